This design comes from an exercise in tuning for small area and a short achievable clock period on the open sky130 flow, not from production work. Only simulation tests tie the RTL to the original design; equivalence was not proved. Order is by start time. A run may have started before the one above it ended, and the first run may already hold edits. The series may have gaps, and a smaller design here may also do less where the tests do not look. Power figures rest on the tool's default switching activity, not on a simulated workload.

--- flow/run.sh ---
#!/bin/bash
# synth_recipe.tcl (not shown) runs the flow's synth.tcl, then flattens the netlist and writes it again
# the make line also repeats each setting of config.mk as NAME=value (left out here)
make -C /OpenROAD-flow-scripts/flow DESIGN_CONFIG=/design/flow/config.mk WORK_HOME=/design/flow/orfs CLKGATE_MAP_FILE= SYNTH_SCRIPT=/design/flow/synth_recipe.tcl finish
--- flow/config.mk ---
export PLATFORM = sky130hd
export DESIGN_NAME = regfile_sb
export DESIGN_NICKNAME = regfile_sb
export VERILOG_FILES = /design/flow/design.v
export SDC_FILE = /design/flow/constraint.sdc
export NUM_CORES = 4
export LEC_CHECK = 0
export CAP_MARGIN = 20
export CORE_MARGIN = 2
export CORE_UTILIZATION = 40
export SLEW_MARGIN = 20
--- flow/design.v ---
package regfile_pkg;
  localparam int DATA_W_DEF = 32;
  localparam int ADDR_W_DEF = 5;
  function automatic int unsigned init_val(int idx, int init_ident, bit zero_reg);
    if (zero_reg && idx == 0) init_val = 0;
    else init_val = (idx < init_ident) ? idx : 0;
  endfunction
endpackage
module sb_tracker #(
  parameter int ADDR_W   = 5,
  parameter bit ZERO_REG = 1'b1
) (
  input  logic                   clk,
  input  logic                   reset,
  input  logic                   iss_en,
  input  logic [ADDR_W-1:0]      iss_addr,
  input  logic                   wr_en,
  input  logic [ADDR_W-1:0]      wr_addr,
  input  logic                   flush,
  output logic [2**ADDR_W-1:0]   pending,
  output logic [ADDR_W:0]        pend_cnt
);
  localparam int DEPTH = 2**ADDR_W;
  localparam int CW    = ADDR_W + 1;
  logic [DEPTH-1:0] pend_q, pend_d;
  logic [CW-1:0]    cnt_q, cnt_d;
  logic             wr_ok, iss_ok;
  assign wr_ok  = wr_en  & ~(ZERO_REG && wr_addr  == '0);
  assign iss_ok = iss_en & ~(ZERO_REG && iss_addr == '0);
  always_comb begin
    pend_d = pend_q;
    if (wr_ok)  pend_d[wr_addr]  = 1'b0;
    if (iss_ok) pend_d[iss_addr] = 1'b1;
    if (flush)  pend_d = '0;
    cnt_d = '0;
    for (int i = 0; i < DEPTH; i++) cnt_d = cnt_d + CW'(pend_d[i]);
  end
  always_ff @(posedge clk or negedge reset) begin
    if (!reset) begin
      pend_q <= '0;
      cnt_q  <= '0;
    end else begin
      pend_q <= pend_d;
      cnt_q  <= cnt_d;
    end
  end
  assign pending  = pend_q;
  assign pend_cnt = cnt_q;
endmodule
module regfile_sb #(
  parameter int DATA_W     = regfile_pkg::DATA_W_DEF,
  parameter int ADDR_W     = regfile_pkg::ADDR_W_DEF,
  parameter int NUM_RD     = 4,
  parameter bit ZERO_REG   = 1'b1,
  parameter int INIT_IDENT = 15
) (
  input  logic                       clk,
  input  logic                       reset,
  input  logic [NUM_RD-1:0]          rd_en,
  input  logic [NUM_RD*ADDR_W-1:0]   rd_addr,
  output logic [NUM_RD*DATA_W-1:0]   rd_data,
  output logic [NUM_RD-1:0]          rd_busy,
  input  logic                       wr_en,
  input  logic [ADDR_W-1:0]          wr_addr,
  input  logic [DATA_W-1:0]          wr_data,
  input  logic                       iss_en,
  input  logic [ADDR_W-1:0]          iss_addr,
  input  logic                       flush,
  output logic [ADDR_W:0]            pend_cnt
);
  localparam int DEPTH = 2**ADDR_W;
  logic [DEPTH-1:0][DATA_W-1:0] mem_q;
  logic [DEPTH-1:0]             pending;
  logic                         wr_ok;
  assign wr_ok = wr_en & ~(ZERO_REG && wr_addr == '0);
  always_ff @(posedge clk or negedge reset) begin
    if (!reset) begin
      for (int i = 0; i < DEPTH; i++) mem_q[i] <= DATA_W'(regfile_pkg::init_val(i, INIT_IDENT, ZERO_REG));
    end else if (wr_ok) begin
      mem_q[wr_addr] <= wr_data;
    end
  end
  sb_tracker #(.ADDR_W(ADDR_W), .ZERO_REG(ZERO_REG)) u_sb (
    .clk      (clk),
    .reset    (reset),
    .iss_en   (iss_en),
    .iss_addr (iss_addr),
    .wr_en    (wr_en),
    .wr_addr  (wr_addr),
    .flush    (flush),
    .pending  (pending),
    .pend_cnt (pend_cnt)
  );
  for (genvar p = 0; p < NUM_RD; p++) begin : g_rd
    logic [ADDR_W-1:0] ra;
    logic              hit;
    logic [DATA_W-1:0] data_q, data_d;
    logic              busy_q, busy_d;
    assign ra  = rd_addr[p*ADDR_W +: ADDR_W];
    assign hit = wr_ok && (wr_addr == ra);
    always_comb begin
      data_d = data_q;
      busy_d = busy_q;
      if (rd_en[p]) begin
        data_d = hit ? wr_data : mem_q[ra];
        busy_d = pending[ra] & ~hit;
      end
    end
    always_ff @(posedge clk or negedge reset) begin
      if (!reset) begin
        data_q <= '0;
        busy_q <= 1'b0;
      end else begin
        data_q <= data_d;
        busy_q <= busy_d;
      end
    end
    assign rd_data[p*DATA_W +: DATA_W] = data_q;
    assign rd_busy[p]                  = busy_q;
  end
endmodule
--- flow/constraint.sdc ---
create_clock -name core_clock -period 7.5 [get_ports {clk}]
set_input_delay 1.5000 -clock core_clock [delete_from_list [all_inputs] [get_ports {clk}]]
set_output_delay 1.5000 -clock core_clock [all_outputs]
set_load 0.01 [all_outputs]
==> impl_metrics.toml, run 1 <==
[floorplan]
dieArea_um2 = 204000
start_util = 0.402
num_rows = 164
core_area_um2 = 199000
die_w_um = 452
io_pins = 209
die_y_um = 452

[power_and_ir_drop]
ir_drop_mv = 0.276
leakage_nw = 37.4
total_power_mw = 24.4
p_per_area_nw_per_um2 = 271

[timing]
fin_crit_ps = 7180
slew_violations = 0
period_share = 0.958
fin_setup_tns_ps = 0
worstMarginPinSlew_ps = 1250
slew_headroom = 0.164
skew_ps = 35.5
fmax_mhz = 139
rsz0062_at_grt = "no"
finalSetupViolations = 0
finalHoldViolations = 0

[drt]
avgViaCountPerCell = 7.20
drc = 0
drt_wl_total_um = 352000
drt_first_pass_iters = 7
dr_total_vias = 62800
drtAntennaViolNets = 0
routedWlPerCell_um = 40.4
drt_iter0_drc = 8347

[synth]
synth_compound_area_frac = 0.0768
synth_common_cells = "dfrtp_1, mux2_2, mux4_2"
async_flop_share = 1.00
syn_inst = 5986
seq_area_frac_synth = 0.373
synth.area.mux_share = 0.454
synth-edff-count = 0
yosys_warnings = 2
avgSynthCellArea_um2 = 13.4
synth_fa_ha_area_frac = 0.00850
synth_area_leader_cell = "dfrtp_1"
synth.distinct_cells = 78
yosysTopAreaCellShare = 0.364
synth_seq_cells = 1194
synth-xor-area-share = 0.00317
synthFlopType = "dfrtp_1"
syn_nets = 6097
ys_top_cells_by_area = "dfrtp_1, mux4_2, mux2_2"
synth_comb_area_leader = "multiplexers"
synth-simple-area-share = 0.0458
yosysMostFrequentCell = "dfrtp_1"
synthesis.area_um2 = 80100

[global_route]
grt_util_all_layers = 0.341
antenna_found_initial = 26
grt_overflow = 0
grt_pass1_wl_um = 491000
grt_pass1_vias = 61100
grt_max_degree = 141

[setup_path]
regToRegStartpoint = "u_sb.pend_q[1]$_DFF_PN0_"
r2r_slack_ps = 2210
worstSetupEndpointType = "flop"
r2r-end = "u_sb.cnt_q[4]$_DFF_PN0_"
reg2reg_depth = 18
crit_fanout = 4
startpoint_type = "input port"
worstSetupPathType = "input port to flop"
cp.required_ps = 8230
worstPathArrival_ps = 7910

[clocking]
clock_sinks = 1194
root_buffer = "clkbuf_16"
worstSkewPairLatency_ps = 820
htree_num_levels = 4
cts_tree = "done"
numCtsBuffers = 143
cts_buffer_depth = 3
clkSlewWorstSetupHoldPaths_ps = 60

[layout]
finalNetCount = 6034
fill_cells = 18000
syn_to_final_growth_pct = 12.7
seq_area_um2 = 29900
drive_gt1_frac = 0.439
multi_input_area_um2 = 47600
fin_cells = 8717
fin_util = 0.453

[place]
dp_hpwl_um = 205000
gp_congestion = 0.917
dp_cells = 8430
io_buffers = 208

[hold_path]
hp-class = "flop to flop"
min_to = "mem_q[17]$_DFFE_PN0N_"
hold_start = "mem_q[17]$_DFFE_PN0N_"
hold_depth = 0

[status]
status = "no timing/DRC/antenna violations"

[flow_run]
cap_violations = 0
[routing by layer]
layer | wire length [um] | global-route usage | part of all wire
met3 | 45600 | 0.114 | 0.13
met2 | 152000 | 0.494 | 0.43
met1 | 126000 | 0.431 | 0.36
met5 | 183 | 0.00280 | 0.00052
met4 | 28300 | 0.233 | 0.080
[cell type report]
cell class,count,share of cell area
inverters,49,0.00206
repair buffers,476,0.0483
clock buffers,207,0.0464
flip-flops and latches,1194,0.331
clock inverters,57,0.00762
well taps,2656,0.0368
diodes,19,0.000526
multi-input cells,4059,0.527
[stage by stage]
stage / setup WS, ps / hold slack, ps / area (um^2)
2_1_floorplan: -135 / 456 / 80200
3_3_place_gp: -583 / 420 / 85300
3_5_place_dp: -578 / 424 / 85300
4_1_cts: 218 / 437 / 90200
5_1_grt: 9.51 / 445 / 90300
6_report: 316 / 436 / 90300
[worst max-delay path: stages]
cell	delay [ps]
clkdlybuf4s50_1	480
inv_1	60
ha_1	180
nor3b_2	160
ha_1	310
or3b_4	410
nor2_4	130
buf_6	120
nand2_1	70
a21o_1	190
fa_1	530
fa_1	550
inv_1	50
fa_1	550
inv_2	50
fa_1	490
fa_1	500
inv_1	50
fa_1	420
inv_1	90
fa_2	190
inv_2	40
fa_2	330
a21o_1	170
a21oi_2	140
xnor2_1	120
[logic make-up after synthesis]
kind of cell / count (synthesis)
buffers and inverters: 733
AOI/OAI and AO/OA: 897
xor gates and xnor gates: 29
adders and majority gates: 40
and+or+nand+nor: 730
muxes: 2363
DFF: 1194
[registers in the layout, indices dropped and copies added, names as in the netlist]
signal and cells:
mem_q 1024, g_rd.data_q 128, u_sb.pend_q 32, u_sb.cnt_q 6, g_rd.busy_q 4
[report_power, final]
part | internal, mW | leakage, nW | total, mW | switching [mW]
combinational | 4.19 | 19.7 | 7.09 | 2.89
sequential | 8.03 | 15.3 | 9.99 | 1.96
clock | 4.29 | 2.40 | 7.36 | 3.07
[cell usage in the layout (no fill, tap or decap), types with 20 or more instances in the layout]
| cell | netlist | routed |
|---|---|---|
| o211ai_1 | 28 | 28 |
| a22oi_1 | 95 | 95 |
| a2bb2oi_1 | 29 | 29 |
| dfrtp_1 | 1166 | 1166 |
| clkdlybuf4s50_1 | 0 | 166 |
| nor2_1 | 107 | 91 |
| a211oi_1 | 95 | 95 |
| mux4_2 | 902 | 902 |
| a221o_1 | 25 | 25 |
| nand3_1 | 85 | 77 |
| inv_1 | 46 | 40 |
| nand2b_1 | 59 | 57 |
| nor2b_1 | 85 | 82 |
| mux2i_1 | 368 | 368 |
| clkinv_2 | 0 | 27 |
| a21oi_1 | 135 | 133 |
| a21o_1 | 26 | 26 |
| dfstp_2 | 28 | 28 |
| clkbuf_16 | 0 | 146 |
| buf_2 | 162 | 20 |
| clkbuf_8 | 0 | 31 |
| o21ai_0 | 86 | 86 |
| o22ai_1 | 231 | 231 |
| mux2_2 | 1063 | 1063 |
| clkbuf_1 | 407 | 30 |
| nand2_1 | 278 | 263 |
| a211o_1 | 36 | 36 |
| a31oi_1 | 28 | 28 |
| fa_1 | 24 | 21 |
| buf_12 | 0 | 25 |
| buf_4 | 10 | 249 |
[how the worst max path moves through the flow]
stage | start | end | slack [ps]
3_5_place_dp | wr_addr[1] | u_sb.cnt_q[4]$_DFF_PN0_ | -580
4_1_cts | wr_addr[1] | u_sb.cnt_q[4]$_DFF_PN0_ | 220
3_3_place_gp | wr_addr[1] | u_sb.cnt_q[4]$_DFF_PN0_ | -580
6_report | iss_addr[1] | u_sb.cnt_q[4]$_DFF_PN0_ | 320
2_1_floorplan | wr_addr[0] | u_sb.cnt_q[4]$_DFF_PN0_ | -130
5_1_grt | iss_addr[1] | u_sb.cnt_q[4]$_DFF_PN0_ | 10
[what timing repair did]
action | CTS | global route
gates resized for setup | 0 | 14
hold buffers | 0 | 0
endpoints found under the setup margin | 0 | 3
setup buffers | 0 | 4
==> inputs of run 2 (changes only) <==
--- a/flow/design.v
+++ b/flow/design.v
@@ -24,14 +24,21 @@
   localparam int CW    = ADDR_W + 1;
-  logic [DEPTH-1:0] pend_q, pend_d;
+  logic [DEPTH-1:0] pend_q, pend_d, iss_dec, wr_dec;
   logic [CW-1:0]    cnt_q, cnt_d;
-  logic             wr_ok, iss_ok;
-  assign wr_ok  = wr_en  & ~(ZERO_REG && wr_addr  == '0);
-  assign iss_ok = iss_en & ~(ZERO_REG && iss_addr == '0);
+  logic             inc, dec;
   always_comb begin
-    pend_d = pend_q;
-    if (wr_ok)  pend_d[wr_addr]  = 1'b0;
-    if (iss_ok) pend_d[iss_addr] = 1'b1;
-    if (flush)  pend_d = '0;
-    cnt_d = '0;
-    for (int i = 0; i < DEPTH; i++) cnt_d = cnt_d + CW'(pend_d[i]);
+    iss_dec = '0;
+    wr_dec  = '0;
+    for (int i = 0; i < DEPTH; i++) begin
+      if (!(ZERO_REG && i == 0)) begin
+        iss_dec[i] = iss_en && (iss_addr == ADDR_W'(i));
+        wr_dec[i]  = wr_en  && (wr_addr  == ADDR_W'(i));
+      end
+    end
+    pend_d = ~{DEPTH{flush}} & (iss_dec | (pend_q & ~wr_dec));
+    inc = iss_en && (iss_addr != '0) && !pend_q[iss_addr];
+    dec = wr_en && (wr_addr != '0) && pend_q[wr_addr] && !(iss_en && iss_addr == wr_addr);
+    if (flush)           cnt_d = '0;
+    else if (inc & ~dec) cnt_d = cnt_q + CW'(1);
+    else if (dec & ~inc) cnt_d = cnt_q - CW'(1);
+    else                 cnt_d = cnt_q;
   end
@@ -48,2 +55,108 @@
   assign pend_cnt = cnt_q;
+endmodule
+module rf_ao22 (input logic a1, a2, b1, b2, output logic y);
+  assign y = (a1 & a2) | (b1 & b2);
+endmodule
+module rf_aoi222 (input logic a1, a2, b1, b2, c1, c2, output logic y);
+  assign y = ~((a1 & a2) | (b1 & b2) | (c1 & c2));
+endmodule
+module rf_and4 (input logic a, b, c, d, output logic y);
+  assign y = a & b & c & d;
+endmodule
+module rf_and3 (input logic a, b, c, output logic y);
+  assign y = a & b & c;
+endmodule
+module rf_nand3 (input logic a, b, c, output logic y);
+  assign y = ~(a & b & c);
+endmodule
+module rf_inv (input logic a, output logic y);
+  assign y = ~a;
+endmodule
+module rf_rdbit (
+  input  logic [32:0] s,
+  input  logic [32:0] v,
+  input  logic        x,
+  output logic        y
+);
+  logic [10:0] t;
+  logic [2:0]  u;
+  logic        xn;
+  for (genvar g = 0; g < 11; g++) begin : g_aoi
+    rf_aoi222 u_aoi (.a1(s[3*g]), .a2(v[3*g]), .b1(s[3*g+1]), .b2(v[3*g+1]),
+                     .c1(s[3*g+2]), .c2(v[3*g+2]), .y(t[g]));
+  end
+  rf_inv  u_xn (.a(x), .y(xn));
+  rf_and4 u_n0 (.a(t[0]), .b(t[1]), .c(t[2]),  .d(t[3]), .y(u[0]));
+  rf_and4 u_n1 (.a(t[4]), .b(t[5]), .c(t[6]),  .d(t[7]), .y(u[1]));
+  rf_and4 u_n2 (.a(t[8]), .b(t[9]), .c(t[10]), .d(xn),   .y(u[2]));
+  rf_nand3 u_o (.a(u[0]), .b(u[1]), .c(u[2]), .y(y));
+endmodule
+module rf_rdbit3 (
+  input  logic [32:0] s,
+  input  logic [32:0] v,
+  output logic        y
+);
+  logic [10:0] t;
+  logic [2:0]  u;
+  for (genvar g = 0; g < 11; g++) begin : g_aoi
+    rf_aoi222 u_aoi (.a1(s[3*g]), .a2(v[3*g]), .b1(s[3*g+1]), .b2(v[3*g+1]),
+                     .c1(s[3*g+2]), .c2(v[3*g+2]), .y(t[g]));
+  end
+  rf_and4 u_n0 (.a(t[0]), .b(t[1]), .c(t[2]),  .d(t[3]), .y(u[0]));
+  rf_and4 u_n1 (.a(t[4]), .b(t[5]), .c(t[6]),  .d(t[7]), .y(u[1]));
+  rf_and3 u_n2 (.a(t[8]), .b(t[9]), .c(t[10]), .y(u[2]));
+  rf_nand3 u_o (.a(u[0]), .b(u[1]), .c(u[2]), .y(y));
+endmodule
+module rf_wdec (
+  input  logic       wr_en,
+  input  logic [4:0] wr_addr,
+  output logic [31:0] we,
+  output logic [31:0] nwe
+);
+  always_comb begin
+    we = '0;
+    for (int i = 1; i < 32; i++) we[i] = wr_en && (wr_addr == 5'(i));
+    nwe = ~we;
+  end
+endmodule
+module rf_rdctl #(
+  parameter int NUM_RD     = 4,
+  parameter int INIT_IDENT = 15
+) (
+  input  logic [NUM_RD-1:0]    rd_en,
+  input  logic [NUM_RD*5-1:0]  rd_addr,
+  input  logic                 wr_en,
+  input  logic [4:0]           wr_addr,
+  input  logic [31:0]          vld,
+  input  logic [31:0]          pending,
+  input  logic [NUM_RD-1:0]    busy_q,
+  output logic [NUM_RD*33-1:0] s,
+  output logic [NUM_RD*4-1:0]  init,
+  output logic [NUM_RD-1:0]    busy_d
+);
+  logic [31:0] wsel;
+  always_comb begin
+    wsel = '0;
+    for (int i = 1; i < 32; i++) wsel[i] = wr_en && (wr_addr == 5'(i));
+  end
+  for (genvar p = 0; p < NUM_RD; p++) begin : g_p
+    logic [4:0]  ra;
+    logic        en, hit;
+    logic [31:0] rsel;
+    assign ra = rd_addr[5*p +: 5];
+    assign en = rd_en[p];
+    always_comb begin
+      hit = wr_en && (wr_addr == ra) && (ra != '0);
+      s[33*p]     = ~en;
+      s[33*p + 1] = en & hit;
+      rsel = '0;
+      for (int i = 1; i < 32; i++) rsel[i] = en && (ra == 5'(i)) && !wsel[i];
+      for (int i = 1; i < 32; i++) s[33*p + i + 1] = rsel[i] & vld[i];
+      for (int b = 0; b < 4; b++) init[4*p + b] = 1'b0;
+      for (int i = 1; i < INIT_IDENT; i++)
+        for (int b = 0; b < 4; b++)
+          if ((i >> b) & 1) init[4*p + b] = init[4*p + b] | (rsel[i] & ~vld[i]);
+      busy_d[p] = (~en & busy_q[p]) | |(rsel & pending);
+    end
+  end
 endmodule
@@ -70,13 +183,19 @@
 );
-  localparam int DEPTH = 2**ADDR_W;
+  localparam int DEPTH = 32;
   logic [DEPTH-1:0][DATA_W-1:0] mem_q;
+  logic [DEPTH-1:0]             vld_q;
   logic [DEPTH-1:0]             pending;
-  logic                         wr_ok;
-  assign wr_ok = wr_en & ~(ZERO_REG && wr_addr == '0);
+  logic [DEPTH-1:0]             we, nwe;
+  rf_wdec u_wdec (.wr_en(wr_en), .wr_addr(wr_addr), .we(we), .nwe(nwe));
+  for (genvar i = 1; i < DEPTH; i++) begin : g_reg
+    logic [DATA_W-1:0] d;
+    for (genvar b = 0; b < DATA_W; b++) begin : g_bit
+      rf_ao22 u_ld (.a1(we[i]), .a2(wr_data[b]), .b1(nwe[i]), .b2(mem_q[i][b]), .y(d[b]));
+    end
+    always_ff @(posedge clk) mem_q[i] <= d;
+  end
+  assign mem_q[0] = '0;
   always_ff @(posedge clk or negedge reset) begin
-    if (!reset) begin
-      for (int i = 0; i < DEPTH; i++) mem_q[i] <= DATA_W'(regfile_pkg::init_val(i, INIT_IDENT, ZERO_REG));
-    end else if (wr_ok) begin
-      mem_q[wr_addr] <= wr_data;
-    end
+    if (!reset) vld_q <= '0;
+    else        vld_q <= vld_q | we;
   end
@@ -93,15 +212,28 @@
   );
+  logic [NUM_RD*33-1:0] sel_all;
+  logic [NUM_RD*4-1:0]  init_all;
+  logic [NUM_RD-1:0]    busy_q_all, busy_d_all;
+  rf_rdctl #(.NUM_RD(NUM_RD), .INIT_IDENT(INIT_IDENT)) u_rdctl (
+    .rd_en(rd_en), .rd_addr(rd_addr), .wr_en(wr_en), .wr_addr(wr_addr), .vld(vld_q),
+    .pending(pending), .busy_q(busy_q_all), .s(sel_all), .init(init_all), .busy_d(busy_d_all));
   for (genvar p = 0; p < NUM_RD; p++) begin : g_rd
-    logic [ADDR_W-1:0] ra;
-    logic              hit;
+    logic [32:0]       s;          
+    logic [3:0]        init;       
     logic [DATA_W-1:0] data_q, data_d;
     logic              busy_q, busy_d;
-    assign ra  = rd_addr[p*ADDR_W +: ADDR_W];
-    assign hit = wr_ok && (wr_addr == ra);
-    always_comb begin
-      data_d = data_q;
-      busy_d = busy_q;
-      if (rd_en[p]) begin
-        data_d = hit ? wr_data : mem_q[ra];
-        busy_d = pending[ra] & ~hit;
+    assign s      = sel_all[33*p +: 33];
+    assign init   = init_all[4*p +: 4];
+    assign busy_d = busy_d_all[p];
+    assign busy_q_all[p] = busy_q;
+    for (genvar b = 0; b < DATA_W; b++) begin : g_bit
+      logic [32:0] v;
+      assign v[0] = data_q[b];
+      assign v[1] = wr_data[b];
+      for (genvar i = 1; i < DEPTH; i++) begin : g_v
+        assign v[i+1] = mem_q[i][b];
+      end
+      if (b < 4) begin : g_i
+        rf_rdbit u_b (.s(s), .v(v), .x(init[b]), .y(data_d[b]));
+      end else begin : g_n
+        rf_rdbit3 u_b (.s(s), .v(v), .y(data_d[b]));
       end
==> flow/flow/run.sh (new file) <==
#!/bin/bash
# Standard ORFS layout, with smaller port buffers and a CTS with smaller clock
# buffers and no dummy loads.
set -uo pipefail
export BUFFER_PORTS_ARGS="-buffer_cell sky130_fd_sc_hd__buf_2"
export CTS_ARGS="-sink_clustering_enable -repair_clock_nets -dont_use_dummy_load -buf_list {sky130_fd_sc_hd__clkbuf_4 sky130_fd_sc_hd__clkbuf_8} -root_buf sky130_fd_sc_hd__clkbuf_16 -sink_clustering_size 15 -sink_clustering_max_diameter 40"
bash standard.sh finish > flow_standard.log 2>&1
rc=$?
for f in orfs/logs/sky130hd/regfile_sb/base/*.log; do cp "$f" "log_$(basename "$f")" 2>/dev/null || true; done
exit $rc
==> flow/standard.sh (new file) <==
#!/bin/bash
# synth_recipe.tcl (not shown) runs the flow's synth.tcl, then flattens the netlist and writes it again
# the make line also repeats each setting of config.mk as NAME=value (left out here)
make -C /OpenROAD-flow-scripts/flow DESIGN_CONFIG=/design/flow/config.mk WORK_HOME=/design/flow/orfs CLKGATE_MAP_FILE= SYNTH_SCRIPT=/design/flow/synth_recipe.tcl "${@:-finish}"
--- a/flow/config.mk
+++ b/flow/config.mk
@@ -8,4 +8,10 @@
 export CAP_MARGIN = 20
+export CELL_PAD_IN_SITES_DETAIL_PLACEMENT = 1
+export CELL_PAD_IN_SITES_GLOBAL_PLACEMENT = 1
 export CORE_MARGIN = 2
-export CORE_UTILIZATION = 40
+export CORE_UTILIZATION = 30
+export PLACE_DENSITY = 0.35
+export SETUP_SLACK_MARGIN = 4.5
 export SLEW_MARGIN = 20
+export SYNTH_HIERARCHICAL = 1
+export TNS_END_PERCENT = 0
removed: flow/run.sh
==> run 2 against run 1 <==
Against the previous run: core utilization fell by 8.4 points; still clean on timing, DRC and antenna; clock power down 8.6%; critical endpoint is now g_rd[3].data_q[18]$_DFF_PN0_; flip-flop and latch count fell by 1; sequential share of layout area rose by 1.9 points; highest routed layer unchanged; fmax grew 93%; global-route usage is 12 points higher; worst hold slack improved by 42 ps.
==> impl_metrics.toml, run 2 <==
[setup_path]
crit_fanout = 32
startpoint_type = "input port"
crit_family = "buffers and inverters"
cpMostUsedCell = "buf_4"
path_buf_inv = 4
worstSetupPathType = "input port to flop"
path_cells = "buf_4 > nand4b_2 > buf_4 > o21ai_1 > buf_4 > nor2_4 > buf_4 > a222oi_1 > and4_4 > nand3_1"
slowest_delay_ps = 710
cp.required_ps = 8250
worstSetupEndpointType = "flop"
critPathSlowestCell = "a222oi_1"
worstPathArrival_ps = 4460

[layout]
drive_gt1_frac = 0.223
final_common_cell = "a222oi_1"
fin_cells = 8442
finalNetCount = 5981
largest_reg_flops = 992
syn_to_final_growth_pct = 22.3
reg_top3 = "mem_q: 992 flops, g_rd.data_q: 128 flops, u_sb.pend_q: 32 flops"
layout_common_cells = "a222oi_1, a22o_1, dfxtp_1"
largest-register = "mem_q"

[timing]
slew_violations = 0
fmax_mhz = 269
worstMarginPinSlew_ps = 1220
rsz0062_at_grt = "yes"
finalSetupViolations = 0
slew_headroom = 0.186
skew_ps = 79.4
fin_setup_tns_ps = 0
period_share = 0.495
finalHoldViolations = 0
fin_crit_ps = 3710

[global_route]
antenna_found_initial = 37
grt_pass1_vias = 66700
grt_max_degree = 51
grt_util_all_layers = 0.464
grt_overflow = 0
grt_pass1_wl_um = 628000

[floorplan]
die_w_um = 444
io_pins = 209
num_rows = 161
core_area_um2 = 192000
die_y_um = 444
start_util = 0.302
dieArea_um2 = 197000

[drt]
drt_wl_total_um = 480000
drt_iter0_drc = 18900
drtAntennaViolNets = 0
routedWlPerCell_um = 56.8
dr_total_vias = 71300
drt_first_pass_iters = 17
drc = 0
avgViaCountPerCell = 8.45

[clocking]
cts_tree = "done"
clkSlewWorstSetupHoldPaths_ps = 60
root_buffer = "clkbuf_16"
numCtsBuffers = 278
worstSkewPairLatency_ps = 880
htree_num_levels = 5
cts_buffer_depth = 4
clock_sinks = 1193
cts_hold_buf = 0

[flow_run]
cap_violations = 0

[hold_path]
hp-class = "flop to flop"

[synth]
syn_inst = 5226
yosys_warnings = 11
avgSynthCellArea_um2 = 11.1
synthesis.area_um2 = 58000
syn_nets = 5302

[place]
dp_cells = 8100
io_buffers = 208
dp_hpwl_um = 275000
gp_congestion = 0.981

[power_and_ir_drop]
leakage_nw = 25.4
p_per_area_nw_per_um2 = 266
ir_drop_mv = 0.225

[status]
status = "no timing/DRC/antenna violations"
==> run 2: path summary, 6_finish.rpt <==
path                                          start                           end  slack [ps]  depth (start not counted)
max                                      wr_addr[4]  g_rd[3].data_q[18]$_DFF_PN0_        3790                         10
min                             vld_q[20]$_DFF_PN0_           vld_q[20]$_DFF_PN0_         480                          1
max reg2reg                u_sb.pend_q[8]$_DFF_PN0_     u_sb.cnt_q[5]$_DFFE_PN0P_        4200                         13
min reg2reg                     vld_q[20]$_DFF_PN0_           vld_q[20]$_DFF_PN0_         480                          1
max in group asynchronous                     reset  g_rd[1].data_q[22]$_DFF_PN0_        5650                          2
min in group asynchronous                     reset           vld_q[19]$_DFF_PN0_         550                          1
==> run 2: layout make-up <==
class | instances | area [um^2]
repair buffers | 514 | 4010
fillers | 20900 | 121000
well taps | 2526 | 3160
flip-flops and latches | 1193 | 24900
inverters | 33 | 124
clock buffers | 278 | 4200
diodes | 13 | 32.5
multi-input cells | 3885 | 34600
==> run 2: stage by stage <==
step	area [um^2]	setup WS, ps	hold WS [ps]	utilization	total power [mW]
after floorplan	58500	3270	424	-	10.3
after global placement	65100	2040	454	0.338	11.9
after detailed placement	65200	2020	451	0.339	12.0
after CTS	70700	4040	474	0.367	18.7
after global routing	71000	3940	481	0.369	19.4
final	71000	3790	479	0.369	18.9
==> run 2: metal layers <==
layer	GRT usage	wire length, um	up-vias
li1	-	-	26300
met1	0.589	177000	36300
met2	0.636	186000	6956
met3	0.182	73200	1779
met4	0.323	43000	16
met5	0.00879	291	-
==> run 2: power breakdown <==
| part | switching, mW | total, mW | leakage, nW | internal (mW) |
|---|---|---|---|---|
| sequential | 1.73 | 9.33 | 10.9 | 7.60 |
| combinational | 1.57 | 2.84 | 12.3 | 1.27 |
| clock | 3.09 | 6.73 | 2.17 | 3.64 |
==> run 2: repair_timing <==
| action | CTS | global route |
|---|---|---|
| gates resized for setup | 348 | 74 |
| pin swaps | 51 | 43 |
| endpoints found under the setup margin | 1206 | 724 |
| gates cloned | 4 | 2 |
| setup buffers | 39 | 6 |
==> inputs of run 3 (changes only) <==
--- a/flow/design.v
+++ b/flow/design.v
@@ -27,2 +27,4 @@
   logic             inc, dec;
+  logic [CW-1:0]    cnt_up, cnt_dn;
+  sb_incdec #(.W(CW)) u_incdec (.a(cnt_q), .up(cnt_up), .dn(cnt_dn));
   always_comb begin
@@ -40,4 +42,4 @@
     if (flush)           cnt_d = '0;
-    else if (inc & ~dec) cnt_d = cnt_q + CW'(1);
-    else if (dec & ~inc) cnt_d = cnt_q - CW'(1);
+    else if (inc & ~dec) cnt_d = cnt_up;
+    else if (dec & ~inc) cnt_d = cnt_dn;
     else                 cnt_d = cnt_q;
@@ -56,2 +58,12 @@
 endmodule
+module sb_incdec #(
+  parameter int W = 6
+) (
+  input  logic [W-1:0] a,
+  output logic [W-1:0] up,
+  output logic [W-1:0] dn
+);
+  assign up = a + W'(1);
+  assign dn = a - W'(1);
+endmodule
 module rf_ao22 (input logic a1, a2, b1, b2, output logic y);
@@ -109,2 +121,12 @@
 endmodule
+module rf_pdec2 (input logic en, input logic [1:0] a, output logic [3:0] y);
+  always_comb for (int k = 0; k < 4; k++) y[k] = en && (a == 2'(k));
+endmodule
+module rf_pdec3 (input logic [2:0] a, output logic [7:0] y);
+  always_comb for (int m = 0; m < 8; m++) y[m] = (a == 3'(m));
+endmodule
+module rf_wrow (input logic lo, hi, output logic we, nwe);
+  assign nwe = ~(lo & hi);
+  assign we  = lo & hi;
+endmodule
 module rf_wdec (
@@ -115,6 +137,10 @@
 );
-  always_comb begin
-    we = '0;
-    for (int i = 1; i < 32; i++) we[i] = wr_en && (wr_addr == 5'(i));
-    nwe = ~we;
+  logic [3:0] lo;
+  logic [7:0] hi;
+  rf_pdec2 u_lo (.en(wr_en), .a(wr_addr[1:0]), .y(lo));
+  rf_pdec3 u_hi (.a(wr_addr[4:2]), .y(hi));
+  assign we[0]  = 1'b0;
+  assign nwe[0] = 1'b1;
+  for (genvar i = 1; i < 32; i++) begin : g_row
+    rf_wrow u_row (.lo(lo[i % 4]), .hi(hi[i / 4]), .we(we[i]), .nwe(nwe[i]));
   end
==> flow/flow/run.sh (replaced) <==
#!/bin/bash
# Standard ORFS layout, with smaller port buffers and a CTS with smaller clock
# buffers and no dummy loads.
set -uo pipefail
export BUFFER_PORTS_ARGS="-buffer_cell sky130_fd_sc_hd__buf_2"
export CTS_ARGS="-sink_clustering_enable -repair_clock_nets -dont_use_dummy_load -buf_list {sky130_fd_sc_hd__clkbuf_8} -root_buf sky130_fd_sc_hd__clkbuf_16 -sink_clustering_size 20 -sink_clustering_max_diameter 60"
bash standard.sh finish > flow_standard.log 2>&1
rc=$?
for f in orfs/logs/sky130hd/regfile_sb/base/*.log; do cp "$f" "log_$(basename "$f")" 2>/dev/null || true; done
exit $rc
==> run 3 against run 2 <==
Against the previous run: still clean on timing, DRC and antenna; setup slack better by 320 ps; critical path depth down 2; sequential share of layout area up 0.52 points; synthesized cell count about the same; power down 12%; count of clock-buffer cells in the layout down 132; first-iteration DRC count up 0.81%; non-clock buffer count up 54; register-to-register slack better by 790 ps; highest routed layer unchanged.
==> impl_metrics.toml, run 3 <==
[drt]
drt_iter0_drc = 19100
drtAntennaViolNets = 0
drt_wl_total_um = 482000
drt_first_pass_iters = 22
dr_total_vias = 70600
drc = 0
routedWlPerCell_um = 57.5
avgViaCountPerCell = 8.43

[synth]
syn_inst = 5223
syn_nets = 5296
yosys_warnings = 12
synthesis.area_um2 = 58100
avgSynthCellArea_um2 = 11.1

[timing]
slew_headroom = 0.209
rsz0062_at_grt = "yes"
finalSetupViolations = 0
period_share = 0.453
fin_ws_ps = 4110
fmax_mhz = 295
worstMarginPinSlew_ps = 1190
skew_ps = 117
fin_setup_tns_ps = 0
finalHoldViolations = 0
hold_ws_ps = 539
fin_crit_ps = 3390
slew_violations = 0

[setup_path]
worstSetupPathType = "input port to flop"
crit_fanout = 16
path_buf_inv = 3
worstSetupEndpointType = "flop"
worstPathArrival_ps = 3900
slowest_delay_ps = 550
critPathSlowestCell = "o21ai_1"
crit_family = "compound AO/OA/AOI/OAI gates"
regToRegStartpoint = "vld_q[23]$_DFF_PN0_"
startpoint_type = "input port"
path_cells = "buf_8 > buf_12 > or2_2 > buf_4 > o21ai_1 > mux2i_1 > a311oi_1 > nand4_1"
cp.required_ps = 8000
cp-startpoint = "wr_addr[2]"

[global_route]
antenna_found_initial = 29
grt_max_degree = 125
grt_pass1_wl_um = 628000
grt_util_all_layers = 0.465
grt_pass1_vias = 66100
grt_overflow = 0

[layout]
final_common_cell = "a222oi_1"
layout_common_cells = "a222oi_1, a22o_1, dfxtp_1"
finalNetCount = 5905
largest-register = "mem_q"
drive_gt1_frac = 0.218
reg_top3 = "mem_q: 992 flops, g_rd.data_q: 128 flops, u_sb.pend_q: 32 flops"
syn_to_final_growth_pct = 20.5
largest_reg_flops = 992
fin_util = 0.364
fin_cells = 8372
finalInstanceArea_um2 = 69900

[clocking]
clkSlewWorstSetupHoldPaths_ps = 60
cts_hold_buf = 0
clock_sinks = 1193
root_buffer = "clkbuf_16"
numCtsBuffers = 146
cts_buffer_depth = 3
htree_num_levels = 4
worstSkewPairLatency_ps = 840
cts_tree = "done"

[place]
io_buffers = 208
placed_area_um2 = 64900
gp_congestion = 0.991
dp_hpwl_um = 272000
post-place-ws_ps = 2000
dp_cells = 8091

[power_and_ir_drop]
swShare = 0.359
total_power_mw = 16.6
leakage_nw = 25.0
ir_drop_mv = 0.156
p_switching_mw = 5.95
share_comb_of_total_power = 0.172
p_per_area_nw_per_um2 = 237
pwr-share-clk = 0.264
power_frac_seq = 0.564
intPower_mw = 10.6

[status]
status = "no timing/DRC/antenna violations"

[floorplan]
core_area_um2 = 192000
num_rows = 161
die_w_um = 444
start_util = 0.302
dieArea_um2 = 197000
io_pins = 209
die_y_um = 444

[flow_run]
cap_violations = 0

[hold_path]
hold_start = "vld_q[31]$_DFF_PN0_"
hp-class = "flop to flop"
-- run 3: cell type report --
cell class	instances	area [um^2]
Antenna cell	16	40.0
Multi-Input combinational cell	3878	34800
Clock buffer	146	2020
Tap cell	2526	3160
Timing Repair Buffer	568	4890
Sequential cell	1193	24900
Inverter	45	169
Fill cell	20800	122000
-- run 3: routing by layer --
metal	global-route usage	share of wire	vias up
met5	0.0168	0.0012	-
met4	0.324	0.088	24
li1	-	-	26100
met1	0.589	0.37	35800
met2	0.627	0.39	6993
met3	0.198	0.15	1672
-- run 3: what timing repair did --
item                                     CTS  global route
setup buffers                             81            26
pin swaps                                 65            52
resized for setup                        477           105
cloned                                     8             4
endpoints found under the setup margin  1121           429
-- run 3: path summary, 6_finish.rpt --
path	to	slack [ps]	depth (start not counted)
worst max-delay path	g_rd[3].busy_q$_DFF_PN0_	4110	8
worst min-delay path	vld_q[31]$_DFF_PN0_	540	1
worst max register to register	g_rd[1].data_q[14]$_DFF_PN0_	4990	7
worst min register to register	vld_q[31]$_DFF_PN0_	540	1
max in group asynchronous	g_rd[3].data_q[12]$_DFF_PN0_	5300	2
min in group asynchronous	u_sb.cnt_q[4]$_DFFE_PN0P_	750	1
-- run 3: power by group through the flow --
stage	Sequential (mW)	Combinational [mW]	Clock, mW
final	9.33	2.85	4.37
after global routing	9.47	2.97	4.62
after global placement	9.29	2.52	0
after CTS	9.20	2.72	4.40
after floorplan	8.78	1.58	0
after detailed placement	9.31	2.57	0
==> inputs of run 4 (changes only) <==
--- a/flow/config.mk
+++ b/flow/config.mk
@@ -13,3 +13,3 @@
 export PLACE_DENSITY = 0.35
-export SETUP_SLACK_MARGIN = 4.5
+export SETUP_SLACK_MARGIN = 5.0
 export SLEW_MARGIN = 20
==> run 4 against run 3 <==
Against the previous run: still clean; worst hold slack got worse by 29 ps; non-clock buffer count decreased by 16; critical endpoint is now g_rd[3].data_q[14]$_DFF_PN0_; die area unchanged; largest cell class unchanged; highest routed layer unchanged.
==> impl_metrics.toml, run 4 <==
[setup_path]
startpoint_type = "input port"
worstSetupPathType = "input port to flop"
cp.required_ps = 8170
crit_fanout = 32
worstPathArrival_ps = 4080
worstSetupEndpointType = "flop"

[timing]
fmax_mhz = 293
fin_setup_tns_ps = 0
finalHoldViolations = 0
period_share = 0.455
slew_violations = 0
worstMarginPinSlew_ps = 1180
fin_crit_ps = 3410
fin_ws_ps = 4090
hold_ws_ps = 510
skew_ps = 105
slew_headroom = 0.211
finalSetupViolations = 0
rsz0062_at_grt = "yes"

[drt]
routedWlPerCell_um = 57.5
avgViaCountPerCell = 8.49
drt_first_pass_iters = 15
drt_iter0_drc = 18500
drt_wl_total_um = 481000
dr_total_vias = 70900
drtAntennaViolNets = 0
drc = 0

[power_and_ir_drop]
p_per_area_nw_per_um2 = 237
leakage_nw = 24.9
ir_drop_mv = 0.159

[global_route]
grt_overflow = 0
grt_pass1_vias = 66200
grt_max_degree = 125
grt_util_all_layers = 0.465
antenna_found_initial = 34
grt_pass1_wl_um = 629000

[layout]
finalNetCount = 5888
layout_common_cells = "a222oi_1, a22o_1, dfxtp_1"
largest_reg_flops = 992
syn_to_final_growth_pct = 20.2
reg_top3 = "mem_q: 992 flops, g_rd.data_q: 128 flops, u_sb.pend_q: 32 flops"
fill_cells = 20800
fin_cells = 8354
drive_gt1_frac = 0.215
final_common_cell = "a222oi_1"
largest-register = "mem_q"

[floorplan]
num_rows = 161
core_area_um2 = 192000
start_util = 0.302
io_pins = 209
dieArea_um2 = 197000
die_w_um = 444
die_y_um = 444

[place]
dp_cells = 8091
io_buffers = 208
gp_congestion = 0.991
post-place-ws_ps = 2000
dp_hpwl_um = 272000

[clocking]
numCtsBuffers = 146
htree_num_levels = 4
clkSlewWorstSetupHoldPaths_ps = 70
cts_hold_buf = 0
root_buffer = "clkbuf_16"
cts_buffer_depth = 3
clock_sinks = 1193
cts_tree = "done"
worstSkewPairLatency_ps = 830

[status]
status = "no timing/DRC/antenna violations"

[hold_path]
hp-class = "flop to flop"

[synth]
synthesis.area_um2 = 58100
syn_nets = 5296
yosys_warnings = 12
syn_inst = 5223
avgSynthCellArea_um2 = 11.1

[flow_run]
cap_violations = 0
## run 4: cell count changes in the layout (fill, tap and decap cells not counted), sizes merged
cell | previous run | this run
buf | 559 | 545
bufbuf | 5 | 7
clkbuf | 150 | 146
diode | 16 | 15
or2 | 51 | 50
## run 4: per-layer routing
metal / vias up / wire length (um) / global-route usage
met4: 19 / 41500 / 0.321
li1: 26100 / - / -
met1: 36100 / 179000 / 0.587
met2: 7037 / 186000 / 0.629
met5: - / 376 / 0.00806
met3: 1715 / 73400 / 0.203
## run 4: final cells by class
type,count,area [um^2],area share
inverters,45,169,0.00242
well taps,2526,3160,0.0453
clock buffers,146,2020,0.0290
multi-input cells,3877,34700,0.498
repair buffers,552,4770,0.0683
diodes,15,37.5,0.000538
flip-flops and latches,1193,24900,0.357
## run 4: timing repair
item,in CTS,in global routing
endpoints found under the hold margin,0,0
setup buffers,89,3
gates cloned,10,0
gates resized for setup,555,9
endpoints found under the setup margin,1304,1249
pin swaps,79,2
## run 4: final timing paths
path,startpoint,endpoint,slack (ps),cells past startpoint
worst max-delay path,wr_en,g_rd[3].data_q[14]$_DFF_PN0_,4090,10
worst min-delay path,vld_q[27]$_DFF_PN0_,vld_q[27]$_DFF_PN0_,510,1
worst max register to register,vld_q[25]$_DFF_PN0_,g_rd[2].data_q[14]$_DFF_PN0_,5020,7
worst min register to register,vld_q[27]$_DFF_PN0_,vld_q[27]$_DFF_PN0_,510,1
max in group asynchronous,reset,g_rd[0].data_q[7]$_DFF_PN0_,5170,2
min in group asynchronous,reset,u_sb.pend_q[3]$_DFF_PN0_,730,1
## run 4: worst max-delay path, cell delays in order
cell and delay [ps]:
buf_8 270, nand4b_1 170, buf_4 190, o21ai_4 170
buf_12 160, nor3_4 50, buf_8 230, a222oi_1 740
and3_4 440, nand3_1 90
## run 4: metrics by stage
step	instance area [um^2]	util	total power [mW]
floorplan	59200	-	10.4
global placement	64900	0.337	11.8
detailed placement	64900	0.337	11.9
CTS	69700	0.362	16.3
global route	69700	0.363	17.0
finish	69800	0.363	16.5
## run 4: where the power goes
| group | leakage (nW) | total [mW] | internal [mW] | switching [mW] |
|---|---|---|---|---|
| logic | 12.9 | 2.84 | 1.28 | 1.55 |
| clock network | 1.05 | 4.38 | 1.74 | 2.64 |
| registers | 10.9 | 9.33 | 7.58 | 1.75 |
==> inputs of run 5 (changes only) <==
--- a/flow/design.v
+++ b/flow/design.v
@@ -184,3 +184,3 @@
           if ((i >> b) & 1) init[4*p + b] = init[4*p + b] | (rsel[i] & ~vld[i]);
-      busy_d[p] = (~en & busy_q[p]) | |(rsel & pending);
+      busy_d[p] = en ? (pending[ra] & ~hit) : busy_q[p];
     end
--- a/flow/config.mk
+++ b/flow/config.mk
@@ -13,3 +13,3 @@
 export PLACE_DENSITY = 0.35
-export SETUP_SLACK_MARGIN = 5.0
+export SETUP_SLACK_MARGIN = 4.5
 export SLEW_MARGIN = 20
==> run 5 against run 4 <==
Against the previous run: clock skew fell by 13 ps; combinational power about the same; highest routed layer unchanged; sequential share of layout area fell by 0.15 points; via count fell by 0.71%; power about the same; non-clock buffer count increased by 29.
==> impl_metrics.toml, run 5 <==
[status]
status = "no timing/DRC/antenna violations"

[global_route]
grt_overflow = 0
antenna_found_initial = 35
grt_pass1_wl_um = 628000
grt_max_degree = 102
grt_pass1_vias = 64800
grt_util_all_layers = 0.465

[drt]
drt_first_pass_iters = 22
drtAntennaViolNets = 0
drt_iter0_drc = 18900
drt_wl_total_um = 483000
routedWlPerCell_um = 58.5
drc = 0
avgViaCountPerCell = 8.53
dr_total_vias = 70400

[hold_path]
hp-class = "flop to flop"

[synth]
syn_inst = 5112
avgSynthCellArea_um2 = 11.4
syn_nets = 5185
synthesis.area_um2 = 58100
yosys_warnings = 12

[timing]
finalSetupViolations = 0
fin_setup_tns_ps = 0
skew_ps = 92.1
fmax_mhz = 294
fin_ws_ps = 4100
slew_violations = 0
worstMarginPinSlew_ps = 1280
slew_headroom = 0.147
finalHoldViolations = 0
fin_crit_ps = 3400
period_share = 0.453
rsz0062_at_grt = "yes"
hold_ws_ps = 466

[floorplan]
die_w_um = 444
core_area_um2 = 193000
dieArea_um2 = 197000
num_rows = 161
start_util = 0.302
io_pins = 209
die_y_um = 444

[setup_path]
worstSetupPathType = "input port to flop"
crit_fanout = 33
worstSetupEndpointType = "flop"
worstPathArrival_ps = 4070
cp.required_ps = 8180
startpoint_type = "input port"

[clocking]
worstSkewPairLatency_ps = 830
numCtsBuffers = 140
clkSlewWorstSetupHoldPaths_ps = 90
clock_sinks = 1193
cts_tree = "done"
cts_buffer_depth = 3
root_buffer = "clkbuf_16"
htree_num_levels = 4

[layout]
largest-register = "mem_q"
layout_common_cells = "a222oi_1, a22o_1, dfxtp_1"
finalNetCount = 5779
largest_reg_flops = 992
finalInstanceArea_um2 = 70100
reg_top3 = "mem_q: 992 flops, g_rd.data_q: 128 flops, u_sb.pend_q: 32 flops"
final_common_cell = "a222oi_1"
syn_to_final_growth_pct = 20.5
drive_gt1_frac = 0.219

[place]
gp_congestion = 0.966
placed_area_um2 = 65300
io_buffers = 208
post-place-ws_ps = 2150
dp_hpwl_um = 281000

[flow_run]
cap_violations = 0

[power_and_ir_drop]
p_per_area_nw_per_um2 = 236
leakage_nw = 25.3
total_power_mw = 16.5
ir_drop_mv = 0.177
[run 5: area by class of cell]
| type | count | area, um^2 |
|---|---|---|
| antenna | 22 | 55.1 |
| clock buffer | 140 | 1940 |
| fill | 20700 | 123000 |
| inverter | 47 | 186 |
| multi-input combinational | 3743 | 34700 |
| sequential | 1193 | 24900 |
| tap | 2526 | 3160 |
| timing repair buffer | 581 | 5080 |
[run 5: worst paths after layout]
check                               startpoint                            to  slack, ps  cells after the start
setup / recovery                    rd_addr[6]   g_rd[1].data_q[6]$_DFF_PN0_       4100                      9
hold / removal             vld_q[24]$_DFF_PN0_           vld_q[24]$_DFF_PN0_        470                      1
setup reg to reg           vld_q[11]$_DFF_PN0_  g_rd[1].data_q[31]$_DFF_PN0_       4820                      6
hold reg to reg            vld_q[24]$_DFF_PN0_           vld_q[24]$_DFF_PN0_        470                      1
max in group asynchronous                reset  g_rd[2].data_q[20]$_DFF_PN0_       5280                      2
min in group asynchronous                reset      u_sb.pend_q[5]$_DFF_PN0_        710                      1
[run 5: routing by layer]
| layer | track usage | routed length (um) |
|---|---|---|
| met5 | 0.00879 | 320 |
| met4 | 0.303 | 41200 |
| met3 | 0.194 | 72700 |
| met2 | 0.650 | 192000 |
| met1 | 0.582 | 177000 |
[run 5: critical path: stages]
cell and delay (ps):
buf_2 180, buf_4 260, or4_1 550, a21oi_2 230, nor4_4 90, buf_12 230
a222oi_1 380, and4_1 370, nand3_1 100
[run 5: where the power goes]
group	internal, mW	switching [mW]
Sequential	7.58	1.84
Combinational	1.30	1.58
Clock	1.67	2.57
Total	10.5	5.99
[run 5: through the flow]
| step | utilization | instances |
|---|---|---|
| floorplan | - | 5112 |
| global placement | 0.339 | 7970 |
| detailed placement | 0.339 | 7971 |
| CTS | 0.360 | 8202 |
| global route | 0.364 | 8235 |
| finish | 0.364 | 8252 |
[run 5: what timing repair did]
item / CTS / global route
pin swaps: 87 / 42
cloned: 3 / 6
resized for setup: 409 / 109
setup endpoints to repair: 1016 / 359
hold buffers: 0 / 0
setup buffers: 88 / 22
==> inputs of run 6 (changes only) <==
--- a/flow/config.mk
+++ b/flow/config.mk
@@ -7,3 +7,3 @@
 export LEC_CHECK = 0
-export CAP_MARGIN = 20
+export CAP_MARGIN = 10
 export CELL_PAD_IN_SITES_DETAIL_PLACEMENT = 1
@@ -14,3 +14,3 @@
 export SETUP_SLACK_MARGIN = 4.5
-export SLEW_MARGIN = 20
+export SLEW_MARGIN = 10
 export SYNTH_HIERARCHICAL = 1
==> run 6 against run 5 <==
Against the previous run: still clean; critical path depth is the same; final cell count is 0.16% lower; worst hold slack got worse by 5.6 ps; via count fell by 0.19%; wire length decreased by 0.47%; combinational power is essentially flat; largest cell class unchanged; largest power group unchanged; highest routed layer unchanged.
==> impl_metrics.toml, run 6 <==
[global_route]
antenna_found_initial = 41
grt_pass1_vias = 65000
grt_pass1_wl_um = 629000
grt_util_all_layers = 0.465
grt_overflow = 0
grt_max_degree = 102

[hold_path]
hold_start = "vld_q[23]$_DFF_PN0_"
hp-class = "flop to flop"
hold_depth = 1
min_to = "vld_q[23]$_DFF_PN0_"

[timing]
slew_headroom = 0.138
finalHoldViolations = 0
period_share = 0.470
fin_crit_ps = 3530
worstMarginPinSlew_ps = 1290
fmax_mhz = 284
fin_setup_tns_ps = 0
rsz0062_at_grt = "yes"
slew_violations = 0
fin_ws_ps = 3970
skew_ps = 113
finalSetupViolations = 0

[layout]
reg_top3 = "mem_q: 992 flops, g_rd.data_q: 128 flops, u_sb.pend_q: 32 flops"
seq_area_um2 = 24900
final_common_cell = "a222oi_1"
finalNetCount = 5765
largest_reg_flops = 992
fin_cells = 8239
fill_cells = 20800
syn_to_final_growth_pct = 19.4
drive_gt1_frac = 0.211
multi_input_area_um2 = 34600
layout_common_cells = "a222oi_1, a22o_1, dfxtp_1"
fin_util = 0.360
largest-register = "mem_q"

[clocking]
root_buffer = "clkbuf_16"
clock_sinks = 1193
worstSkewPairLatency_ps = 830
htree_num_levels = 4
numCtsBuffers = 139
cts_tree = "done"
clkSlewWorstSetupHoldPaths_ps = 90
cts_buffer_depth = 3

[status]
status = "no timing/DRC/antenna violations"

[setup_path]
startpoint_type = "input port"
r2r_slack_ps = 4780
worstSetupPathType = "input port to flop"
worstPathArrival_ps = 4190
regToRegStartpoint = "vld_q[11]$_DFF_PN0_"
r2r-end = "g_rd[1].data_q[29]$_DFF_PN0_"
cp.required_ps = 8170
worstSetupEndpointType = "flop"
crit_fanout = 32
reg2reg_depth = 6

[place]
dp_cells = 7971
io_buffers = 208
post-place-ws_ps = 2110
gp_congestion = 0.966
dp_hpwl_um = 281000

[flow_run]
cap_violations = 0

[floorplan]
die_w_um = 444
io_pins = 209
start_util = 0.302
dieArea_um2 = 197000
core_area_um2 = 193000
die_y_um = 444
num_rows = 161

[power_and_ir_drop]
p_switching_mw = 5.97
swShare = 0.362
total_power_mw = 16.5
leakage_nw = 25.0
power_frac_seq = 0.571
pwr-share-clk = 0.256
ir_drop_mv = 0.165
intPower_mw = 10.5
share_comb_of_total_power = 0.172
p_per_area_nw_per_um2 = 238

[drt]
drc = 0
drt_wl_total_um = 481000
routedWlPerCell_um = 58.4
avgViaCountPerCell = 8.53
dr_total_vias = 70300
drt_first_pass_iters = 17
drtAntennaViolNets = 0
drt_iter0_drc = 18300

[synth]
syn_nets = 5185
synthesis.area_um2 = 58100
yosys_warnings = 12
syn_inst = 5112
avgSynthCellArea_um2 = 11.4
-- run 6: how the worst max path moves through the flow --
stage	startpoint	endpoint	slack (ps)	cells after the start
floorplan	rd_en[3]	g_rd[3].data_q[0]$_DFF_PN0_	3670	7
global placement	wr_addr[2]	g_rd[1].data_q[6]$_DFF_PN0_	2110	9
detailed placement	wr_addr[4]	g_rd[3].data_q[22]$_DFF_PN0_	2110	9
CTS	rd_addr[16]	g_rd[3].data_q[20]$_DFF_PN0_	4130	8
global route	rd_addr[12]	g_rd[2].data_q[11]$_DFF_PN0_	4090	8
finish	rd_addr[3]	g_rd[0].data_q[10]$_DFF_PN0_	3970	9
-- run 6: what timing repair did --
| item | in CTS | in global routing |
|---|---|---|
| endpoints found under the setup margin | 1047 | 545 |
| setup buffers | 78 | 25 |
| pin swaps | 70 | 62 |
| gates resized for setup | 281 | 142 |
| hold buffers | 0 | 0 |
| gates cloned | 2 | 1 |
-- run 6: power groups by stage --
stage | clock network, mW | registers (mW) | logic [mW]
2_1_floorplan | 0 | 8.79 | 1.63
5_1_grt | 4.48 | 9.54 | 2.96
3_3_place_gp | 0 | 9.40 | 2.59
6_report | 4.22 | 9.42 | 2.84
3_5_place_dp | 0 | 9.40 | 2.65
4_1_cts | 4.25 | 9.29 | 2.73
-- run 6: per-layer routing --
| layer | track usage | up-vias | part of all wire |
|---|---|---|---|
| met4 | 0.300 | 18 | 0.085 |
| met1 | 0.584 | 36200 | 0.37 |
| met2 | 0.648 | 6701 | 0.40 |
| met5 | 0.0112 | - | 0.00076 |
| met3 | 0.194 | 1596 | 0.15 |
| li1 | - | 25800 | - |
-- run 6: layout make-up --
type	instances	area share
Clock buffer	139	0.0277
Multi-Input combinational cell	3743	0.498
Antenna cell	23	0.000830
Tap cell	2526	0.0456
Inverter	47	0.00269
Timing Repair Buffer	568	0.0660
Sequential cell	1193	0.359
-- run 6: worst max-delay path, cell delays in order --
cell and delay, ps:
buf_4 300, clkinvlp_4 310, nand4_1 170, buf_4 190, nor3_4 50, buf_4 350
a222oi_1 580, and4_2 490, nand3_1 180
-- run 6: stage by stage --
| stage | instance area [um^2] | hold WS [ps] |
|---|---|---|
| after global placement | 65300 | 442 |
| after floorplan | 59600 | 424 |
| final | 69400 | 461 |
| after detailed placement | 65300 | 447 |
| after CTS | 68700 | 469 |
| after global routing | 69300 | 489 |
==> inputs of run 7 (changes only) <==
--- a/flow/design.v
+++ b/flow/design.v
@@ -180,6 +180,3 @@
       for (int i = 1; i < 32; i++) s[33*p + i + 1] = rsel[i] & vld[i];
-      for (int b = 0; b < 4; b++) init[4*p + b] = 1'b0;
-      for (int i = 1; i < INIT_IDENT; i++)
-        for (int b = 0; b < 4; b++)
-          if ((i >> b) & 1) init[4*p + b] = init[4*p + b] | (rsel[i] & ~vld[i]);
+      init[4*p +: 4] = {4{en && !hit && !vld[ra] && (ra < 5'(INIT_IDENT))}} & ra[3:0];
       busy_d[p] = en ? (pending[ra] & ~hit) : busy_q[p];
--- a/flow/config.mk
+++ b/flow/config.mk
@@ -7,3 +7,3 @@
 export LEC_CHECK = 0
-export CAP_MARGIN = 10
+export CAP_MARGIN = 20
 export CELL_PAD_IN_SITES_DETAIL_PLACEMENT = 1
@@ -14,3 +14,3 @@
 export SETUP_SLACK_MARGIN = 4.5
-export SLEW_MARGIN = 10
+export SLEW_MARGIN = 20
 export SYNTH_HIERARCHICAL = 1
==> run 7 against run 6 <==
Against the previous run: synthesized cell count is 1.9% lower; critical endpoint is now mem_q[82]$_DFF_P_; final cell count is 1.4% lower; global-route usage is 2.0 points lower; power is 0.99% higher; register-to-register slack better by 240 ps; synthesized area is 0.85% lower; worst hold slack better by 43 ps; core utilization is 0.70 points higher; combinational power is 4% higher.
==> impl_metrics.toml, run 7 <==
[status]
status = "no timing/DRC/antenna violations"

[power_and_ir_drop]
intPower_mw = 10.7
share_comb_of_total_power = 0.177
power_frac_seq = 0.563
p_switching_mw = 5.93
ir_drop_mv = 0.168
p_per_area_nw_per_um2 = 238
leakage_nw = 25.3
swShare = 0.356
pwr-share-clk = 0.260

[drt]
drt_iter0_drc = 17100
drc = 0
avgViaCountPerCell = 8.43
drt_wl_total_um = 463000
drt_first_pass_iters = 19
routedWlPerCell_um = 57.0
drtAntennaViolNets = 0
dr_total_vias = 68500

[timing]
fmax_mhz = 302
slew_headroom = 0.200
period_share = 0.441
slew_violations = 0
worstMarginPinSlew_ps = 1200
finalSetupViolations = 0
hold_ws_ps = 504
skew_ps = 121
rsz0062_at_grt = "yes"
fin_setup_tns_ps = 0
fin_crit_ps = 3310
fin_ws_ps = 4190
finalHoldViolations = 0

[flow_run]
cap_violations = 0

[layout]
largest-register = "mem_q"
reg_top3 = "mem_q: 992 flops, g_rd.data_q: 128 flops"
layout_common_cells = "a222oi_1, a22o_1, dfxtp_1"
finalNetCount = 5667
drive_gt1_frac = 0.226
largest_reg_flops = 992
syn_to_final_growth_pct = 21.5
fill_cells = 20500
final_common_cell = "a222oi_1"
finalInstanceArea_um2 = 70000

[setup_path]
worstSetupPathType = "input port to flop"
crit_fanout = 22
worstSetupEndpointType = "flop"
worstPathArrival_ps = 4070
reg2reg_depth = 8
cp.required_ps = 8250
startpoint_type = "input port"

[place]
gp_congestion = 0.937
dp_hpwl_um = 259000
placed_area_um2 = 64800
post-place-ws_ps = 2050
io_buffers = 208

[floorplan]
die_w_um = 442
core_area_um2 = 191000
start_util = 0.302
dieArea_um2 = 196000
num_rows = 160
die_y_um = 442
io_pins = 209

[clocking]
clkSlewWorstSetupHoldPaths_ps = 70
worstSkewPairLatency_ps = 870
clock_sinks = 1194
cts_hold_buf = 0
cts_tree = "done"
cts_buffer_depth = 3
htree_num_levels = 4
numCtsBuffers = 145
root_buffer = "clkbuf_16"

[synth]
avgSynthCellArea_um2 = 11.5
syn_inst = 5013
yosys_warnings = 12
syn_nets = 5086
synthesis.area_um2 = 57600

[hold_path]
hold_depth = 1
hp-class = "flop to flop"

[global_route]
grt_util_all_layers = 0.445
antenna_found_initial = 31
grt_pass1_wl_um = 600000
grt_pass1_vias = 63800
grt_overflow = 0
grt_max_degree = 122
==> run 7: metal layers <==
metal  GRT usage  vias up  routed length (um)
met5     0.00684        -                 448
met4       0.310       27               39800
met3       0.180     1529               68300
met2       0.615     6399              183000
met1       0.558    35200              172000
li1            -    25300                   -
==> run 7: power by group through the flow <==
stage / logic, mW / clock network (mW) / registers, mW
final: 2.95 / 4.32 / 9.38
after global routing: 3.07 / 4.57 / 9.52
after CTS: 2.81 / 4.36 / 9.26
after detailed placement: 2.61 / 0 / 9.38
after global placement: 2.55 / 0 / 9.36
after floorplan: 1.66 / 0 / 8.82
==> run 7: timing repair <==
action | CTS | global route
endpoints found under the hold margin | 0 | 0
setup buffers | 56 | 47
setup endpoints to repair | 833 | 525
gates resized for setup | 472 | 190
pin swaps | 81 | 66
gates cloned | 0 | 8
==> run 7: metrics by stage <==
| step | utilization | cells | total power [mW] |
|---|---|---|---|
| 2_1_floorplan | - | 5013 | 10.5 |
| 3_3_place_gp | 0.340 | 7847 | 11.9 |
| 3_5_place_dp | 0.340 | 7847 | 12.0 |
| 4_1_cts | 0.361 | 8048 | 16.4 |
| 5_1_grt | 0.367 | 8108 | 17.2 |
| 6_report | 0.367 | 8124 | 16.6 |
==> run 7: cell type report <==
cell class | instances | area [um^2] | share of cell area
flip-flops and latches | 1194 | 24900 | 0.356
repair buffers | 541 | 4940 | 0.0706
well taps | 2511 | 3140 | 0.0449
diodes | 21 | 52.6 | 0.000751
clock buffers | 145 | 2010 | 0.0287
multi-input cells | 3668 | 34800 | 0.497
inverters | 44 | 180 | 0.00257
==> run 7: worst max-delay path, cell delays in order <==
cell and delay (ps):
buf_6 70, buf_12 120, clkbuf_4 210, and3b_2 640
and2_2 660, buf_4 550, a22o_1 230
==> run 7: final timing paths <==
| kind | from | endpoint | slack [ps] |
|---|---|---|---|
| worst max-delay path | wr_en | mem_q[82]$_DFF_P_ | 4190 |
| worst min-delay path | g_rd[1].busy_q$_DFF_PN0_ | g_rd[1].busy_q$_DFF_PN0_ | 500 |
| worst max register to register | vld_q[14]$_DFF_PN0_ | g_rd[1].data_q[1]$_DFF_PN0_ | 5020 |
| worst min register to register | g_rd[1].busy_q$_DFF_PN0_ | g_rd[1].busy_q$_DFF_PN0_ | 500 |
| max in group asynchronous | reset | g_rd[1].data_q[4]$_DFF_PN0_ | 5260 |
| min in group asynchronous | reset | vld_q[14]$_DFF_PN0_ | 760 |
==> inputs of run 8 (changes only) <==
==> flow/flow/run.sh (replaced) <==
#!/bin/bash
# Standard ORFS layout, with smaller port buffers and a CTS with smaller clock
# buffers and no dummy loads.
set -uo pipefail
export BUFFER_PORTS_ARGS="-buffer_cell sky130_fd_sc_hd__buf_2"
export CTS_ARGS="-sink_clustering_enable -repair_clock_nets -dont_use_dummy_load -buf_list {sky130_fd_sc_hd__clkbuf_8} -root_buf sky130_fd_sc_hd__clkbuf_16 -sink_clustering_size 18 -sink_clustering_max_diameter 50"
bash standard.sh finish > flow_standard.log 2>&1
rc=$?
for f in orfs/logs/sky130hd/regfile_sb/base/*.log; do cp "$f" "log_$(basename "$f")" 2>/dev/null || true; done
exit $rc
==> run 8 against run 7 <==
Against the previous run: clock power rose by 12%; sequential share of layout area fell by 0.21 points; global-route usage rose by 0.18 points; core utilization rose by 0.23 points; final cell count rose by 0.44%; power rose by 3.0%; register-to-register slack got worse by 20 ps; flip-flop and latch count did not move; design area rose by 0.61%; synthesized cell count did not move; worst hold slack got worse by 4.3 ps; non-clock buffer count rose by 3; critical endpoint unchanged.
==> impl_metrics.toml, run 8 <==
[status]
status = "no timing/DRC/antenna violations"

[setup_path]
worstSetupPathType = "input port to flop"
startpoint_type = "input port"
cp-startpoint = "wr_en"
regToRegStartpoint = "vld_q[14]$_DFF_PN0_"
cp.required_ps = 8250
r2r-end = "g_rd[1].data_q[1]$_DFF_PN0_"
reg2reg_depth = 8
crit_fanout = 22
worstSetupEndpointType = "flop"
worstPathArrival_ps = 4050
r2r_slack_ps = 5000
endpoint = "mem_q[82]$_DFF_P_"

[synth]
avgSynthCellArea_um2 = 11.5
yosys_warnings = 12
synthesis.area_um2 = 57600
syn_inst = 5013
syn_nets = 5086

[layout]
multi_input_area_um2 = 34700
reg_top3 = "mem_q: 992 flops, g_rd.data_q: 128 flops"
largest_reg_flops = 992
largest-register = "mem_q"
fin_util = 0.370
fill_cells = 20500
final_common_cell = "a222oi_1"
fin_cells = 8160
drive_gt1_frac = 0.231
layout_common_cells = "a222oi_1, a22o_1, dfxtp_1"
syn_to_final_growth_pct = 22.2
finalNetCount = 5704
seq_area_um2 = 24900
finalInstanceArea_um2 = 70400

[global_route]
grt_max_degree = 122
antenna_found_initial = 37
grt_overflow = 0
grt_util_all_layers = 0.446
grt_pass1_wl_um = 603000
grt_pass1_vias = 64000

[floorplan]
start_util = 0.302
num_rows = 160
io_pins = 209
die_w_um = 442
core_area_um2 = 191000
dieArea_um2 = 196000
die_y_um = 442

[timing]
finalHoldViolations = 0
fmax_mhz = 303
slew_headroom = 0.186
hold_ws_ps = 500
slew_violations = 0
skew_ps = 74.3
fin_setup_tns_ps = 0
fin_ws_ps = 4190
finalSetupViolations = 0
worstMarginPinSlew_ps = 1220
period_share = 0.441
rsz0062_at_grt = "yes"
fin_crit_ps = 3310

[clocking]
root_buffer = "clkbuf_16"
numCtsBuffers = 179
cts_tree = "done"
htree_num_levels = 4
clkSlewWorstSetupHoldPaths_ps = 60
cts_buffer_depth = 3
clock_sinks = 1194
worstSkewPairLatency_ps = 860
cts_hold_buf = 0

[place]
gp_congestion = 0.937
post-place-ws_ps = 2050
placed_area_um2 = 64800
io_buffers = 208
dp_hpwl_um = 259000
dp_cells = 7847

[flow_run]
cap_violations = 0

[drt]
drt_wl_total_um = 462000
drc = 0
avgViaCountPerCell = 8.38
routedWlPerCell_um = 56.6
drtAntennaViolNets = 0
drt_first_pass_iters = 17
drt_iter0_drc = 17500
dr_total_vias = 68400

[power_and_ir_drop]
leakage_nw = 25.5
p_per_area_nw_per_um2 = 243
total_power_mw = 17.1
ir_drop_mv = 0.195

[hold_path]
hp-class = "flop to flop"
hold_depth = 1
-- run 8: cell type report --
type	instances	share of cell area
antenna	20	0.000711
inverter	44	0.00256
sequential	1194	0.354
multi-input combinational	3668	0.493
clock buffer	179	0.0351
timing repair buffer	544	0.0702
tap	2511	0.0446
-- run 8: per-layer routing --
layer	global-route usage	routed length [um]	part of all wire	vias up
met4	0.308	39700	0.086	22
li1	-	-	-	25400
met5	0.00244	218	0.00047	-
met1	0.569	174000	0.38	35100
met3	0.174	66600	0.14	1527
met2	0.613	182000	0.39	6335
-- run 8: power breakdown --
| part | internal [mW] | leakage [nW] | switching [mW] |
|---|---|---|---|
| registers | 7.59 | 10.9 | 1.79 |
| clock network | 2.10 | 1.29 | 2.71 |
| logic | 1.40 | 13.3 | 1.54 |
-- run 8: worst min path at each step --
stage	startpoint	to	slack (ps)
final	g_rd[1].busy_q$_DFF_PN0_	g_rd[1].busy_q$_DFF_PN0_	500
after CTS	g_rd[1].busy_q$_DFF_PN0_	g_rd[1].busy_q$_DFF_PN0_	490
after global routing	vld_q[17]$_DFF_PN0_	vld_q[17]$_DFF_PN0_	530
after detailed placement	vld_q[29]$_DFF_PN0_	vld_q[29]$_DFF_PN0_	470
after floorplan	vld_q[16]$_DFF_PN0_	vld_q[16]$_DFF_PN0_	450
after global placement	g_rd[1].busy_q$_DFF_PN0_	g_rd[1].busy_q$_DFF_PN0_	470
-- run 8: repair_timing --
action                     4_1_cts  5_1_grt
cloned                           0        5
setup buffers                   50       59
pin swaps                       79       73
resized for setup              461      198
setup endpoints to repair      823      444
-- run 8: worst max-delay path, cell delays in order --
cell and delay (ps):
buf_6 70, buf_12 110, clkbuf_2 180, and3b_2 660, and2_2 660, buf_4 550, a22o_1 230
==> inputs of run 9 (changes only) <==
--- a/flow/config.mk
+++ b/flow/config.mk
@@ -9,3 +9,3 @@
 export CELL_PAD_IN_SITES_DETAIL_PLACEMENT = 1
-export CELL_PAD_IN_SITES_GLOBAL_PLACEMENT = 1
+export CELL_PAD_IN_SITES_GLOBAL_PLACEMENT = 0
 export CORE_MARGIN = 2
==> run 9 against run 8 <==
Against the previous run: design area barely moved; count of clock-buffer cells in the layout rose by 2; synthesized area did not move; first-iteration DRC count rose by 4.9%; final cell count barely moved; clock skew rose by 78 ps; power barely moved; wire length rose by 0.79%; clock power barely moved; register-to-register slack got worse by 20 ps; critical path type unchanged; largest cell class unchanged.
==> impl_metrics.toml, run 9 <==
[status]
status = "no timing/DRC/antenna violations"

[global_route]
grt_max_degree = 56
grt_util_all_layers = 0.449
use_met3 = 0.191
grt_pass1_vias = 64300
grt_pass1_wl_um = 605000
grt_most_used_layer = "met2"
met1_usage = 0.562
gr-usage-met2 = 0.618
antenna_found_initial = 30
grt_overflow = 0

[synth]
syn_nets = 5086
synthesis.area_um2 = 57600
yosys_warnings = 12
syn_inst = 5013
avgSynthCellArea_um2 = 11.5

[power_and_ir_drop]
power_frac_seq = 0.546
share_comb_of_total_power = 0.172
swShare = 0.352
p_switching_mw = 6.04
pwr-share-clk = 0.283
ir_drop_mv = 0.186
total_power_mw = 17.2
p_per_area_nw_per_um2 = 243
intPower_mw = 11.1
leakage_nw = 25.5

[place]
placed_area_um2 = 64900
gp_congestion = 0.922
dp_hpwl_um = 262000
io_buffers = 208

[setup_path]
r2r_slack_ps = 4980
worstSetupEndpointType = "flop"
slowest_delay_ps = 680
startpoint_type = "input port"
crit_family = "simple AND/OR/NAND/NOR gates"
path_buf_inv = 4
cpMostUsedCell = "buf_12"
path_cells = "buf_12 > clkbuf_16 > nor2_4 > nand3_4 > o21ai_4 > buf_12 > nor3_4 > buf_6 > a222oi_1 > and4_2 > nand3_1"
critPathSlowestCell = "a222oi_1"
r2r-end = "g_rd[3].data_q[1]$_DFF_PN0_"
cp.required_ps = 8240
worstSetupPathType = "input port to flop"
worstPathArrival_ps = 4080
reg2reg_depth = 8
regToRegStartpoint = "vld_q[6]$_DFF_PN0_"
crit_fanout = 32

[drt]
dr_total_vias = 68600
drtAntennaViolNets = 0
avgViaCountPerCell = 8.41
drc = 0
drt_first_pass_iters = 15
routedWlPerCell_um = 57.1
drt_wl_total_um = 466000
drt_iter0_drc = 18300

[clocking]
numCtsBuffers = 181
clkSlewWorstSetupHoldPaths_ps = 70
cts_buffer_depth = 3
cts_tree = "done"
worstSkewPairLatency_ps = 880
htree_num_levels = 4
root_buffer = "clkbuf_16"
cts_hold_buf = 0
clock_sinks = 1194

[timing]
rsz0062_at_grt = "yes"
worstMarginPinSlew_ps = 1170
slew_headroom = 0.220
fmax_mhz = 299
fin_setup_tns_ps = 0
skew_ps = 152
fin_crit_ps = 3340
finalHoldViolations = 0
finalSetupViolations = 0
period_share = 0.446
slew_violations = 0

[layout]
finalNetCount = 5700
drive_gt1_frac = 0.234
final_common_cell = "a222oi_1"
layout_common_cells = "a222oi_1, a22o_1, dfxtp_1"
largest-register = "mem_q"
finalInstanceArea_um2 = 70500
largest_reg_flops = 992
reg_top3 = "mem_q: 992 flops, g_rd.data_q: 128 flops"
syn_to_final_growth_pct = 22.3

[floorplan]
start_util = 0.302
num_rows = 160
dieArea_um2 = 196000
io_pins = 209
die_w_um = 442
core_area_um2 = 191000
die_y_um = 442

[hold_path]
hold_depth = 1
hp-class = "flop to flop"
hold_start = "g_rd[1].busy_q$_DFF_PN0_"
min_to = "g_rd[1].busy_q$_DFF_PN0_"

[flow_run]
cap_violations = 0
## run 9: how the worst max path moves through the flow
stage,from,to,slack (ps),cells past startpoint
floorplan,rd_en[3],g_rd[3].data_q[0]$_DFF_PN0_,3950,7
finish,wr_addr[3],g_rd[1].data_q[7]$_DFF_PN0_,4160,11
global route,rd_addr[13],g_rd[2].data_q[2]$_DFF_PN0_,4250,11
detailed placement,wr_en,g_rd[3].data_q[0]$_DFF_PN0_,2140,9
global placement,wr_en,g_rd[2].data_q[3]$_DFF_PN0_,2110,9
CTS,rd_addr[11],g_rd[2].data_q[2]$_DFF_PN0_,4240,10
## run 9: per-stage QoR
step	utilization	cells	setup slack [ps]	hold WS (ps)
after floorplan	-	5013	3950	451
after global placement	0.340	7853	2110	473
after detailed placement	0.340	7854	2140	472
after CTS	0.363	8083	4240	489
after global routing	0.369	8138	4250	533
final	0.370	8159	4160	490
## run 9: power by group through the flow
stage	registers [mW]	logic (mW)	clock network, mW
after floorplan	8.82	1.66	0
after global placement	9.34	2.55	0
after detailed placement	9.36	2.61	0
after CTS	9.25	2.78	4.87
after global routing	9.50	3.08	5.11
final	9.37	2.95	4.85
## run 9: worst register-to-register path: cells and delay by family (launching register included)
kind / cells / cell delay (ps)
and+or+nand+nor: 4 / 730
AOI/OAI and AO/OA: 2 / 680
muxes: 1 / 530
DFF: 1 / 510
buffers and inverters: 1 / 100
## run 9: layout make-up
cell class | count | area, um^2
tap | 2511 | 3140
clock buffer | 181 | 2500
timing repair buffer | 538 | 4900
antenna | 23 | 57.6
inverter | 44 | 173
fill | 20500 | 120000
multi-input combinational | 3668 | 34800
sequential | 1194 | 24900
## run 9: repair_timing
action | in CTS | in global routing
pin swaps | 87 | 88
gates resized for setup | 440 | 212
setup buffers | 47 | 44
endpoints found under the setup margin | 953 | 568
cloned | 1 | 9
## run 9: layer usage
layer,share of wire,routed length [um],vias up
met3,0.15,70500,1555
met2,0.40,185000,6473
met4,0.082,38200,14
li1,-,-,25400
met5,0.00074,345,-
met1,0.37,171000,35200

separate check: timing with driven ports:
The results above use ideal ports. As a check the final layouts listed here were re-extracted and re-timed, cells and wires unchanged. Step 1 assumes that a clkbuf_16 drives the clock port and a buf_2 every other input. Step 2 also shifts input and output timing later by t, the mid clock arrival at the registers, as if the neighbouring blocks saw the same clock. Slacks: ideal ports / drivers / drivers and shift; pairs: ideal ports / drivers.
run | t, ns | setup slack, ns | worst register clock-pin slew, ns
run 1 | 0.894 | 0.316 / 0.378 / -0.516 | 0.07 / 0.07
run 2 | 0.931 | 3.786 / 3.756 / 2.825 | 0.08 / 0.08
run 3 | 0.875 | 4.106 / 4.134 / 3.259 | 0.11 / 0.11
run 4 | 0.879 | 4.088 / 4.134 / 3.255 | 0.11 / 0.11
run 5 | 0.877 | 4.102 / 4.024 / 3.148 | 0.12 / 0.12
run 6 | 0.866 | 3.973 / 4.030 / 3.164 | 0.11 / 0.11
run 7 | 0.894 | 4.189 / 4.149 / 3.255 | 0.11 / 0.11
run 8 | 0.904 | 4.195 / 4.181 / 3.277 | 0.10 / 0.10
run 9 | 0.889 | 4.158 / 4.133 / 3.244 | 0.10 / 0.10
Met with ideal ports but missed after step 2: setup timing in run 1. For run 2, which loses most, drivers alone change the setup slack by -0.030 ns; drivers and shift together by -0.961 ns.
